Context: an optimization exercise on an open-source flow, tuned for small area, a short achievable clock period and few clock cycles per item. The choices shown serve that exercise and are no tape-out recipe. Where RTL was checked, it was by simulation tests only, not by an equivalence proof against the original. Order is by start time. A run may have started before the one above it ended, and the first run may already hold edits. Not every run is shown, and edits may drop behaviour that the tests do not exercise. Function not checked in run 2: the RTL went through the layout flow alone. Power is estimated from default activity; no workload was simulated.

==> design.v <==
`default_nettype none
package pcie_tlp_pkg;
    localparam int TLP_DATA_W  = 128;
    localparam int TLP_LEN_W   = 10;
    localparam int TLP_BCNT_W  = 12;
    localparam int TLP_LADDR_W = 7;
    localparam logic [7:0] FMT_TYPE_MRD32 = 8'h00;
    localparam logic [7:0] FMT_TYPE_MWR32 = 8'h40;
    localparam logic [7:0] FMT_TYPE_CPLD  = 8'h4a;
    localparam logic [2:0] CPL_STATUS_SC  = 3'b000;
    typedef struct packed {
        logic [31:0]            data;
        logic [29:0]            addr;
        logic [1:0]             addr_rsvd;
        logic [15:0]            req_id;
        logic [7:0]             tag;
        logic [3:0]             last_be;
        logic [3:0]             first_be;
        logic [7:0]             fmt_type;
        logic                   rsvd0;
        logic [2:0]             tc;
        logic [3:0]             rsvd1;
        logic                   td;
        logic                   ep;
        logic [1:0]             attr;
        logic [1:0]             at;
        logic [TLP_LEN_W-1:0]   length;
    } req_hdr_t;
    typedef struct packed {
        logic [31:0]            data;
        logic [15:0]            req_id;
        logic [7:0]             tag;
        logic                   rsvd2;
        logic [TLP_LADDR_W-1:0] lower_addr;
        logic [15:0]            cpl_id;
        logic [2:0]             status;
        logic                   bcm;
        logic [TLP_BCNT_W-1:0]  byte_cnt;
        logic [7:0]             fmt_type;
        logic                   rsvd0;
        logic [2:0]             tc;
        logic [3:0]             rsvd1;
        logic                   td;
        logic                   ep;
        logic [1:0]             attr;
        logic [1:0]             at;
        logic [TLP_LEN_W-1:0]   length;
    } cpl_hdr_t;
    typedef union packed {
        req_hdr_t req;
        cpl_hdr_t cpl;
    } tlp_hdr_u;
endpackage
`default_nettype wire
`default_nettype none
package dma_mem_pkg;
    localparam int MEM_WORD_W     = 32;
    localparam int MEM_BE_W       = 4;
    localparam int DEF_ADDR_WIDTH = 6;
    localparam int DEF_CPL_DEPTH  = 4;
    localparam int CPL_LO_W  = 5;
    localparam int CPL_IDX_W = 12;
    localparam int CPL_REQ_W = 3 + 2 + 16 + 8 + CPL_LO_W + CPL_IDX_W;
endpackage
`default_nettype wire
`timescale 1ns/1ns
`default_nettype none
module tlp_rx_parser #(
    parameter int ADDR_WIDTH = dma_mem_pkg::DEF_ADDR_WIDTH
)(
    input  wire                                clk,
    input  wire                                i_rst_n,
    input  wire                                i_axis_master_tvld,
    output logic                               o_axis_master_trdy,
    input  wire [pcie_tlp_pkg::TLP_DATA_W-1:0] i_axis_master_tdata,
    input  wire                                i_axis_master_tlast,
    input  wire                                i_fifo_full,
    input  wire                                i_fifo_empty,
    input  wire                                i_cpl_busy,
    output logic                               o_mem_wr_en,
    output logic [ADDR_WIDTH-1:0]              o_mem_wr_addr,
    output logic [dma_mem_pkg::MEM_WORD_W-1:0] o_mem_wr_data,
    output logic [dma_mem_pkg::MEM_BE_W-1:0]   o_mem_wr_be,
    output logic                               o_req_push,
    output logic [dma_mem_pkg::CPL_REQ_W-1:0]  o_req_data
);
    pcie_tlp_pkg::tlp_hdr_u   hdr;
    logic       rx_en;
    logic       discard_q;
    logic       beat_ok;
    logic       is_mwr;
    logic       is_mrd;
    logic       accept;
    assign hdr = i_axis_master_tdata;
    assign beat_ok = !discard_q && i_axis_master_tlast
                     && (hdr.req.length == pcie_tlp_pkg::TLP_LEN_W'(1));
    assign is_mwr  = (hdr.req.fmt_type == pcie_tlp_pkg::FMT_TYPE_MWR32);
    assign is_mrd  = (hdr.req.fmt_type == pcie_tlp_pkg::FMT_TYPE_MRD32);
    always_comb
    begin
        o_axis_master_trdy = rx_en && !i_fifo_full;
        if (!discard_q && is_mwr && (!i_fifo_empty || i_cpl_busy))
            o_axis_master_trdy = 1'b0;
    end
    assign accept = i_axis_master_tvld && o_axis_master_trdy;
    assign o_req_push = accept && beat_ok && is_mrd;
    assign o_req_data = {hdr.req.tc, hdr.req.attr, hdr.req.req_id, hdr.req.tag,
                         hdr.req.addr[dma_mem_pkg::CPL_LO_W-1:0],
                         dma_mem_pkg::CPL_IDX_W'(hdr.req.addr[ADDR_WIDTH-1:0])};
    always_ff @(posedge clk or negedge i_rst_n)
    begin
        if (!i_rst_n)
        begin
            rx_en       <= 1'b0;
            discard_q   <= 1'b0;
            o_mem_wr_en <= 1'b0;
        end
        else
        begin
            rx_en       <= 1'b1;
            o_mem_wr_en <= accept && beat_ok && is_mwr;
            if (accept)
                discard_q <= !i_axis_master_tlast;
        end
    end
    always_ff @(posedge clk)
    begin
        if (accept)
        begin
            o_mem_wr_addr <= hdr.req.addr[ADDR_WIDTH-1:0];
            o_mem_wr_data <= hdr.req.data;
            o_mem_wr_be   <= hdr.req.first_be;
        end
    end
endmodule
`default_nettype wire
`timescale 1ns/1ns
`default_nettype none
module bar_mem #(
    parameter int ADDR_WIDTH = dma_mem_pkg::DEF_ADDR_WIDTH
)(
    input  wire                                clk,
    input  wire                                i_rst_n,
    input  wire                                i_wr_en,
    input  wire [ADDR_WIDTH-1:0]               i_wr_addr,
    input  wire [dma_mem_pkg::MEM_WORD_W-1:0]  i_wr_data,
    input  wire [dma_mem_pkg::MEM_BE_W-1:0]    i_wr_be,
    input  wire                                i_rd_en,
    input  wire [ADDR_WIDTH-1:0]               i_rd_addr,
    output logic [dma_mem_pkg::MEM_WORD_W-1:0] o_rd_data
);
    localparam int DEPTH = 2 ** ADDR_WIDTH;
    logic [dma_mem_pkg::MEM_WORD_W-1:0] mem [DEPTH];
    always_ff @(posedge clk or negedge i_rst_n)
    begin
        if (!i_rst_n)
        begin
            for (int i = 0; i < DEPTH; i++)
                mem[i] <= '0;
        end
        else if (i_wr_en)
        begin
            for (int b = 0; b < dma_mem_pkg::MEM_BE_W; b++)
                if (i_wr_be[b])
                    mem[i_wr_addr][b*8 +: 8] <= i_wr_data[b*8 +: 8];
        end
    end
    always_ff @(posedge clk)
    begin
        if (i_rd_en)
            o_rd_data <= mem[i_rd_addr];
    end
endmodule
`default_nettype wire
`timescale 1ns/1ns
`default_nettype none
module cpl_req_fifo #(
    parameter int CPL_DEPTH = dma_mem_pkg::DEF_CPL_DEPTH
)(
    input  wire                               clk,
    input  wire                               i_rst_n,
    input  wire                               i_push,
    input  wire [dma_mem_pkg::CPL_REQ_W-1:0]  i_push_data,
    input  wire                               i_pop,
    output logic [dma_mem_pkg::CPL_REQ_W-1:0] o_pop_data,
    output logic                              o_empty,
    output logic                              o_full
);
    localparam int PTR_W = (CPL_DEPTH > 1) ? $clog2(CPL_DEPTH) : 1;
    logic [dma_mem_pkg::CPL_REQ_W-1:0] buf_q [CPL_DEPTH];
    logic [PTR_W-1:0]     wr_ptr;
    logic [PTR_W-1:0]     rd_ptr;
    logic [PTR_W:0]       count;
    logic                 push_ok;
    logic                 pop_ok;
    assign o_empty    = (count == '0);
    assign o_full     = (count == (PTR_W+1)'(CPL_DEPTH));
    assign push_ok    = i_push && !o_full;
    assign pop_ok     = i_pop && !o_empty;
    assign o_pop_data = buf_q[rd_ptr];
    always_ff @(posedge clk or negedge i_rst_n)
    begin
        if (!i_rst_n)
        begin
            wr_ptr <= '0;
            rd_ptr <= '0;
            count  <= '0;
        end
        else
        begin
            if (push_ok)
                wr_ptr <= (wr_ptr == PTR_W'(CPL_DEPTH-1)) ? '0 : wr_ptr + 1'b1;
            if (pop_ok)
                rd_ptr <= (rd_ptr == PTR_W'(CPL_DEPTH-1)) ? '0 : rd_ptr + 1'b1;
            if (push_ok && !pop_ok)
                count <= count + 1'b1;
            else if (pop_ok && !push_ok)
                count <= count - 1'b1;
        end
    end
    always_ff @(posedge clk)
    begin
        if (push_ok)
            buf_q[wr_ptr] <= i_push_data;
    end
endmodule
`default_nettype wire
`timescale 1ns/1ns
`default_nettype none
module cpl_tx_builder #(
    parameter int ADDR_WIDTH = dma_mem_pkg::DEF_ADDR_WIDTH
)(
    input  wire                                 clk,
    input  wire                                 i_rst_n,
    input  wire [7:0]                           i_cfg_pbus_num,
    input  wire [4:0]                           i_cfg_pbus_dev_num,
    input  wire                                 i_fifo_empty,
    output logic                                o_fifo_pop,
    input  wire [dma_mem_pkg::CPL_REQ_W-1:0]    i_req_data,
    output logic                                o_mem_rd_en,
    output logic [ADDR_WIDTH-1:0]               o_mem_rd_addr,
    input  wire [dma_mem_pkg::MEM_WORD_W-1:0]   i_mem_rd_data,
    output logic                                o_cpl_busy,
    output logic                                o_axis_slave_tvld,
    input  wire                                 i_axis_slave_trdy,
    output logic [pcie_tlp_pkg::TLP_DATA_W-1:0] o_axis_slave_tdata,
    output logic                                o_axis_slave_tlast
);
    localparam logic [1:0] ST_IDLE = 2'd0;
    localparam logic [1:0] ST_READ = 2'd1;
    localparam logic [1:0] ST_SEND = 2'd2;
    logic [1:0]           state;
    logic [dma_mem_pkg::CPL_REQ_W-1:0] req_q;
    logic [2:0]           rq_tc;
    logic [1:0]           rq_attr;
    logic [15:0]          rq_id;
    logic [7:0]           rq_tag;
    logic [dma_mem_pkg::CPL_LO_W-1:0]  rq_lo;
    logic [dma_mem_pkg::CPL_IDX_W-1:0] rq_idx;
    pcie_tlp_pkg::tlp_hdr_u             beat;
    assign {rq_tc, rq_attr, rq_id, rq_tag, rq_lo, rq_idx} = req_q;
    assign o_fifo_pop         = (state == ST_IDLE) && !i_fifo_empty;
    assign o_mem_rd_en        = (state == ST_READ);
    assign o_mem_rd_addr      = rq_idx[ADDR_WIDTH-1:0];
    assign o_cpl_busy         = (state != ST_IDLE);
    assign o_axis_slave_tvld  = (state == ST_SEND);
    assign o_axis_slave_tlast = 1'b1;
    assign o_axis_slave_tdata = beat;
    always_ff @(posedge clk or negedge i_rst_n)
    begin
        if (!i_rst_n)
            state <= ST_IDLE;
        else
        begin
            case (state)
                ST_IDLE: if (!i_fifo_empty) state <= ST_READ;
                ST_READ: state <= ST_SEND;
                ST_SEND: if (i_axis_slave_trdy) state <= ST_IDLE;
                default: state <= ST_IDLE;
            endcase
        end
    end
    always_ff @(posedge clk)
    begin
        if (o_fifo_pop)
            req_q <= i_req_data;
    end
    always_comb
    begin
        beat                = '0;
        beat.cpl.fmt_type   = pcie_tlp_pkg::FMT_TYPE_CPLD;
        beat.cpl.tc         = rq_tc;
        beat.cpl.attr       = rq_attr;
        beat.cpl.length     = pcie_tlp_pkg::TLP_LEN_W'(1);
        beat.cpl.cpl_id     = {i_cfg_pbus_num, i_cfg_pbus_dev_num, 3'b000};
        beat.cpl.status     = pcie_tlp_pkg::CPL_STATUS_SC;
        beat.cpl.byte_cnt   = pcie_tlp_pkg::TLP_BCNT_W'(4);
        beat.cpl.req_id     = rq_id;
        beat.cpl.tag        = rq_tag;
        beat.cpl.lower_addr = {rq_lo, 2'b00};
        beat.cpl.data       = i_mem_rd_data;
    end
endmodule
`default_nettype wire
`timescale 1ns/1ns
`default_nettype none
module pcie_dma_top #(
    parameter int ADDR_WIDTH = dma_mem_pkg::DEF_ADDR_WIDTH,
    parameter int CPL_DEPTH  = dma_mem_pkg::DEF_CPL_DEPTH
)(
    input  wire                                 clk,
    input  wire                                 i_rst_n,
    input  wire [7:0]                           i_cfg_pbus_num,
    input  wire [4:0]                           i_cfg_pbus_dev_num,
    input  wire                                 i_axis_master_tvld,
    output logic                                o_axis_master_trdy,
    input  wire [pcie_tlp_pkg::TLP_DATA_W-1:0]  i_axis_master_tdata,
    input  wire [3:0]                           i_axis_master_tkeep,
    input  wire                                 i_axis_master_tlast,
    input  wire                                 i_axis_slave_trdy,
    output logic                                o_axis_slave_tvld,
    output logic [pcie_tlp_pkg::TLP_DATA_W-1:0] o_axis_slave_tdata,
    output logic                                o_axis_slave_tlast
);
    logic                   mem_wr_en;
    logic [ADDR_WIDTH-1:0]  mem_wr_addr;
    logic [dma_mem_pkg::MEM_WORD_W-1:0]  mem_wr_data;
    logic [dma_mem_pkg::MEM_BE_W-1:0]    mem_wr_be;
    logic                   mem_rd_en;
    logic [ADDR_WIDTH-1:0]  mem_rd_addr;
    logic [dma_mem_pkg::MEM_WORD_W-1:0]  mem_rd_data;
    logic                   req_push;
    logic [dma_mem_pkg::CPL_REQ_W-1:0]   req_push_data;
    logic                   req_pop;
    logic [dma_mem_pkg::CPL_REQ_W-1:0]   req_pop_data;
    logic                   fifo_empty;
    logic                   fifo_full;
    logic                   cpl_busy;
    tlp_rx_parser #(
        .ADDR_WIDTH         (ADDR_WIDTH)
    ) u_tlp_rx_parser (
        .clk                (clk),
        .i_rst_n            (i_rst_n),
        .i_axis_master_tvld (i_axis_master_tvld),
        .o_axis_master_trdy (o_axis_master_trdy),
        .i_axis_master_tdata(i_axis_master_tdata),
        .i_axis_master_tlast(i_axis_master_tlast),
        .i_fifo_full        (fifo_full),
        .i_fifo_empty       (fifo_empty),
        .i_cpl_busy         (cpl_busy),
        .o_mem_wr_en        (mem_wr_en),
        .o_mem_wr_addr      (mem_wr_addr),
        .o_mem_wr_data      (mem_wr_data),
        .o_mem_wr_be        (mem_wr_be),
        .o_req_push         (req_push),
        .o_req_data         (req_push_data)
    );
    bar_mem #(
        .ADDR_WIDTH         (ADDR_WIDTH)
    ) u_bar_mem (
        .clk                (clk),
        .i_rst_n            (i_rst_n),
        .i_wr_en            (mem_wr_en),
        .i_wr_addr          (mem_wr_addr),
        .i_wr_data          (mem_wr_data),
        .i_wr_be            (mem_wr_be),
        .i_rd_en            (mem_rd_en),
        .i_rd_addr          (mem_rd_addr),
        .o_rd_data          (mem_rd_data)
    );
    cpl_req_fifo #(
        .CPL_DEPTH          (CPL_DEPTH)
    ) u_cpl_req_fifo (
        .clk                (clk),
        .i_rst_n            (i_rst_n),
        .i_push             (req_push),
        .i_push_data        (req_push_data),
        .i_pop              (req_pop),
        .o_pop_data         (req_pop_data),
        .o_empty            (fifo_empty),
        .o_full             (fifo_full)
    );
    cpl_tx_builder #(
        .ADDR_WIDTH         (ADDR_WIDTH)
    ) u_cpl_tx_builder (
        .clk                (clk),
        .i_rst_n            (i_rst_n),
        .i_cfg_pbus_num     (i_cfg_pbus_num),
        .i_cfg_pbus_dev_num (i_cfg_pbus_dev_num),
        .i_fifo_empty       (fifo_empty),
        .o_fifo_pop         (req_pop),
        .i_req_data         (req_pop_data),
        .o_mem_rd_en        (mem_rd_en),
        .o_mem_rd_addr      (mem_rd_addr),
        .i_mem_rd_data      (mem_rd_data),
        .o_cpl_busy         (cpl_busy),
        .o_axis_slave_tvld  (o_axis_slave_tvld),
        .i_axis_slave_trdy  (i_axis_slave_trdy),
        .o_axis_slave_tdata (o_axis_slave_tdata),
        .o_axis_slave_tlast (o_axis_slave_tlast)
    );
endmodule
`default_nettype wire
==> run.sh <==
#!/bin/bash
# synth_recipe.tcl (not shown) runs the flow's synth.tcl, then flattens the netlist and writes it again
# the make line also repeats each setting of config.mk as NAME=value (left out here)
make -C /OpenROAD-flow-scripts/flow DESIGN_CONFIG=/design/flow/config.mk WORK_HOME=/design/flow/orfs CLKGATE_MAP_FILE= SYNTH_SCRIPT=/design/flow/synth_recipe.tcl finish
==> config.mk <==
export PLATFORM = sky130hd
export DESIGN_NAME = pcie_dma_top
export DESIGN_NICKNAME = pcie_dma_top
export VERILOG_FILES = /design/flow/design.v
export SDC_FILE = /design/flow/constraint.sdc
export NUM_CORES = 4
export LEC_CHECK = 0
export CAP_MARGIN = 20
export CORE_MARGIN = 2
export CORE_UTILIZATION = 40
export SLEW_MARGIN = 20
==> constraint.sdc <==
create_clock -name core_clock -period 5.5 [get_ports {clk}]
set_input_delay 1.1000 -clock core_clock [delete_from_list [all_inputs] [get_ports {clk}]]
set_output_delay 1.1000 -clock core_clock [all_outputs]
set_load 0.01 [all_outputs]
==> results of run 1 <==
Yosys cell counts (43+ instances only):
cell	number	area, µm²
buf_1	48	180.2
nand4_1	145	907.1
and3_1	133	832.1
a22oi_1	780	5856
buf_2	77	385.4
buf_4	79	593.1
nor2_1	228	855.8
nand2_1	276	1036
dfrtp_1	2060	51550
edfxtp_1	249	7477
a2111oi_0	43	376.6
a21oi_1	72	360.4
mux2_2	2081	23430
clkbuf_1	356	1336
nor4_1	57	356.6
nand3_1	68	340.3
per-stage QoR:
step / worst slack, ns / power [µW]
5_1_grt: 1.020 / 41370
3_5_place_dp: 1.157 / 24270
6_report: 0.8741 / 40590
3_3_place_gp: 1.155 / 24230
4_1_cts: 1.124 / 40390
2_1_floorplan: 0.2471 / 20390
cell type report:
cell class,instances,area [µm²],area share [%]
tap,3312,4144,3.631
inverter,8,30.03,0.02631
multi-input combinational,4260,38530,33.76
antenna,33,82.58,0.07236
sequential,2309,59030,51.73
clock buffer,354,6994,6.129
timing repair buffer,473,4466,3.913
clock inverter,82,848.3,0.7434
power by group through the flow:
stage / registers [µW] / clock network, µW / logic [µW]
global placement: 18200 / 0 / 6010
CTS: 17900 / 16400 / 6080
floorplan: 18200 / 0 / 2210
global route: 17900 / 17100 / 6310
finish: 17900 / 16300 / 6340
detailed placement: 18200 / 0 / 6060
sequential cells by signal, indices dropped and copies added, names as in the netlist:
name / flops
u_bar_mem.o_rd_data: 32
u_cpl_req_fifo.wr_ptr: 2
u_tlp_rx_parser.discard_q: 1
u_tlp_rx_parser.rx_en: 1
u_cpl_tx_builder.state: 2
u_tlp_rx_parser.o_mem_wr_en: 1
u_cpl_tx_builder.req_q: 35
u_tlp_rx_parser.o_mem_wr_data: 32
u_tlp_rx_parser.o_mem_wr_addr: 6
u_cpl_req_fifo.buf_q: 140
u_bar_mem.mem: 2048
u_tlp_rx_parser.o_mem_wr_be: 4
u_cpl_req_fifo.rd_ptr: 2
u_cpl_req_fifo.count: 3
worst min-delay path by stage:
stage | startpoint | to | slack [ns] | cells past startpoint
2_1_floorplan | u_cpl_tx_builder.state[0]$_DFFE_PN0P_ | u_cpl_tx_builder.state[0]$_DFFE_PN0P_ | 0.47 | 1
5_1_grt | i_rst_n | u_bar_mem.mem[50][24]$_DFFE_PN0P_ | 0.16 | 1
6_report | i_rst_n | u_bar_mem.mem[18][30]$_DFFE_PN0P_ | 0.16 | 1
4_1_cts | i_rst_n | u_bar_mem.mem[10][21]$_DFFE_PN0P_ | 0.15 | 1
3_5_place_dp | u_bar_mem.mem[8][8]$_DFFE_PN0P_ | u_bar_mem.mem[8][8]$_DFFE_PN0P_ | 0.48 | 1
3_3_place_gp | u_bar_mem.mem[25][9]$_DFFE_PN0P_ | u_bar_mem.mem[25][9]$_DFFE_PN0P_ | 0.48 | 1
worst max-delay path, delay by kind of cell, from the launching register on:
kind,cells,cell delay [ns]
and+or+nand+nor,4,2.08
DFF,1,0.96
AOI/OAI and AO/OA,2,0.80
buffers and inverters,1,0.41
layer usage:
layer	wire, µm	up-vias
met3	52860	1308
met1	163400	37715
li1	-	26947
met5	274	-
met4	29830	38
met2	180000	5047
logic make-up (layout without fill, tap and decap cells):
logic type / after synthesis / in the layout / share of synthesized area [%]
XOR/XNOR: 3 / 3 / 0.02650
multiplexers: 2152 / 2152 / 24.79
adder cells (fa/ha/maj): 7 / 7 / 0.09589
AO/OA/AOI/OAI: 1012 / 1012 / 7.655
other: 2 / 84 / 0.007573
flip-flops: 2309 / 2309 / 59.52
buffers and inverters: 571 / 917 / 2.580
AND/OR/NAND/NOR: 1035 / 1035 / 5.323
==> reports/results.ini, run 1 <==
[route]
viasPerCell = 6.560
drc = 0
via_count = 71055
drtIter0Drc = 10512
first_pass_iters = 8
wl_per_cell_um = 39.37
ant_nets = 0
wl_mm = 426.4

[logic_synthesis]
yosysWarnings = 5
avgSynthCellArea_um2 = 13.98
synth-edff-count = 249
synth-seq-cells = 2309
synth_cell_types = 70
netlist_instances = 7091
synthArstFlopShare_pct = 89.22
synth.cell_area_um2 = 99170
yosys_most_used_dff = dfrtp_1
seq_area_frac_synth_pct = 59.52

[clock_network]
root_buffer = clkbuf_16
cts.htree.levels = 4
clock_path_buffers = 3
clock_latency_ns = 0.92
cts_tree = built
holdBufCountCts = 0
post_cts_buffers = 0
cts_num_sinks = 2309
numCtsBuffers = 235
clkTransAtPathRegs_ns = 0.06
cts.repair.resized = 0

[timing]
tightestPinTransition_ns = 1.288
slew_headroom_pct = 14.01
finalSetupViolCount = 0
min_period_ns = 4.626
skew_ns = 0.07991
fin_tns_setup_ns = 0
rsz0062_at_grt = no
maxSlewViolCount = 0
finalCritPeriodShare_pct = 84.11
hold-worst-slack_ns = 0.1588
fmax_mhz = 216.2
hold_viol = 0

[setup_path]
crit_chain = buf_4 -> and4bb_4 -> and2_4 -> a22oi_1 -> nand4_1 -> nor4_1 -> a21oi_1
reg2reg_from = u_cpl_tx_builder.req_q[14]$_DFFE_PP_
cpPeakStageDelay_ns = 0.96
criticalPathCategory = reg2reg
cp_max_fo = 26
slowest_stage = edfxtp_1
startpoint_type = register
startpoint = u_cpl_tx_builder.req_q[14]$_DFFE_PP_
cp-end-kind = register
cp.arrival_ns = 5.22
timing.critical_path.to = u_bar_mem.o_rd_data[25]$_DFFE_PN_
rrSetupSlack_ns = 0.87
worstRegToRegCells = 7
r2r-end = u_bar_mem.o_rd_data[25]$_DFFE_PN_
cp.required_ns = 6.09

[power_and_ir_drop]
power_frac_comb_pct = 15.6
p_sw_share_pct = 30.18
max-vdd-ir-drop_mv = 0.3309
p_switching_uw = 12250
pwr-share-seq_pct = 44.1
p_leak_uw = 0.05413
power_density_nw_per_um2 = 355.7
power.clock.fraction_pct = 40.2
p_int_uw = 28340

[die]
fp-row-count = 182
die-area_um2 = 251900
core_area_um2 = 246200
die_y_um = 501.9
ios = 281
start_util_pct = 40.28
die_w_um = 501.9

[layout]
final_common_cell = mux2_2
syn_to_final_growth_pct = 15.08
final_area_um2 = 114100
layout.nets = 7444
fillers = 21759
drive_gt1_share_pct = 39.41
fin_util_pct = 46.36
layout_common_cells = mux2_2 (2081), dfrtp_1 (2059), a22oi_1 (780)
fin_cells = 10831

[grt]
antenna_found_initial = 41
overflow = 0
grt.total_usage_pct = 33.31
gr-usage-met2_pct = 47.36
grt_pass1_wl_mm = 576.1
grt_max_degree = 168
busiest_layer = met2
grt_use_met3_pct = 12.49
grt_use_met1_pct = 43.04
grt_pass1_vias = 69070

[place]
dp_hpwl_mm = 270.8
gp_congestion = 0.9988
place_area_um2 = 106100
portBuffers = 161
place_inst = 10358

[outcome]
status = finished clean

[flow_run]
maxCapViolCount = 0

[hold_path]
hold_path_class = in2async

Testbench counts, summed over its fixed seeds: cycles 40,862, items 16,000.
==> inputs of run 2 (changes only) <==
==> design.v (replaced) <==
`timescale 1ns/1ns
`default_nettype none
module pcie_dma_top #(
    parameter int FDEPTH = 3           
)(
    input  wire          clk,
    input  wire          i_rst_n,
    input  wire [7:0]    i_cfg_pbus_num,
    input  wire [4:0]    i_cfg_pbus_dev_num,
    input  wire          i_axis_master_tvld,
    output logic         o_axis_master_trdy,
    input  wire [127:0]  i_axis_master_tdata,
    input  wire [3:0]    i_axis_master_tkeep,
    input  wire          i_axis_master_tlast,
    input  wire          i_axis_slave_trdy,
    output logic         o_axis_slave_tvld,
    output logic [127:0] o_axis_slave_tdata,
    output logic         o_axis_slave_tlast
);
    localparam int CAP = FDEPTH + 1;               
    localparam int NW  = $clog2(CAP + 1);
    localparam int PW  = (FDEPTH > 1) ? $clog2(FDEPTH) : 1;
    localparam int QW  = 32 + 16 + 8 + 5 + 3 + 2;  
    logic        trdy_q;
    logic        v1;
    logic [31:0] d1;
    logic [5:0]  a1;
    logic [15:0] rid1;
    logic [7:0]  tag1;
    logic [3:0]  be1;
    logic [2:0]  tc1;
    logic [1:0]  attr1;
    logic        l1;
    logic        w1;
    logic        r1;
    logic [12:0] cfg_q;
    wire accept = i_axis_master_tvld && trdy_q;
    wire len1   = (i_axis_master_tdata[9:0] == 10'd1);
    wire acc_rd = accept && !i_axis_master_tdata[30];
    assign o_axis_master_trdy = trdy_q;
    always_ff @(posedge clk)
    begin
        d1    <= i_axis_master_tdata[127:96];
        a1    <= i_axis_master_tdata[71:66];
        rid1  <= i_axis_master_tdata[63:48];
        tag1  <= i_axis_master_tdata[47:40];
        be1   <= i_axis_master_tdata[35:32];
        tc1   <= i_axis_master_tdata[22:20];
        attr1 <= i_axis_master_tdata[13:12];
        l1    <= i_axis_master_tlast;
        w1    <= i_axis_master_tlast && len1 && (i_axis_master_tdata[31:24] == 8'h40);
        r1    <= i_axis_master_tlast && len1 && (i_axis_master_tdata[31:24] == 8'h00);
        cfg_q <= {i_cfg_pbus_num, i_cfg_pbus_dev_num};
    end
    logic disc;
    wire ok = v1 && !disc;
    wire wr = ok && w1;
    wire rd = ok && r1;
    logic [63:0][31:0] mem;
    logic [31:0]       wdat;
    logic [63:0][3:0]  wen;
    assign wdat = d1 & {32{i_rst_n}};
    always_comb
    begin
        for (int w = 0; w < 64; w++)
            for (int b = 0; b < 4; b++)
                wen[w][b] = (wr && (a1 == 6'(w)) && be1[b]) || !i_rst_n;
    end
    always_ff @(posedge clk)
    begin
        for (int w = 0; w < 64; w++)
            for (int b = 0; b < 4; b++)
                if (wen[w][b])
                    mem[w][b*8 +: 8] <= wdat[b*8 +: 8];
    end
    wire [QW-1:0] p1 = {mem[a1], rid1, tag1, a1[4:0], tc1, attr1};
    logic          ov;
    logic [QW-1:0] od;
    logic [QW-1:0] fb [FDEPTH];
    logic [PW-1:0] wp;
    logic [PW-1:0] rp;
    logic [NW-1:0] fc;
    wire o_free = !ov || i_axis_slave_trdy;
    wire f_empty = (fc == '0);
    wire o_from_f = o_free && !f_empty;
    wire o_from_p = o_free && f_empty && rd;
    wire f_push = rd && !o_from_p;
    wire f_pop  = o_from_f;
    wire pop    = ov && i_axis_slave_trdy;
    wire [NW:0] n_next = NW'(ov) + fc + NW'(rd) - NW'(pop);
    always_ff @(posedge clk or negedge i_rst_n)
    begin
        if (!i_rst_n)
        begin
            trdy_q <= 1'b0;
            v1     <= 1'b0;
            disc   <= 1'b0;
            ov     <= 1'b0;
            wp     <= '0;
            rp     <= '0;
            fc     <= '0;
        end
        else
        begin
            trdy_q <= (n_next + (NW+1)'(acc_rd)) <= (NW+1)'(CAP - 1);
            v1     <= accept;
            if (v1)
                disc <= !l1;
            ov     <= o_from_f || o_from_p || (ov && !i_axis_slave_trdy);
            if (f_push)
                wp <= (wp == PW'(FDEPTH - 1)) ? '0 : wp + 1'b1;
            if (f_pop)
                rp <= (rp == PW'(FDEPTH - 1)) ? '0 : rp + 1'b1;
            if (f_push && !f_pop)
                fc <= fc + 1'b1;
            else if (f_pop && !f_push)
                fc <= fc - 1'b1;
        end
    end
    always_ff @(posedge clk)
    begin
        if (o_from_f)
            od <= fb[rp];
        else if (o_from_p)
            od <= p1;
        if (f_push)
            fb[wp] <= p1;
    end
    always_comb
    begin
        o_axis_slave_tdata          = '0;
        o_axis_slave_tdata[127:96]  = od[QW-1 -: 32];           
        o_axis_slave_tdata[95:80]   = od[33:18];                
        o_axis_slave_tdata[79:72]   = od[17:10];                
        o_axis_slave_tdata[70:64]   = {od[9:5], 2'b00};         
        o_axis_slave_tdata[63:48]   = {cfg_q, 3'b000};          
        o_axis_slave_tdata[43:32]   = 12'd4;                    
        o_axis_slave_tdata[31:24]   = 8'h4a;                    
        o_axis_slave_tdata[22:20]   = od[4:2];                  
        o_axis_slave_tdata[13:12]   = od[1:0];                  
        o_axis_slave_tdata[9:0]     = 10'd1;                    
    end
    assign o_axis_slave_tvld  = ov;
    assign o_axis_slave_tlast = 1'b1;
endmodule
`default_nettype wire
==> run 2 against run 1 <==
Net effect: sequential cell count is 101 higher; largest cell class unchanged; critical path type unchanged; combinational power is 31% lower; power is 7.7% higher; register-to-register slack better by 0.66 ns; area after synthesis is 4.9% lower; die area is 4.9% lower; sequential share of layout area is 14 points higher; still clean on timing, DRC and antenna.
==> reports/results.ini, run 2 <==
[outcome]
status = finished clean

[route]
wl_per_cell_um = 26.91
wl_mm = 252.7
wl_met3_mm = 20.86
first_pass_iters = 9
ant_nets = 0
drt-met1-wl_mm = 106.7
via_count = 51756
drtIter0Drc = 5550
wl_met2_mm = 116.5
highest-signal-layer = met5
drc = 0
viasPerCell = 5.511

[layout]
layout.nets = 6168
fin_cells = 9392
final_common_cell = edfxtp_1
multi_input_area_um2 = 20890
fillers = 20026
syn_to_final_growth_pct = 15.67
drive_gt1_share_pct = 12.22
reg_top3 = mem x2048, fb x198, od x66
largest_register_ffs = 2048
seq_area_um2 = 71460
largest_register = mem
layout_common_cells = edfxtp_1 (2312), mux2i_1 (1090), a22oi_1 (320)
fin_util_pct = 46.46

[die]
ios = 281
die_w_um = 489.5
die_y_um = 489.5
start_util_pct = 40.17
fp-row-count = 178
die-area_um2 = 239600
core_area_um2 = 234700

[clock_network]
cts_tree = built
clock_path_buffers = 4
post_cts_buffers = 0
clkTransAtPathRegs_ns = 0.05
root_buffer = clkbuf_16
clock_latency_ns = 0.91
cts.repair.resized = 0
cts_num_sinks = 2410
numCtsBuffers = 274
cts.htree.levels = 5
holdBufCountCts = 0

[power_and_ir_drop]
p_leak_uw = 0.03871
power.clock.fraction_pct = 38.3
power_density_nw_per_um2 = 400.7
max-vdd-ir-drop_mv = 0.3314
p_sw_share_pct = 23.58
p_int_uw = 33400
pwr-share-seq_pct = 51.7
p_switching_uw = 10310
power_frac_comb_pct = 10.0

[logic_synthesis]
synth-seq-cells = 2410
synth.cell_area_um2 = 94290
avgSynthCellArea_um2 = 16.86
yosys_most_used_dff = edfxtp_1
yosys.area.top_type = edfxtp_1
synth-edff-count = 2312
netlist_instances = 5591
synth_cell_types = 49
synth_top_area_share_pct = 73.63
synthTopCellsByCount = edfxtp_1 (2312), mux2i_1 (1090), o21ai_0 (323)
yosysWarnings = 1
synth_area_leaders = edfxtp_1 (74%), mux2i_1 (12%), a22oi_1 (2.5%), dfxtp_1 (1.8%), o21ai_0 (1.7%)
synth.most_common_cell = edfxtp_1
synthArstFlopShare_pct = 0.4564
seq_area_frac_synth_pct = 75.77

[setup_path]
cp_max_fo = 16
cp.required_ns = 5.98
startpoint_type = register
criticalPathCategory = reg2reg
cp-end-kind = register
cp.arrival_ns = 4.45

[grt]
grt_max_degree = 105
antenna_found_initial = 31
grt_pass1_vias = 49533
grt_pass1_wl_mm = 356.8
grt.total_usage_pct = 20.68
overflow = 0

[timing]
finalSetupViolCount = 0
min_period_ns = 3.968
rsz0062_at_grt = no
slew_headroom_pct = 17.90
maxSlewViolCount = 0
skew_ns = 0.05089
fmax_mhz = 252.0
fin_tns_setup_ns = 0
tightestPinTransition_ns = 1.229
hold_viol = 0
finalCritPeriodShare_pct = 72.15

[place]
gp_congestion = 0.8465
place_inst = 8884
portBuffers = 187
dp_hpwl_mm = 153.6

[flow_run]
maxCapViolCount = 0

[hold_path]
hold_path_class = in2async

==> run 2: cell count changes after synthesis, moves of 94 or more <==
cell / previous run / this run
a21oi_1: 72 / 259
a22oi_1: 780 / 320
and3_1: 133 / 0
clkbuf_1: 356 / 147
dfrtp_1: 2060 / 11
edfxtp_1: 249 / 2312
mux2_2: 2081 / 1
mux2i_1: 36 / 1090
nand2_1: 276 / 167
nand4_1: 145 / 34
o21ai_0: 2 / 323
o22ai_1: 2 / 96
==> run 2: critical path: stages, from the launching register on <==
cell      delay [ns]
dfrtp_1         0.39
nand3b_1        0.55
nor3_2          0.86
nand2_1         0.81
o21ai_1         0.93
==> run 2: path summary, 6_finish.rpt <==
path / start / slack [ns] / depth (start not counted) / endpoint
setup / recovery: disc$_DFFE_PN0P_ / 1.53 / 4 / mem[357]$_DFFE_PP_
hold / removal: i_rst_n / 0.18 / 1 / trdy_q$_DFF_PN0_
max in group asynchronous: i_rst_n / 4.13 / 2 / rp[1]$_DFFE_PN0N_
hold reg to reg: l1$_DFF_P_ / 0.42 / 1 / disc$_DFFE_PN0P_
setup reg to reg: disc$_DFFE_PN0P_ / 1.53 / 4 / mem[357]$_DFFE_PP_
min in group core_clock: l1$_DFF_P_ / 0.42 / 1 / disc$_DFFE_PN0P_
==> run 2: per-stage QoR <==
| step | setup slack (ns) | total power [µW] | instance area, µm² | hold WS (ns) |
|---|---|---|---|---|
| after floorplan | 0.5985 | 25330 | 94480 | 0.3819 |
| after global placement | 1.378 | 27270 | 100800 | 0.4058 |
| after detailed placement | 1.484 | 27400 | 100800 | 0.4105 |
| after CTS | 1.448 | 44100 | 108900 | 0.1955 |
| after global routing | 1.483 | 45210 | 109000 | 0.1964 |
| final | 1.532 | 43710 | 109100 | 0.1785 |
==> run 2: routing by layer <==
layer  global-route usage, %  vias to the layer above
li1                        -                    22820
met1                   28.86                    26263
met2                   31.71                     2208
met3                   4.269                      451
met4                   8.244                       14
met5                       0                        -
==> run 2: final cells by class <==
cell class	instances	share of cell area [%]
flip-flops and latches	2410	65.52
multi-input cells	2805	19.15
clock buffers	345	6.676
repair buffers	503	4.122
well taps	3150	3.614
clock inverters	110	0.7388
diodes	53	0.1216
inverters	16	0.05507
==> run 2: power groups by stage <==
stage | combinational, µW | clock (µW) | sequential [µW]
floorplan | 2620 | 0 | 22700
global placement | 4340 | 0 | 22900
detailed placement | 4400 | 0 | 23000
CTS | 4420 | 17100 | 22600
global route | 4750 | 17700 | 22700
finish | 4380 | 16700 | 22600
==> run 2: cells by family (layout without fill, tap and decap cells) <==
| kind of cell | after synthesis | after routing | synth area share, % |
|---|---|---|---|
| compound gates | 1069 | 1069 | 7.182 |
| xor+xnor | 4 | 4 | 0.03716 |
| fa+ha+maj | 8 | 8 | 0.1221 |
| buf+inv | 424 | 974 | 2.426 |
| flops | 2410 | 2410 | 75.77 |
| mux | 1091 | 1091 | 11.58 |
| other cells | 2 | 103 | 0.007965 |
| simple gates | 583 | 583 | 2.870 |
==> inputs of run 3 (changes only) <==
--- a/design.v
+++ b/design.v
@@ -22,17 +22,16 @@
     localparam int PW  = (FDEPTH > 1) ? $clog2(FDEPTH) : 1;
     localparam int QW  = 32 + 16 + 8 + 5 + 3 + 2;  
     logic        trdy_q;
-    logic        v1;
     logic [31:0] d1;
-    logic [5:0]  a1;
+    logic [4:0]  a1;
+    logic [63:0] oh1;
     logic [15:0] rid1;
     logic [7:0]  tag1;
-    logic [3:0]  be1;
+    logic [3:0]  bw1;      
     logic [2:0]  tc1;
     logic [1:0]  attr1;
-    logic        l1;
-    logic        w1;
-    logic        r1;
+    logic        rv1;      
+    logic        disc;     
     logic [12:0] cfg_q;
     wire accept = i_axis_master_tvld && trdy_q;
     wire len1   = (i_axis_master_tdata[9:0] == 10'd1);
@@ -41,21 +40,33 @@
     always_ff @(posedge clk)
     begin
         d1    <= i_axis_master_tdata[127:96];
-        a1    <= i_axis_master_tdata[71:66];
+        a1    <= i_axis_master_tdata[70:66];
+        for (int w = 0; w < 64; w++)
+            oh1[w] <= (i_axis_master_tdata[71:66] == 6'(w));
         rid1  <= i_axis_master_tdata[63:48];
         tag1  <= i_axis_master_tdata[47:40];
-        be1   <= i_axis_master_tdata[35:32];
         tc1   <= i_axis_master_tdata[22:20];
         attr1 <= i_axis_master_tdata[13:12];
-        l1    <= i_axis_master_tlast;
-        w1    <= i_axis_master_tlast && len1 && (i_axis_master_tdata[31:24] == 8'h40);
-        r1    <= i_axis_master_tlast && len1 && (i_axis_master_tdata[31:24] == 8'h00);
         cfg_q <= {i_cfg_pbus_num, i_cfg_pbus_dev_num};
     end
-    logic disc;
-    wire ok = v1 && !disc;
-    wire wr = ok && w1;
-    wire rd = ok && r1;
+    wire ok0 = accept && !disc && i_axis_master_tlast && len1;
+    always_ff @(posedge clk or negedge i_rst_n)
+    begin
+        if (!i_rst_n)
+        begin
+            disc <= 1'b0;
+            bw1  <= '0;
+            rv1  <= 1'b0;
+        end
+        else
+        begin
+            if (accept)
+                disc <= !i_axis_master_tlast;
+            bw1 <= (ok0 && (i_axis_master_tdata[31:24] == 8'h40)) ? i_axis_master_tdata[35:32] : 4'h0;
+            rv1 <= ok0 && (i_axis_master_tdata[31:24] == 8'h00);
+        end
+    end
+    wire rd = rv1;
     logic [63:0][31:0] mem;
     logic [31:0]       wdat;
     logic [63:0][3:0]  wen;
@@ -64,7 +75,7 @@
     begin
         for (int w = 0; w < 64; w++)
             for (int b = 0; b < 4; b++)
-                wen[w][b] = (wr && (a1 == 6'(w)) && be1[b]) || !i_rst_n;
+                wen[w][b] = (oh1[w] && bw1[b]) || !i_rst_n;
     end
     always_ff @(posedge clk)
     begin
@@ -73,7 +84,14 @@
                 if (wen[w][b])
                     mem[w][b*8 +: 8] <= wdat[b*8 +: 8];
     end
-    wire [QW-1:0] p1 = {mem[a1], rid1, tag1, a1[4:0], tc1, attr1};
+    logic [31:0] rdat;
+    always_comb
+    begin
+        rdat = '0;
+        for (int w = 0; w < 64; w++)
+            rdat = rdat | (mem[w] & {32{oh1[w]}});
+    end
+    wire [QW-1:0] p1 = {rdat, rid1, tag1, a1, tc1, attr1};
     logic          ov;
     logic [QW-1:0] od;
     logic [QW-1:0] fb [FDEPTH];
@@ -93,8 +111,6 @@
         if (!i_rst_n)
         begin
             trdy_q <= 1'b0;
-            v1     <= 1'b0;
-            disc   <= 1'b0;
             ov     <= 1'b0;
             wp     <= '0;
             rp     <= '0;
@@ -103,9 +119,6 @@
         else
         begin
             trdy_q <= (n_next + (NW+1)'(acc_rd)) <= (NW+1)'(CAP - 1);
-            v1     <= accept;
-            if (v1)
-                disc <= !l1;
             ov     <= o_from_f || o_from_p || (ov && !i_axis_slave_trdy);
             if (f_push)
                 wp <= (wp == PW'(FDEPTH - 1)) ? '0 : wp + 1'b1;
--- a/config.mk
+++ b/config.mk
@@ -8,4 +8,5 @@
 export CAP_MARGIN = 20
 export CORE_MARGIN = 2
 export CORE_UTILIZATION = 40
+export SETUP_SLACK_MARGIN = 3.0
 export SLEW_MARGIN = 20
==> run 3 against run 2 <==
Net effect: non-clock buffer count fell by 68; sequential cell count rose by 60; sequential power rose by 2%; sequential share of layout area rose by 2.7 points; critical path depth rose by 2; cell count fell by 7.6%; via count fell by 3.0%; design area fell by 2.1%; first-iteration DRC count rose by 26%; power fell by 2.1%; area after synthesis fell by 4.4%.
==> reports/results.ini, run 3 <==
[die]
die_y_um = 478.7
die_w_um = 478.7
ios = 281
die-area_um2 = 229200
core_area_um2 = 224500
fp-row-count = 174
start_util_pct = 40.16

[setup_path]
rrSetupSlack_ns = 2.66
slowest_stage = or4_4
cp.arrival_ns = 3.45
r2r-end = od[52]$_DFFE_PP_
timing.critical_path.to = od[52]$_DFFE_PP_
criticalPathCategory = reg2reg
cp-end-kind = register
worstRegToRegCells = 6
crit_chain = buf_12 -> a22o_1 -> a221oi_2 -> nand4_1 -> or4_4 -> mux2_4
reg2reg_from = oh1[5]$_DFF_P_
cp.required_ns = 6.11
cp_max_fo = 10
cp.buffers_inverters = 1
cpPeakStageDelay_ns = 0.78
cp.depth = 6
startpoint_type = register
startpoint = oh1[5]$_DFF_P_
critPathTopFamily = simple AND/OR/NAND/NOR gates

[logic_synthesis]
yosys.area.top_type = edfxtp_1
synth_compound_area_share_pct = 10.39
yosys.area_share.adder_pct = 0.1138
seq_area_frac_synth_pct = 80.62
synth-seq-cells = 2470
synth-edff-count = 2312
synth_cell_types = 45
avgSynthCellArea_um2 = 17.50
synthArstFlopShare_pct = 0.6073
synth_top_area_share_pct = 77.02
synth.area.mux_share_pct = 1.270
yosysWarnings = 1
netlist_instances = 5151
synthSimpleGateAreaFrac_pct = 5.118
synthXorXnorAreaFrac_pct = 0.02915
yosys_most_used_dff = edfxtp_1
synth.cell_area_um2 = 90140
synth_area_leaders = edfxtp_1 (77%), a221oi_1 (3.7%), a22o_1 (3.7%), dfxtp_1 (3.2%), nand2_1 (2.7%)
synth.most_common_cell = edfxtp_1
synthTopCellsByCount = edfxtp_1 (2312), nand2_1 (659), a221oi_1 (384), a22o_1 (384), a22oi_1 (226)
synth_comb_area_leader = compound AO/OA/AOI/OAI gates

[grt]
antenna_found_initial = 20
grt_use_met1_pct = 29.64
grt_use_met3_pct = 4.928
overflow = 0
grt_pass1_wl_mm = 348.9
grt_max_degree = 86
grt.total_usage_pct = 21.06
gr-usage-met2_pct = 32.02
busiest_layer = met2
grt_pass1_vias = 47980

[route]
drc = 0
wl_mm = 250.0
via_count = 50216
ant_nets = 0
viasPerCell = 5.785
wl_per_cell_um = 28.80
drtIter0Drc = 7002
first_pass_iters = 6

[timing]
maxSlewViolCount = 0
slew_headroom_pct = 29.68
skew_ns = 0.09672
fin_ws_ns = 2.658
min_period_ns = 2.842
fmax_mhz = 351.9
tightestPinTransition_ns = 1.055
finalSetupViolCount = 0
hold_viol = 0
fin_tns_setup_ns = 0
finalCritPeriodShare_pct = 51.67
rsz0062_at_grt = yes

[layout]
layout.nets = 5626
fin_cells = 8681
syn_to_final_growth_pct = 18.49
largest_register = mem
final_common_cell = edfxtp_1
largest_register_ffs = 2048
drive_gt1_share_pct = 19.82
fillers = 18469
layout_common_cells = edfxtp_1 (2312), nand2_1 (658), a22o_1 (371)
reg_top3 = mem x2048, fb x198, od x66

[clock_network]
clock_latency_ns = 0.90
root_buffer = clkbuf_16
cts_num_sinks = 2470
cts.htree.levels = 4
cts_tree = built
clkTransAtPathRegs_ns = 0.06
clock_path_buffers = 3
numCtsBuffers = 239
holdBufCountCts = 0

[place]
gp_congestion = 0.8165
portBuffers = 187
place_inst = 8072
place_ws_ns = 1.859
dp_hpwl_mm = 140.1

[power_and_ir_drop]
power_density_nw_per_um2 = 400.5
power_uw = 42770
max-vdd-ir-drop_mv = 0.3061
p_leak_uw = 0.03636

[outcome]
status = finished clean

[hold_path]
hold_path_class = in2async

[flow_run]
maxCapViolCount = 0

## run 3: cell types whose count changed in the layout (fill, tap and decap cells not counted), moves of 96 or more
cell,delta
buf_4,-186
nand4_1,+96
nand2_1,+496
o21ai_0,-198
a221oi_2,+159
a221oi_1,+200
o22ai_1,-96
a22oi_1,-116
a22o_1,+371
a21oi_1,-225
mux2i_1,-1024
## run 3: layer usage
layer,wire (µm),vias up
li1,-,21416
met1,101300,25799
met2,112700,2608
met3,26780,389
met4,9184,4
met5,21,-
## run 3: repair_timing
action / CTS / global route
gates cloned: 11 / 6
pin swaps: 98 / 68
gates resized for setup: 675 / 135
setup endpoints to repair: 307 / 564
setup buffers: 110 / 20
## run 3: logic make-up (layout without fill, tap and decap cells)
kind of cell | Yosys count | after routing
flops | 2470 | 2470
buf+inv | 414 | 896
other cells | 2 | 57
simple gates | 1021 | 1021
mux | 100 | 100
xor+xnor | 3 | 3
compound gates | 1134 | 1135
fa+ha+maj | 7 | 7
## run 3: worst register-to-register path, stage by stage, from the launching register on
cell and delay, ns:
dfxtp_4 0.36, buf_12 0.15, a22o_1 0.25, a221oi_2 0.22, nand4_1 0.49, or4_4 0.79
mux2_4 0.30
## run 3: area by class of cell
type | count | area (µm²) | share of cell area (%)
multi-input cells | 2316 | 17330 | 16.23
diodes | 7 | 17.52 | 0.01640
inverters | 7 | 26.28 | 0.02460
clock buffers | 299 | 6411 | 6.003
well taps | 2992 | 3744 | 3.505
repair buffers | 435 | 4758 | 4.455
flip-flops and latches | 2470 | 72860 | 68.22
clock inverters | 155 | 1655 | 1.550
## run 3: report_power, final
group,total (µW),internal (µW),switching [µW]
Clock,16600,9540,7100
Combinational,3090,1130,1960
Sequential,23000,22300,692
Total,42800,33000,9750
## run 3: worst min path at each step
| stage | cells past startpoint | start | end |
|---|---|---|---|
| 6_report | 1 | i_rst_n | trdy_q$_DFF_PN0_ |
| 5_1_grt | 1 | i_rst_n | trdy_q$_DFF_PN0_ |
| 4_1_cts | 1 | i_rst_n | trdy_q$_DFF_PN0_ |
| 3_5_place_dp | 0 | a1[3]$_DFF_P_ | fb[0][8]$_DFFE_PP_ |
| 3_3_place_gp | 0 | a1[1]$_DFF_P_ | fb[0][6]$_DFFE_PP_ |
| 2_1_floorplan | 0 | attr1[0]$_DFF_P_ | fb[0][0]$_DFFE_PP_ |
## run 3: per-stage QoR
| step | utilization, % | hold slack (ns) | area [µm²] |
|---|---|---|---|
| floorplan | - | 0.4427 | 90410 |
| global placement | 42.19 | 0.4546 | 94700 |
| detailed placement | 42.19 | 0.4696 | 94710 |
| CTS | 47.07 | 0.1881 | 105700 |
| global route | 47.58 | 0.1788 | 106800 |
| finish | 47.58 | 0.1499 | 106800 |
Testbench counts for the RTL of run 3, summed over its fixed seeds: cycles 16,787, items 16,000.
==> inputs of run 4 (changes only) <==
--- a/design.v
+++ b/design.v
@@ -101,8 +101,7 @@
     wire o_free = !ov || i_axis_slave_trdy;
     wire f_empty = (fc == '0);
     wire o_from_f = o_free && !f_empty;
-    wire o_from_p = o_free && f_empty && rd;
-    wire f_push = rd && !o_from_p;
+    wire f_push = rd;
     wire f_pop  = o_from_f;
     wire pop    = ov && i_axis_slave_trdy;
     wire [NW:0] n_next = NW'(ov) + fc + NW'(rd) - NW'(pop);
@@ -119,7 +118,7 @@
         else
         begin
             trdy_q <= (n_next + (NW+1)'(acc_rd)) <= (NW+1)'(CAP - 1);
-            ov     <= o_from_f || o_from_p || (ov && !i_axis_slave_trdy);
+            ov     <= o_from_f || (ov && !i_axis_slave_trdy);
             if (f_push)
                 wp <= (wp == PW'(FDEPTH - 1)) ? '0 : wp + 1'b1;
             if (f_pop)
@@ -134,8 +133,6 @@
     begin
         if (o_from_f)
             od <= fb[rp];
-        else if (o_from_p)
-            od <= p1;
         if (f_push)
             fb[wp] <= p1;
     end
--- a/config.mk
+++ b/config.mk
@@ -7,6 +7,8 @@
 export LEC_CHECK = 0
 export CAP_MARGIN = 20
 export CORE_MARGIN = 2
-export CORE_UTILIZATION = 40
+export CORE_UTILIZATION = 65
+export CTS_CLUSTER_DIAMETER = 60
+export CTS_CLUSTER_SIZE = 20
 export SETUP_SLACK_MARGIN = 3.0
 export SLEW_MARGIN = 20
==> run 4 against run 3 <==
Net effect: still clean on timing, DRC and antenna; sequential share of layout area grew 5.3 points; die area down 39%; register-to-register slack gained 0.26 ns; sequential cell count unchanged; non-clock buffer count is 15 lower; setup slack better by 0.26 ns; critical path type unchanged; critical endpoint is now fb[0][36]$_DFFE_PP_; largest power group unchanged; highest routed layer unchanged.
==> reports/results.ini, run 4 <==
[place]
portBuffers = 187
dp_hpwl_mm = 168.2
place_area_um2 = 92410
gp_congestion = 0.9093

[route]
ant_nets = 0
first_pass_iters = 6
viasPerCell = 7.305
wl_mm = 277.7
drtIter0Drc = 9008
via_count = 51472
wl_per_cell_um = 39.41
drc = 0

[logic_synthesis]
synth_cell_types = 36
avgSynthCellArea_um2 = 18.05
synth-edff-count = 2312
yosysWarnings = 1
netlist_instances = 4943
synth_top_area_share_pct = 77.82
yosys.area.top_type = edfxtp_1
synth-seq-cells = 2470
synth_area_leaders = edfxtp_1 (78%), a22o_1 (5.0%), a221oi_1 (5.0%), dfxtp_1 (3.2%), nand2_1 (2.5%)
synth.cell_area_um2 = 89210
seq_area_frac_synth_pct = 81.45
synth.most_common_cell = edfxtp_1
yosys_most_used_dff = edfxtp_1
synthArstFlopShare_pct = 0.6073
synthTopCellsByCount = edfxtp_1 (2312), nand2_1 (592), a22o_1 (512)

[clock_network]
cts_num_sinks = 2470
clkTransAtPathRegs_ns = 0.08
root_buffer = clkbuf_16
cts.htree.levels = 4
clock_latency_ns = 0.82
clock_path_buffers = 3
cts_tree = built
numCtsBuffers = 149

[timing]
fin_tns_setup_ns = 0
slew_headroom_pct = 33.95
finalCritPeriodShare_pct = 46.96
hold_viol = 0
rsz0062_at_grt = yes
tightestPinTransition_ns = 0.9907
min_period_ns = 2.583
maxSlewViolCount = 0
finalSetupViolCount = 0
skew_ns = 0.03654
fmax_mhz = 387.1

[setup_path]
cp.arrival_ns = 3.09
cpPeakStageDelay_ns = 0.60
cp_max_fo = 9
criticalPathCategory = reg2reg
crit_chain = buf_4 -> a22o_1 -> a221oi_1 -> nand4_1 -> or4_4
critPathTopFamily = simple AND/OR/NAND/NOR gates
startpoint_type = register
cp.required_ns = 6.00
cp.buffers_inverters = 1
slowest_stage = or4_4
cp-end-kind = register

[layout]
largest_register_ffs = 2048
reg_top3 = mem x2048, fb x198, od x66
final_area_um2 = 99220
layout.nets = 5326
fillers = 8251
layout_common_cells = edfxtp_1 (2312), nand2_1 (589), a22o_1 (512)
syn_to_final_growth_pct = 11.22
final_common_cell = edfxtp_1
largest_register = mem
drive_gt1_share_pct = 14.61

[grt]
grt_pass1_vias = 47633
overflow = 0
grt_pass1_wl_mm = 375.0
grt_max_degree = 100
antenna_found_initial = 9
grt.total_usage_pct = 39.18

[power_and_ir_drop]
power.clock.fraction_pct = 31.4
max-vdd-ir-drop_mv = 0.3560
power_density_nw_per_um2 = 374.4
p_switching_uw = 8409
p_int_uw = 28740
p_leak_uw = 0.03343
p_sw_share_pct = 22.63
power_frac_comb_pct = 7.0
pwr-share-seq_pct = 61.6

[die]
die-area_um2 = 140200
die_y_um = 374.5
start_util_pct = 65.69
core_area_um2 = 135800
fp-row-count = 135
die_w_um = 374.5
ios = 281

[outcome]
status = finished clean

[flow_run]
maxCapViolCount = 0

[hold_path]
hold_path_class = in2async

[run 4: cell count changes after synthesis, sizes merged, moves of 36 or more]
cell,change
a22oi,-256
nand2,-67
nor2,-36
clkbuf,-57
buf,+46
a221oi,+128
a22o,+128
[run 4: final cells by class]
| type | instances | area, µm² | area share (%) |
|---|---|---|---|
| Timing Repair Buffer | 420 | 4023 | 4.054 |
| Tap cell | 1781 | 2228 | 2.246 |
| Antenna cell | 1 | 2.502 | 0.002522 |
| Clock buffer | 218 | 4250 | 4.284 |
| Clock inverter | 29 | 357.8 | 0.3606 |
| Inverter | 11 | 45.04 | 0.04540 |
| Timing Repair inverter | 2 | 12.51 | 0.01261 |
| Sequential cell | 2470 | 72900 | 73.47 |
| Multi-Input combinational cell | 2114 | 15400 | 15.52 |
[run 4: cell families (layout without fill, tap and decap cells)]
kind of cell	count (synthesis)	after routing	synth area share, %
adders and majority gates	8	8	0.1290
xor gates and xnor gates	4	4	0.03928
AOI/OAI and AO/OA	1098	1098	10.50
buffers and inverters	407	680	2.712
other	2	51	0.008418
DFF	2470	2470	81.45
muxes	67	67	0.7531
and+or+nand+nor	887	887	4.407
[run 4: worst paths after layout]
check / end / start / cells past startpoint / slack [ns]
min in group core_clock: fb[1][26]$_DFFE_PP_ / rid1[8]$_DFF_P_ / 0 / 0.45
hold reg to reg: fb[1][26]$_DFFE_PP_ / rid1[8]$_DFF_P_ / 0 / 0.45
setup / recovery: fb[0][36]$_DFFE_PP_ / oh1[16]$_DFF_P_ / 5 / 2.92
max in group asynchronous: rp[1]$_DFFE_PN0P_ / i_rst_n / 2 / 4.44
setup reg to reg: fb[0][36]$_DFFE_PP_ / oh1[16]$_DFF_P_ / 5 / 2.92
hold / removal: bw1[3]$_DFF_PN0_ / i_rst_n / 1 / 0.24
[run 4: power groups by stage]
| stage | sequential (µW) | combinational (µW) | clock [µW] |
|---|---|---|---|
| floorplan | 23100 | 1280 | 0 |
| global placement | 23200 | 2550 | 0 |
| detailed placement | 23300 | 2590 | 0 |
| CTS | 22900 | 2510 | 11700 |
| global route | 23000 | 2740 | 12300 |
| finish | 22900 | 2610 | 11700 |
[run 4: metrics by stage]
step	setup slack, ns	hold WS [ns]	utilization (%)	cells	power (µW)
after detailed placement	1.946	0.4337	68.04	6698	25920
after CTS	2.799	0.2618	72.27	6978	37060
after global routing	2.944	0.2401	73.06	7045	38050
final	2.917	0.2391	73.06	7046	37150
after global placement	1.979	0.4217	68.04	6698	25800
after floorplan	2.734	0.4210	-	4991	24410
[run 4: per-layer routing]
layer	vias up	wire length (µm)	track usage (%)
met4	14	16570	18.87
li1	20475	-	-
met5	-	96	0
met1	25957	95080	54.33
met2	4281	125800	59.31
met3	745	40150	9.530
[run 4: timing repair]
action | in CTS | in global routing
gates cloned | 1 | 1
gates resized for setup | 523 | 81
setup buffers | 32 | 66
hold buffers | 0 | 0
endpoints found under the setup margin | 295 | 419
pin swaps | 31 | 40
Testbench counts for the RTL of run 4, summed over its fixed seeds: cycles 17,095, items 16,000.
==> inputs of run 5 (changes only) <==
--- a/design.v
+++ b/design.v
@@ -18,38 +18,33 @@
     output logic         o_axis_slave_tlast
 );
     localparam int CAP = FDEPTH + 1;               
-    localparam int NW  = $clog2(CAP + 1);
+    localparam int NW  = $clog2(CAP + 3);
     localparam int PW  = (FDEPTH > 1) ? $clog2(FDEPTH) : 1;
-    localparam int QW  = 32 + 16 + 8 + 5 + 3 + 2;  
-    logic        trdy_q;
-    logic [31:0] d1;
-    logic [4:0]  a1;
-    logic [63:0] oh1;
-    logic [15:0] rid1;
-    logic [7:0]  tag1;
-    logic [3:0]  bw1;      
-    logic [2:0]  tc1;
-    logic [1:0]  attr1;
-    logic        rv1;      
-    logic        disc;     
-    logic [12:0] cfg_q;
+    localparam int HW  = 16 + 8 + 5 + 3 + 2;       
+    localparam int QW  = 32 + HW;                  
+    logic          trdy_q;
+    logic [31:0]   d1;
+    logic [63:0]   oh1;        
+    logic [HW-1:0] h1;         
+    logic [3:0]    bw1;        
+    logic          rv1;        
+    logic          disc;       
+    logic [12:0]   cfg_q;
     wire accept = i_axis_master_tvld && trdy_q;
     wire len1   = (i_axis_master_tdata[9:0] == 10'd1);
+    wire ok0    = accept && !disc && i_axis_master_tlast && len1;
     wire acc_rd = accept && !i_axis_master_tdata[30];
     assign o_axis_master_trdy = trdy_q;
     always_ff @(posedge clk)
     begin
         d1    <= i_axis_master_tdata[127:96];
-        a1    <= i_axis_master_tdata[70:66];
         for (int w = 0; w < 64; w++)
             oh1[w] <= (i_axis_master_tdata[71:66] == 6'(w));
-        rid1  <= i_axis_master_tdata[63:48];
-        tag1  <= i_axis_master_tdata[47:40];
-        tc1   <= i_axis_master_tdata[22:20];
-        attr1 <= i_axis_master_tdata[13:12];
+        h1    <= {i_axis_master_tdata[63:48], i_axis_master_tdata[47:40],
+                  i_axis_master_tdata[70:66], i_axis_master_tdata[22:20],
+                  i_axis_master_tdata[13:12]};
         cfg_q <= {i_cfg_pbus_num, i_cfg_pbus_dev_num};
     end
-    wire ok0 = accept && !disc && i_axis_master_tlast && len1;
     always_ff @(posedge clk or negedge i_rst_n)
     begin
         if (!i_rst_n)
@@ -66,7 +61,6 @@
             rv1 <= ok0 && (i_axis_master_tdata[31:24] == 8'h00);
         end
     end
-    wire rd = rv1;
     logic [63:0][31:0] mem;
     logic [31:0]       wdat;
     logic [63:0][3:0]  wen;
@@ -84,32 +78,54 @@
                 if (wen[w][b])
                     mem[w][b*8 +: 8] <= wdat[b*8 +: 8];
     end
-    logic [31:0] rdat;
+    logic [31:0]   rlo;
+    logic [31:0]   rhi;
+    logic [31:0]   rlo_d;
+    logic [31:0]   rhi_d;
+    logic [HW-1:0] h2;
+    logic          rv2;
     always_comb
     begin
-        rdat = '0;
-        for (int w = 0; w < 64; w++)
-            rdat = rdat | (mem[w] & {32{oh1[w]}});
+        rlo_d = '0;
+        rhi_d = '0;
+        for (int w = 0; w < 32; w++)
+        begin
+            rlo_d = rlo_d | (mem[w]      & {32{oh1[w]}});
+            rhi_d = rhi_d | (mem[w + 32] & {32{oh1[w + 32]}});
+        end
     end
-    wire [QW-1:0] p1 = {rdat, rid1, tag1, a1, tc1, attr1};
+    always_ff @(posedge clk)
+    begin
+        rlo <= rlo_d;
+        rhi <= rhi_d;
+        h2  <= h1;
+    end
+    wire [QW-1:0] p2 = {rlo | rhi, h2};
+    wire          rd = rv2;
     logic          ov;
     logic [QW-1:0] od;
     logic [QW-1:0] fb [FDEPTH];
     logic [PW-1:0] wp;
     logic [PW-1:0] rp;
     logic [NW-1:0] fc;
-    wire o_free = !ov || i_axis_slave_trdy;
-    wire f_empty = (fc == '0);
+    wire o_free   = !ov || i_axis_slave_trdy;
+    wire f_empty  = (fc == '0);
     wire o_from_f = o_free && !f_empty;
-    wire f_push = rd;
-    wire f_pop  = o_from_f;
-    wire pop    = ov && i_axis_slave_trdy;
-    wire [NW:0] n_next = NW'(ov) + fc + NW'(rd) - NW'(pop);
+    wire o_from_p = o_free && f_empty && rd;
+    wire f_push   = rd && !o_from_p;
+    wire f_pop    = o_from_f;
+    wire pop      = ov && i_axis_slave_trdy;
+    wire [NW-1:0] held  = NW'(ov) + NW'(fc) + NW'(rv2) + NW'(rv1);
+    wire          k_lo  = (held <= NW'(CAP - 2));
+    wire          k_one = (held == NW'(CAP - 1));
+    wire          k_top = (held == NW'(CAP));
+    wire          room  = k_lo || (k_one && (pop || !acc_rd)) || (k_top && pop && !acc_rd);
     always_ff @(posedge clk or negedge i_rst_n)
     begin
         if (!i_rst_n)
         begin
             trdy_q <= 1'b0;
+            rv2    <= 1'b0;
             ov     <= 1'b0;
             wp     <= '0;
             rp     <= '0;
@@ -117,24 +133,27 @@
         end
         else
         begin
-            trdy_q <= (n_next + (NW+1)'(acc_rd)) <= (NW+1)'(CAP - 1);
-            ov     <= o_from_f || (ov && !i_axis_slave_trdy);
+            trdy_q <= room;
+            rv2    <= rv1;
+            ov     <= o_from_f || o_from_p || (ov && !i_axis_slave_trdy);
             if (f_push)
                 wp <= (wp == PW'(FDEPTH - 1)) ? '0 : wp + 1'b1;
             if (f_pop)
                 rp <= (rp == PW'(FDEPTH - 1)) ? '0 : rp + 1'b1;
-            if (f_push && !f_pop)
-                fc <= fc + 1'b1;
-            else if (f_pop && !f_push)
-                fc <= fc - 1'b1;
+            case ({f_push, f_pop})
+                2'b10:   fc <= fc + 1'b1;
+                2'b01:   fc <= fc - 1'b1;
+                default: fc <= fc;
+            endcase
         end
     end
     always_ff @(posedge clk)
     begin
-        if (o_from_f)
-            od <= fb[rp];
+        od <= ({QW{o_from_f}} & fb[rp])
+            | ({QW{o_from_p}} & p2)
+            | ({QW{ov && !i_axis_slave_trdy}} & od);
         if (f_push)
-            fb[wp] <= p1;
+            fb[wp] <= p2;
     end
     always_comb
     begin
==> run 5 against run 4 <==
Net effect: first-iteration DRC count down 5.5%; global-route usage fell by 3.8 points; wire length down 9.2%; still clean; largest power group unchanged; via count rose by 1.2%.
==> reports/results.ini, run 5 <==
[outcome]
status = finished clean

[setup_path]
startpoint_type = register
reg2reg_from = oh1[27]$_DFF_P_
cp-end-kind = register
startpoint = oh1[27]$_DFF_P_
r2r-end = rlo[29]$_DFF_P_
cp.required_ns = 6.16
cp.arrival_ns = 3.17
cp_max_fo = 36
criticalPathCategory = reg2reg
rrSetupSlack_ns = 2.99
timing.critical_path.to = rlo[29]$_DFF_P_
worstRegToRegCells = 4

[place]
gp_congestion = 0.8691
dp_hpwl_mm = 148.4
portBuffers = 187

[timing]
maxSlewViolCount = 0
fin_tns_setup_ns = 0
fmax_mhz = 398.1
hold-worst-slack_ns = 0.3261
skew_ns = 0.03086
finalCritPeriodShare_pct = 45.67
rsz0062_at_grt = yes
slew_headroom_pct = 25.35
hold_viol = 0
finalSetupViolCount = 0
tightestPinTransition_ns = 1.120
min_period_ns = 2.512

[logic_synthesis]
synthSimpleGateAreaFrac_pct = 5.981
synth_area_leaders = edfxtp_1 (74%), a22oi_1 (8.5%), dfxtp_1 (6.8%), nand2_1 (2.6%), nand4_1 (1.8%)
netlist_instances = 5387
synthArstFlopShare_pct = 0.6228
synth.most_common_cell = edfxtp_1
synth_comb_area_leader = compound AO/OA/AOI/OAI gates
yosysWarnings = 1
yosys.area_share.adder_pct = 0.09356
synth_compound_area_share_pct = 9.674
synth_cell_types = 50
avgSynthCellArea_um2 = 16.88
synthTopCellsByCount = edfxtp_1 (2246), a22oi_1 (1031), nand2_1 (632)
synth.area.mux_share_pct = 0.5173
synthXorXnorAreaFrac_pct = 0.03852
synth_top_area_share_pct = 74.16
yosys.area.top_type = edfxtp_1
synth-seq-cells = 2569
seq_area_frac_synth_pct = 81.36
synth-edff-count = 2246
synth.cell_area_um2 = 90940
yosys_most_used_dff = edfxtp_1

[clock_network]
root_buffer = clkbuf_16
numCtsBuffers = 157
cts.htree.levels = 4
clkTransAtPathRegs_ns = 0.09
clock_path_buffers = 3
cts_num_sinks = 2569
cts_tree = built
clock_latency_ns = 0.81
holdBufCountCts = 0

[die]
fp-row-count = 137
core_area_um2 = 139200
die-area_um2 = 142900
ios = 281
die_y_um = 378.0
die_w_um = 378.0
start_util_pct = 65.34

[route]
first_pass_iters = 6
wl_mm = 252.1
drc = 0
wl_per_cell_um = 33.68
via_count = 52074
drtIter0Drc = 8514
viasPerCell = 6.955
ant_nets = 0

[grt]
grt_max_degree = 86
overflow = 0
grt.total_usage_pct = 35.35
grt_pass1_wl_mm = 354.4
grt_pass1_vias = 48808
antenna_found_initial = 19

[layout]
layout_common_cells = edfxtp_1 (2246), a22oi_1 (1031), nand2_1 (632)
syn_to_final_growth_pct = 9.034
layout.nets = 5635
largest_register = mem
drive_gt1_share_pct = 10.54
fillers = 8902
fin_util_pct = 71.24
largest_register_ffs = 2048
final_common_cell = edfxtp_1
reg_top3 = mem x2048, fb x198, od x66

[power_and_ir_drop]
max-vdd-ir-drop_mv = 0.3320
power_density_nw_per_um2 = 389.9
p_leak_uw = 0.03309

[flow_run]
maxCapViolCount = 0

[hold_path]
hold_path_class = reg2reg

[run 5: cell types whose count changed after synthesis, moves of 34 or more]
cell,delta
edfxtp_1,-66
o21ai_0,-34
nand4_1,+125
a222oi_1,+34
buf_6,-74
buf_2,+85
a22o_1,-499
dfxtp_1,+164
a221oi_1,-510
nand2_1,+40
a22oi_1,+1031
[run 5: layer usage]
metal	vias up	global-route usage (%)	wire, µm	share of wire (%)
met5	-	0	150	0.059
met4	22	9.396	6892	2.7
met3	464	8.243	34450	14
met2	3757	54.58	116700	46
met1	26351	51.52	94010	37
li1	21480	-	-	-
[run 5: cell type report]
class,count,area (µm²),area share (%)
flip-flops and latches,2569,74130,74.77
clock inverters,45,360.3,0.3634
inverters,28,121.4,0.1224
repair inverters,1,8.758,0.008833
multi-input cells,2423,15170,15.30
clock buffers,240,4502,4.540
repair buffers,300,2496,2.517
diodes,5,12.51,0.01262
well taps,1876,2347,2.367
[run 5: how the worst min path moves through the flow]
stage	start	endpoint	slack, ns	cells after the start
3_5_place_dp	h1[7]$_DFF_P_	h2[7]$_DFF_P_	0.31	0
5_1_grt	h1[9]$_DFF_P_	h2[9]$_DFF_P_	0.33	0
2_1_floorplan	h1[0]$_DFF_P_	h2[0]$_DFF_P_	0.31	0
4_1_cts	i_rst_n	bw1[3]$_DFF_PN0_	0.31	1
6_report	h1[7]$_DFF_P_	h2[7]$_DFF_P_	0.33	0
3_3_place_gp	h1[12]$_DFF_P_	h2[12]$_DFF_P_	0.31	0
[run 5: where the power goes]
group	switching [µW]	internal, µW	total, µW	leakage [µW]
clock network	6240	5800	12000	0.00234
registers	729	23000	23700	0.0243
logic	1960	941	2900	0.00643
[run 5: cells by family (layout without fill, tap and decap cells)]
| kind of cell | Yosys count | after routing |
|---|---|---|
| DFF | 2569 | 2569 |
| and+or+nand+nor | 1143 | 1144 |
| other | 2 | 55 |
| muxes | 47 | 47 |
| xor gates and xnor gates | 4 | 4 |
| AOI/OAI and AO/OA | 1173 | 1173 |
| buffers and inverters | 444 | 614 |
| adders and majority gates | 5 | 5 |
[run 5: repair_timing]
action | 4_1_cts | 5_1_grt
setup buffers | 3 | 3
gates cloned | 2 | 0
gates resized for setup | 310 | 29
pin swaps | 3 | 2
endpoints found under the setup margin | 171 | 99
[run 5: worst max-delay path: stages, from the launching register on]
cell,delay [ns]
dfxtp_2,0.32
buf_4,0.33
a22oi_1,0.67
nand4_1,0.39
or4_1,0.65
[run 5: through the flow]
| stage | setup slack [ns] | power (µW) | cell area [µm²] | std cells |
|---|---|---|---|---|
| floorplan | 1.800 | 25480 | 91210 | 5435 |
| global placement | 1.745 | 26980 | 94370 | 7189 |
| detailed placement | 1.686 | 27110 | 94380 | 7189 |
| CTS | 2.815 | 38720 | 99170 | 7479 |
| global route | 2.991 | 39740 | 99150 | 7485 |
| finish | 2.988 | 38660 | 99160 | 7487 |
Testbench counts for the RTL of run 5, summed over its fixed seeds: cycles 17,095, items 16,000.
==> inputs of run 6 (changes only) <==
--- a/design.v
+++ b/design.v
@@ -27,6 +27,8 @@
     logic [63:0]   oh1;        
     logic [HW-1:0] h1;         
     logic [3:0]    bw1;        
+    logic [3:0]    wq1;        
+    logic [15:0]   wl1;        
     logic          rv1;        
     logic          disc;       
     logic [12:0]   cfg_q;
@@ -37,7 +39,6 @@
     assign o_axis_master_trdy = trdy_q;
     always_ff @(posedge clk)
     begin
-        d1    <= i_axis_master_tdata[127:96];
         for (int w = 0; w < 64; w++)
             oh1[w] <= (i_axis_master_tdata[71:66] == 6'(w));
         h1    <= {i_axis_master_tdata[63:48], i_axis_master_tdata[47:40],
@@ -50,33 +51,48 @@
         if (!i_rst_n)
         begin
             disc <= 1'b0;
-            bw1  <= '0;
             rv1  <= 1'b0;
+            d1   <= '0;
         end
         else
         begin
             if (accept)
                 disc <= !i_axis_master_tlast;
+            rv1 <= ok0 && (i_axis_master_tdata[31:24] == 8'h00);
+            d1  <= i_axis_master_tdata[127:96];
+        end
+    end
+    always_ff @(posedge clk or negedge i_rst_n)
+    begin
+        if (!i_rst_n)
+        begin
+            bw1 <= '1;
+            wq1 <= '1;
+            wl1 <= '1;
+        end
+        else
+        begin
             bw1 <= (ok0 && (i_axis_master_tdata[31:24] == 8'h40)) ? i_axis_master_tdata[35:32] : 4'h0;
-            rv1 <= ok0 && (i_axis_master_tdata[31:24] == 8'h00);
+            for (int q = 0; q < 4; q++)
+                wq1[q] <= (i_axis_master_tdata[71:70] == 2'(q));
+            for (int l = 0; l < 16; l++)
+                wl1[l] <= (i_axis_master_tdata[69:66] == 4'(l));
         end
     end
     logic [63:0][31:0] mem;
-    logic [31:0]       wdat;
     logic [63:0][3:0]  wen;
-    assign wdat = d1 & {32{i_rst_n}};
     always_comb
     begin
         for (int w = 0; w < 64; w++)
             for (int b = 0; b < 4; b++)
-                wen[w][b] = (oh1[w] && bw1[b]) || !i_rst_n;
+                wen[w][b] = wq1[w / 16] && wl1[w % 16] && bw1[b];
     end
     always_ff @(posedge clk)
     begin
         for (int w = 0; w < 64; w++)
             for (int b = 0; b < 4; b++)
                 if (wen[w][b])
-                    mem[w][b*8 +: 8] <= wdat[b*8 +: 8];
+                    mem[w][b*8 +: 8] <= d1[b*8 +: 8];
     end
     logic [31:0]   rlo;
     logic [31:0]   rhi;
==> flow/run.sh (new file) <==
#!/bin/bash
set -euo pipefail
bash standard.sh \
  "BUFFER_PORTS_ARGS=-buffer_cell sky130_fd_sc_hd__buf_2" \
  "CTS_ARGS=-sink_clustering_enable -repair_clock_nets -sink_clustering_size 20 -sink_clustering_max_diameter 60 -dont_use_dummy_load" \
  finish > standard_flow.log 2>&1
==> standard.sh (new file) <==
#!/bin/bash
# synth_recipe.tcl (not shown) runs the flow's synth.tcl, then flattens the netlist and writes it again
# the make line also repeats each setting of config.mk as NAME=value (left out here)
make -C /OpenROAD-flow-scripts/flow DESIGN_CONFIG=/design/flow/config.mk WORK_HOME=/design/flow/orfs CLKGATE_MAP_FILE= SYNTH_SCRIPT=/design/flow/synth_recipe.tcl "${@:-finish}"
--- a/config.mk
+++ b/config.mk
@@ -10,5 +10,5 @@
 export CORE_UTILIZATION = 65
 export CTS_CLUSTER_DIAMETER = 60
 export CTS_CLUSTER_SIZE = 20
-export SETUP_SLACK_MARGIN = 3.0
+export SETUP_SLACK_MARGIN = 3.2
 export SLEW_MARGIN = 20
removed: run.sh
==> run 6 against run 5 <==
Net effect: still clean on timing, DRC and antenna; cell count down 4.2%; area after synthesis up 0.31%; clock skew up 0.023 ns; utilization down 0.24 points; setup slack better by 0.085 ns; clock power down 8%; largest cell class unchanged.
==> reports/results.ini, run 6 <==
[layout]
syn_to_final_growth_pct = 8.454
layout.nets = 5447
layout_common_cells = edfxtp_1 (2246), a22oi_1 (1024), nand4_1 (320)
final_area_um2 = 98940
multi_input_area_um2 = 15240
final_common_cell = edfxtp_1
fin_cells = 7171
fillers = 8828
seq_area_um2 = 74940
largest_register = mem
drive_gt1_share_pct = 14.99
reg_top3 = mem x2048, fb x198, od x66
largest_register_ffs = 2048

[place]
gp_congestion = 0.8636
place_ws_ns = 2.072
dp_hpwl_mm = 152.5
place_area_um2 = 94040
portBuffers = 187
place_inst = 6979

[die]
die-area_um2 = 143400
start_util_pct = 65.46
die_y_um = 378.6
fp-row-count = 137
die_w_um = 378.6
core_area_um2 = 139400
ios = 281

[route]
first_pass_iters = 6
wl_per_cell_um = 38.22
drtIter0Drc = 9343
viasPerCell = 7.400
drc = 0
via_count = 53067
ant_nets = 0
wl_mm = 274.1

[setup_path]
cp-end-kind = output port
startpoint = ov$_DFF_PN0_
cp_max_fo = 2
reg2reg_from = wq1[0]$_DFF_PN1_
cpPeakStageDelay_ns = 0.41
cp.arrival_ns = 1.33
r2r-end = mem[427]$_DFFE_PP_
slowest_stage = dfrtp_2
cp.buffers_inverters = 1
timing.critical_path.to = o_axis_slave_tvld
crit_chain = buf_6
cp.depth = 1
critPathTopFamily = flip-flops
rrSetupSlack_ns = 3.15
worstRegToRegCells = 2
startpoint_type = register
criticalPathCategory = reg2out
cp.required_ns = 4.40

[clock_network]
numCtsBuffers = 158
clock_path_buffers = 3
clock_latency_ns = 0.83
cts.htree.levels = 4
root_buffer = clkbuf_16
holdBufCountCts = 0
clkTransAtPathRegs_ns = 0.08
cts_num_sinks = 2589
cts_tree = built

[grt]
grt_pass1_vias = 49345
overflow = 0
antenna_found_initial = 20
grt.total_usage_pct = 38.27
grt_pass1_wl_mm = 376.0
grt_max_degree = 90

[power_and_ir_drop]
power_density_nw_per_um2 = 362.8
pwr-share-seq_pct = 62.1
power_frac_comb_pct = 7.3
power.clock.fraction_pct = 30.5
power_uw = 35890
max-vdd-ir-drop_mv = 0.3453
p_int_uw = 28020
p_sw_share_pct = 21.94
p_leak_uw = 0.03225
p_switching_uw = 7876

[logic_synthesis]
synth-edff-count = 2246
synth.most_common_cell = edfxtp_1
synthSimpleGateAreaFrac_pct = 6.154
synth_top_area_share_pct = 73.93
synthTopCellsByCount = edfxtp_1 (2246), a22oi_1 (1024), nand4_1 (320)
synth_cell_types = 43
yosysWarnings = 1
avgSynthCellArea_um2 = 17.73
yosys.area_share.adder_pct = 0.09327
synth_compound_area_share_pct = 9.421
yosys_most_used_dff = edfxtp_1
synth-seq-cells = 2589
netlist_instances = 5146
synth.cell_area_um2 = 91220
synthArstFlopShare_pct = 2.626
synth_area_leaders = edfxtp_1 (74%), a22oi_1 (8.4%), dfxtp_1 (6.0%), nand4_1 (2.2%), and3_1 (1.8%)
seq_area_frac_synth_pct = 81.87
synth.area.mux_share_pct = 0.5294
yosys.area.top_type = edfxtp_1
synthXorXnorAreaFrac_pct = 0.03840
synth_comb_area_leader = compound AO/OA/AOI/OAI gates

[timing]
hold_viol = 0
fin_ws_ns = 3.073
finalSetupViolCount = 0
skew_ns = 0.05419
min_period_ns = 2.427
fin_tns_setup_ns = 0
slew_headroom_pct = 30.43
rsz0062_at_grt = yes
maxSlewViolCount = 0
tightestPinTransition_ns = 1.044
fmax_mhz = 412.1
finalCritPeriodShare_pct = 44.12

[flow_run]
maxCapViolCount = 0

[outcome]
status = finished clean

[hold_path]
hold_path_class = in2async

run 6: repair_timing:
action	CTS	global route
pin swaps	2	5
endpoints found under the setup margin	843	247
setup buffers	10	16
resized for setup	205	27
cloned	2	1
run 6: per-stage QoR:
| stage | hold WS, ns | utilization (%) |
|---|---|---|
| final | 0.1243 | 70.99 |
| after global routing | 0.1116 | 70.99 |
| after CTS | 0.08013 | 70.81 |
| after detailed placement | 0.3147 | 67.48 |
| after global placement | 0.3114 | 67.48 |
| after floorplan | 0.3096 | - |
run 6: final cells by class:
| type | instances | area share (%) |
|---|---|---|
| Tap cell | 1876 | 2.372 |
| Multi-Input combinational cell | 2203 | 15.40 |
| Sequential cell | 2589 | 75.74 |
| Timing Repair Buffer | 314 | 2.376 |
| Antenna cell | 5 | 0.01265 |
| Clock buffer | 158 | 3.996 |
| Inverter | 26 | 0.09864 |
run 6: kinds of logic after synthesis:
kind of cell / count (synthesis)
adder cells (fa/ha/maj): 5
other: 2
AO/OA/AOI/OAI: 1143
multiplexers: 48
buffers and inverters: 405
XOR/XNOR: 4
flip-flops: 2589
AND/OR/NAND/NOR: 950
run 6: how the worst min path moves through the flow:
stage                         startpoint                end  slack (ns)  depth (start not counted)
final                            i_rst_n  rp[0]$_DFFE_PN0P_        0.12                          1
after global routing             i_rst_n      rv2$_DFF_PN0_        0.11                          1
after CTS                        i_rst_n      rv2$_DFF_PN0_        0.08                          1
after detailed placement  h1[27]$_DFF_P_     h2[27]$_DFF_P_        0.31                          0
after global placement    h1[23]$_DFF_P_     h2[23]$_DFF_P_        0.31                          0
after floorplan            h1[0]$_DFF_P_      h2[0]$_DFF_P_        0.31                          0
run 6: power by group through the flow:
stage / Combinational [µW] / Sequential [µW] / Clock [µW]
after floorplan: 1250 / 22500 / 0
after global placement: 2140 / 22600 / 0
after detailed placement: 2200 / 22600 / 0
after CTS: 2490 / 22300 / 11000
after global routing: 2820 / 22300 / 11600
final: 2640 / 22300 / 11000
run 6: metal layers:
metal  GRT usage (%)  vias to the layer above  part of all wire, %
met2           55.99                     4269                   44
met4           13.14                       10                  3.9
li1                -                    21049                    -
met1           55.48                    27133                   36
met5               0                        -                0.019
met3           11.65                      606                   16
Testbench counts for the RTL of run 6, summed over its fixed seeds: cycles 17,095, items 16,000.
==> inputs of run 7 (changes only) <==
--- a/design.v
+++ b/design.v
@@ -24,7 +24,6 @@
     localparam int QW  = 32 + HW;                  
     logic          trdy_q;
     logic [31:0]   d1;
-    logic [63:0]   oh1;        
     logic [HW-1:0] h1;         
     logic [3:0]    bw1;        
     logic [3:0]    wq1;        
@@ -39,8 +38,6 @@
     assign o_axis_master_trdy = trdy_q;
     always_ff @(posedge clk)
     begin
-        for (int w = 0; w < 64; w++)
-            oh1[w] <= (i_axis_master_tdata[71:66] == 6'(w));
         h1    <= {i_axis_master_tdata[63:48], i_axis_master_tdata[47:40],
                   i_axis_master_tdata[70:66], i_axis_master_tdata[22:20],
                   i_axis_master_tdata[13:12]};
@@ -79,13 +76,19 @@
                 wl1[l] <= (i_axis_master_tdata[69:66] == 4'(l));
         end
     end
+    logic [63:0] oh1;
+    always_comb
+    begin
+        for (int w = 0; w < 64; w++)
+            oh1[w] = wq1[w / 16] && wl1[w % 16];
+    end
     logic [63:0][31:0] mem;
     logic [63:0][3:0]  wen;
     always_comb
     begin
         for (int w = 0; w < 64; w++)
             for (int b = 0; b < 4; b++)
-                wen[w][b] = wq1[w / 16] && wl1[w % 16] && bw1[b];
+                wen[w][b] = oh1[w] && bw1[b];
     end
     always_ff @(posedge clk)
     begin
==> flow/run.sh (replaced) <==
#!/bin/bash
set -euo pipefail
bash standard.sh \
  "BUFFER_PORTS_ARGS=-buffer_cell sky130_fd_sc_hd__buf_2" \
  "CTS_ARGS=-sink_clustering_enable -repair_clock_nets -sink_clustering_size 25 -sink_clustering_max_diameter 70 -dont_use_dummy_load" \
  finish > standard_flow.log 2>&1
--- a/config.mk
+++ b/config.mk
@@ -7,8 +7,8 @@
 export LEC_CHECK = 0
 export CAP_MARGIN = 20
 export CORE_MARGIN = 2
-export CORE_UTILIZATION = 65
-export CTS_CLUSTER_DIAMETER = 60
-export CTS_CLUSTER_SIZE = 20
-export SETUP_SLACK_MARGIN = 3.2
+export CORE_UTILIZATION = 72
+export CTS_CLUSTER_DIAMETER = 70
+export CTS_CLUSTER_SIZE = 25
+export SETUP_SLACK_MARGIN = 3.1
 export SLEW_MARGIN = 20
==> run 7 against run 6 <==
Net effect: now fails the layout checks on antenna rules; register-to-register slack got worse by 0.06 ns; non-clock buffer count decreased by 23; sequential cell count decreased by 64; largest cell class unchanged.
==> reports/results.ini, run 7 <==
[power_and_ir_drop]
pwr-share-seq_pct = 63.4
max-vdd-ir-drop_mv = 0.3856
power.clock.fraction_pct = 28.8
p_switching_uw = 7584
p_int_uw = 26780
power_frac_comb_pct = 7.8
p_sw_share_pct = 22.07
p_leak_uw = 0.03209
power_density_nw_per_um2 = 352.9

[route]
wl_per_cell_um = 31.69
drc = 0
wl_met3_mm = 23.40
wl_mm = 212.8
drtIter0Drc = 7667
viasPerCell = 7.310
via_count = 49092
highest-signal-layer = met5
wl_met2_mm = 101.8
drt-met1-wl_mm = 82.05
ant_nets = 1
first_pass_iters = 6

[logic_synthesis]
netlist_instances = 5015
yosys.area.top_type = edfxtp_1
synth.cell_area_um2 = 90870
synth-seq-cells = 2525
synth-edff-count = 2246
synth_cell_types = 47
avgSynthCellArea_um2 = 18.12
synthArstFlopShare_pct = 2.693
synthTopCellsByCount = edfxtp_1 (2246), a22o_1 (488), a22oi_1 (379)
synth.most_common_cell = edfxtp_1
synth_area_leaders = edfxtp_1 (74%), a22o_1 (4.7%), dfxtp_1 (4.6%), a22oi_1 (3.1%), a221oi_1 (2.8%)
yosysWarnings = 1
yosys_most_used_dff = edfxtp_1
synth_top_area_share_pct = 74.22
seq_area_frac_synth_pct = 80.78

[grt]
grt_pass1_vias = 46355
antenna_found_initial = 12
grt.total_usage_pct = 32.34
grt_pass1_wl_mm = 306.4
overflow = 0
grt_max_degree = 98

[setup_path]
cpPeakStageDelay_ns = 0.41
slowest_stage = dfrtp_1
r2r-end = rlo[7]$_DFF_P_
cp.depth = 1
cp-end-kind = output port
rrSetupSlack_ns = 3.09
critPathTopFamily = flip-flops
startpoint_type = register
cp_max_fo = 3
worstRegToRegCells = 5
timing.critical_path.to = o_axis_slave_tvld
cp.required_ns = 4.40
cp.arrival_ns = 1.33
cp.buffers_inverters = 1
crit_chain = buf_2
reg2reg_from = wl1[4]$_DFF_PN1_
criticalPathCategory = reg2out
startpoint = ov$_DFF_PN0_

[outcome]
violations = antenna rules
status = complete, but fails checks

[clock_network]
numCtsBuffers = 136
clkTransAtPathRegs_ns = 0.08
clock_latency_ns = 0.80
holdBufCountCts = 0
cts.htree.levels = 4
root_buffer = clkbuf_16
cts_num_sinks = 2525
clock_path_buffers = 3
cts_tree = built

[layout]
reg_top3 = mem x2048, fb x198, od x66
syn_to_final_growth_pct = 7.148
final_common_cell = edfxtp_1
fillers = 6743
layout.nets = 5215
fin_util_pct = 77.64
largest_register_ffs = 2048
drive_gt1_share_pct = 12.36
layout_common_cells = edfxtp_1 (2246), a22o_1 (488), a22oi_1 (379)
largest_register = mem

[timing]
slew_headroom_pct = 31.86
hold_viol = 0
finalSetupViolCount = 0
finalCritPeriodShare_pct = 44.20
maxSlewViolCount = 0
fmax_mhz = 411.4
tightestPinTransition_ns = 1.022
rsz0062_at_grt = yes
skew_ns = 0.05268
fin_tns_setup_ns = 0
hold-worst-slack_ns = 0.3183
min_period_ns = 2.431

[die]
ios = 281
die_w_um = 359.3
fp-row-count = 130
die-area_um2 = 129100
core_area_um2 = 125400
start_util_pct = 72.46
die_y_um = 359.3

[flow_run]
maxCapViolCount = 0

[hold_path]
hold_path_class = reg2reg

[place]
portBuffers = 187
dp_hpwl_mm = 111.8
gp_congestion = 0.7826

## run 7: worst min-delay path by stage
stage                     endpoint  slack (ns)            from  cells past startpoint
floorplan            h2[0]$_DFF_P_        0.31   h1[0]$_DFF_P_                      0
global placement    h2[25]$_DFF_P_        0.31  h1[25]$_DFF_P_                      0
detailed placement   h2[0]$_DFF_P_        0.31   h1[0]$_DFF_P_                      0
CTS                 h2[13]$_DFF_P_        0.32  h1[13]$_DFF_P_                      0
global route        h2[13]$_DFF_P_        0.33  h1[13]$_DFF_P_                      0
finish              h2[13]$_DFF_P_        0.32  h1[13]$_DFF_P_                      0
## run 7: cell families after synthesis
group | count (synthesis) | share of synthesized area [%]
AOI/OAI and AO/OA | 1289 | 11.93
xor gates and xnor gates | 4 | 0.03856
adders and majority gates | 5 | 0.09363
buffers and inverters | 440 | 2.328
DFF | 2525 | 80.78
muxes | 50 | 0.5508
other | 2 | 0.008265
and+or+nand+nor | 700 | 4.278
## run 7: area by class of cell
cell class	count	area, µm²	area share [%]
diodes	8	20.02	0.02056
flip-flops and latches	2525	73630	75.62
clock buffers	136	3403	3.495
multi-input cells	2098	15680	16.10
well taps	1650	2064	2.120
inverters	8	32.53	0.03341
repair buffers	291	2536	2.605
## run 7: power by group through the flow
stage          clock network [µW]  logic (µW)  registers [µW]
6_report                     9890        2680           21800
5_1_grt                     10600        2880           21800
4_1_cts                      9940        2630           21800
3_5_place_dp                    0        2360           22200
3_3_place_gp                    0        2300           22200
2_1_floorplan                   0        1430           22000
## run 7: through the flow
| step | std cells | setup WS (ns) | power [µW] | cell area, µm² |
|---|---|---|---|---|
| finish | 6716 | 3.069 | 34360 | 97360 |
| global route | 6708 | 3.028 | 35300 | 97340 |
| CTS | 6702 | 3.032 | 34360 | 97070 |
| detailed placement | 6536 | 2.041 | 24550 | 92730 |
| global placement | 6536 | 2.073 | 24470 | 92730 |
| floorplan | 5063 | 1.853 | 23470 | 91090 |
## run 7: worst reg2reg max path, delay by kind of cell (launching register included)
kind / cells / cell delay [ns]
buf+inv: 1 / 0.33
compound gates: 3 / 0.99
flops: 1 / 0.65
simple gates: 1 / 0.32
## run 7: per-layer routing
metal,vias up,track usage [%]
li1,20615,-
met1,25163,48.75
met2,2979,50.78
met3,331,5.046
met4,4,8.340
met5,-,0
## run 7: repair_timing
item                                    in CTS  in global routing
endpoints found under the setup margin    1453                415
setup buffers                               28                  6
pin swaps                                    5                  5
resized for setup                          135                 41
gates cloned                                 2                  0
Testbench counts for the RTL of run 7, summed over its fixed seeds: cycles 17,095, items 16,000.
==> inputs of run 8 (changes only) <==
==> flow/run.sh (replaced) <==
#!/bin/bash
set -uo pipefail

RES=orfs/results/sky130hd/pcie_dma_top/base
REP=orfs/reports/sky130hd/pcie_dma_top/base

attempt() {
  local n=$1; shift
  bash standard.sh \
    "BUFFER_PORTS_ARGS=-buffer_cell sky130_fd_sc_hd__buf_2" \
    "CTS_ARGS=-sink_clustering_enable -repair_clock_nets -sink_clustering_size 25 -sink_clustering_max_diameter 70 -dont_use_dummy_load" \
    "$@" finish > standard_flow_$n.log 2>&1 || return 1
  [[ -f out/final.def ]] || return 1
  printf 'read_db %s/6_final.odb\nputs "BENCHFLOW antennas [check_antennas]"\n' $RES > check_$n.tcl
  openroad -no_init -exit check_$n.tcl > check_$n.log 2>&1 || return 1
  grep -q "^BENCHFLOW antennas 0$" check_$n.log || return 1
  # the detailed router's own violation report is empty when it left none
  [[ ! -s $REP/5_route_drc.rpt ]] || return 1
  return 0
}

if attempt 1; then
  exit 0
fi
mv orfs orfs_try1
rm -f out/final.def
attempt 2 CORE_UTILIZATION=70
--- a/config.mk
+++ b/config.mk
@@ -7,7 +7,7 @@
 export LEC_CHECK = 0
 export CAP_MARGIN = 20
 export CORE_MARGIN = 2
-export CORE_UTILIZATION = 72
+export CORE_UTILIZATION = 80
 export CTS_CLUSTER_DIAMETER = 70
 export CTS_CLUSTER_SIZE = 25
 export SETUP_SLACK_MARGIN = 3.1
==> run 8 against run 7 <==
Net effect: the run now finishes clean; via count increased by 1.1%; combinational power decreased by about 10%; clock skew shrank 0.014 ns; power decreased by 2.7%; synthesized cell count did not move; sequential cell count did not move; count of clock-buffer cells in the layout down 17; critical endpoint is now rhi[26]$_DFF_P_.
==> reports/results.ini, run 8 <==
[outcome]
status = finished clean

[hold_path]
hold_depth = 0
holdPathEnd = h2[17]$_DFF_P_
min_from = h1[17]$_DFF_P_
hold_path_class = reg2reg

[route]
viasPerCell = 7.609
ant_nets = 0
wl_per_cell_um = 32.66
wl_mm = 213.1
first_pass_iters = 8
drtIter0Drc = 8605
via_count = 49641
drc = 0

[logic_synthesis]
avgSynthCellArea_um2 = 18.12
synth.cell_area_um2 = 90870
synthArstFlopShare_pct = 2.693
synthSimpleGateAreaFrac_pct = 4.278
synth.most_common_cell = edfxtp_1
synth_cell_types = 47
synthXorXnorAreaFrac_pct = 0.03855
yosys.area.top_type = edfxtp_1
synth-edff-count = 2246
synth_comb_area_leader = compound AO/OA/AOI/OAI gates
yosys.area_share.adder_pct = 0.09363
synth_top_area_share_pct = 74.22
synth_compound_area_share_pct = 11.93
seq_area_frac_synth_pct = 80.78
yosys_most_used_dff = edfxtp_1
synthTopCellsByCount = edfxtp_1 (2246), a22o_1 (488), a22oi_1 (379)
synth-seq-cells = 2525
netlist_instances = 5015
synth.area.mux_share_pct = 0.5508
synth_area_leaders = edfxtp_1 (74%), a22o_1 (4.7%), dfxtp_1 (4.6%), a22oi_1 (3.1%), a221oi_1 (2.8%)
yosysWarnings = 1

[die]
start_util_pct = 80.66
die_y_um = 341.0
ios = 281
fp-row-count = 123
core_area_um2 = 112700
die_w_um = 341.0
die-area_um2 = 116300

[timing]
fin_tns_setup_ns = 0
hold-worst-slack_ns = 0.3313
hold_viol = 0
skew_ns = 0.03874
maxSlewViolCount = 0
fmax_mhz = 381.5
finalCritPeriodShare_pct = 47.66
finalSetupViolCount = 0
slew_headroom_pct = 22.76
tightestPinTransition_ns = 1.149
min_period_ns = 2.621
rsz0062_at_grt = yes

[place]
dp_hpwl_mm = 111.4
portBuffers = 187
place_area_um2 = 92430
gp_congestion = 0.8214
place_inst = 6370

[layout]
seq_area_um2 = 73610
layout.nets = 5178
multi_input_area_um2 = 15650
largest_register_ffs = 2048
reg_top3 = mem x2048, fb x198, od x66
syn_to_final_growth_pct = 6.027
drive_gt1_share_pct = 10.87
fin_cells = 6524
fillers = 4753
largest_register = mem
layout_common_cells = edfxtp_1 (2246), a22o_1 (488), a22oi_1 (379)
final_common_cell = edfxtp_1
final_area_um2 = 96350

[grt]
grt_pass1_vias = 47330
grt_pass1_wl_mm = 306.2
antenna_found_initial = 11
grt.total_usage_pct = 36.07
grt_max_degree = 145
overflow = 0

[clock_network]
clock_path_buffers = 3
root_buffer = clkbuf_16
cts_tree = built
cts_num_sinks = 2525
cts.htree.levels = 3
clock_latency_ns = 0.76
holdBufCountCts = 0
numCtsBuffers = 119
clkTransAtPathRegs_ns = 0.10

[power_and_ir_drop]
p_int_uw = 26020
p_leak_uw = 0.03173
power.clock.fraction_pct = 27.4
p_sw_share_pct = 22.19
max-vdd-ir-drop_mv = 0.3866
p_switching_uw = 7423
power_frac_comb_pct = 7.2
power_density_nw_per_um2 = 347.1
pwr-share-seq_pct = 65.4

[setup_path]
critPathTopFamily = compound AO/OA/AOI/OAI gates
criticalPathCategory = reg2reg
reg2reg_from = wl1[2]$_DFF_PN1_
cp_max_fo = 144
cp.required_ns = 6.11
cpPeakStageDelay_ns = 0.49
startpoint_type = register
slowest_stage = dfstp_4
rrSetupSlack_ns = 2.88
r2r-end = rhi[26]$_DFF_P_
cp.arrival_ns = 3.23
cp-end-kind = register
crit_chain = buf_12 -> a22o_1 -> a221oi_1 -> nand4_1 -> a22o_1
worstRegToRegCells = 5
cp.buffers_inverters = 1
crit_top_cell = a22o_1

[flow_run]
maxCapViolCount = 0

## run 8: power groups by stage
| stage | clock, µW | sequential, µW | combinational [µW] |
|---|---|---|---|
| floorplan | 0 | 22000 | 1430 |
| global placement | 0 | 22300 | 2130 |
| detailed placement | 0 | 22300 | 2210 |
| CTS | 9130 | 21900 | 2350 |
| global route | 9760 | 21900 | 2590 |
| finish | 9150 | 21900 | 2410 |
## run 8: cells by family after synthesis
group | count (synthesis)
AO/OA/AOI/OAI | 1289
XOR/XNOR | 4
adder cells (fa/ha/maj) | 5
buffers and inverters | 440
flip-flops | 2525
multiplexers | 50
other | 2
AND/OR/NAND/NOR | 700
## run 8: layout make-up
class	instances	share of cell area [%]
Multi-Input combinational cell	2098	16.24
Clock buffer	119	3.091
Tap cell	1500	1.948
Sequential cell	2525	76.40
Inverter	8	0.03376
Antenna cell	3	0.007792
Timing Repair Buffer	271	2.278
## run 8: repair_timing
| action | in CTS | in global routing |
|---|---|---|
| gates cloned | 2 | 0 |
| setup buffers | 22 | 8 |
| gates resized for setup | 47 | 29 |
| endpoints found under the setup margin | 1547 | 311 |
| pin swaps | 0 | 1 |
## run 8: stage by stage
stage	setup slack, ns	power [µW]	utilization, %
finish	2.879	33450	85.52
global placement	2.078	24420	82.02
global route	2.849	34270	85.52
CTS	2.953	33350	85.27
detailed placement	2.015	24530	82.05
floorplan	1.853	23470	-
## run 8: worst max-delay path by stage
stage,cells after the start,slack (ns),endpoint,from
4_1_cts,3,2.95,fb[0][62]$_DFFE_PP_,fc[0]$_DFFE_PN0P_
3_5_place_dp,8,2.01,od[11]$_DFF_P_,i_axis_slave_trdy
6_report,5,2.88,rhi[26]$_DFF_P_,wl1[2]$_DFF_PN1_
3_3_place_gp,11,2.08,fc[2]$_DFFE_PN0P_,i_axis_slave_trdy
2_1_floorplan,4,1.85,fb[1][0]$_DFFE_PP_,i_axis_slave_trdy
5_1_grt,5,2.85,fb[0][65]$_DFFE_PP_,i_axis_slave_trdy
## run 8: worst register-to-register path: stages (launching register included)
cell,delay [ns]
dfstp_4,0.49
buf_12,0.22
a22o_1,0.83
a221oi_1,0.34
nand4_1,0.31
a22o_1,0.30
## run 8: layer usage
metal	global-route usage, %	up-vias	share of wire (%)
met5	0	-	0.010
met4	10.98	4	3.7
met3	6.941	474	14
met2	57.05	3807	48
met1	52.75	24841	35
li1	-	20515	-
==> inputs of run 9 (changes only) <==
--- a/design.v
+++ b/design.v
@@ -28,6 +28,7 @@
     logic [3:0]    bw1;        
     logic [3:0]    wq1;        
     logic [15:0]   wl1;        
+    logic [63:0]   oh1;        
     logic          rv1;        
     logic          disc;       
     logic [12:0]   cfg_q;
@@ -38,6 +39,8 @@
     assign o_axis_master_trdy = trdy_q;
     always_ff @(posedge clk)
     begin
+        for (int w = 0; w < 64; w++)
+            oh1[w] <= (i_axis_master_tdata[71:66] == 6'(w));
         h1    <= {i_axis_master_tdata[63:48], i_axis_master_tdata[47:40],
                   i_axis_master_tdata[70:66], i_axis_master_tdata[22:20],
                   i_axis_master_tdata[13:12]};
@@ -76,19 +79,13 @@
                 wl1[l] <= (i_axis_master_tdata[69:66] == 4'(l));
         end
     end
-    logic [63:0] oh1;
-    always_comb
-    begin
-        for (int w = 0; w < 64; w++)
-            oh1[w] = wq1[w / 16] && wl1[w % 16];
-    end
     logic [63:0][31:0] mem;
     logic [63:0][3:0]  wen;
     always_comb
     begin
         for (int w = 0; w < 64; w++)
             for (int b = 0; b < 4; b++)
-                wen[w][b] = oh1[w] && bw1[b];
+                wen[w][b] = wq1[w / 16] && wl1[w % 16] && bw1[b];
     end
     always_ff @(posedge clk)
     begin
@@ -97,12 +94,10 @@
                 if (wen[w][b])
                     mem[w][b*8 +: 8] <= d1[b*8 +: 8];
     end
-    logic [31:0]   rlo;
-    logic [31:0]   rhi;
-    logic [31:0]   rlo_d;
-    logic [31:0]   rhi_d;
-    logic [HW-1:0] h2;
-    logic          rv2;
+    logic [31:0] rlo;
+    logic [31:0] rhi;
+    logic [31:0] rlo_d;
+    logic [31:0] rhi_d;
     always_comb
     begin
         rlo_d = '0;
@@ -117,24 +112,23 @@
     begin
         rlo <= rlo_d;
         rhi <= rhi_d;
-        h2  <= h1;
     end
-    wire [QW-1:0] p2 = {rlo | rhi, h2};
-    wire          rd = rv2;
+    wire [31:0] r2 = rlo | rhi;
     logic          ov;
     logic [QW-1:0] od;
-    logic [QW-1:0] fb [FDEPTH];
+    logic [HW-1:0] fh [FDEPTH];    
+    logic [31:0]   fd [FDEPTH];    
     logic [PW-1:0] wp;
     logic [PW-1:0] rp;
     logic [NW-1:0] fc;
-    wire o_free   = !ov || i_axis_slave_trdy;
-    wire f_empty  = (fc == '0);
-    wire o_from_f = o_free && !f_empty;
-    wire o_from_p = o_free && f_empty && rd;
-    wire f_push   = rd && !o_from_p;
-    wire f_pop    = o_from_f;
-    wire pop      = ov && i_axis_slave_trdy;
-    wire [NW-1:0] held  = NW'(ov) + NW'(fc) + NW'(rv2) + NW'(rv1);
+    logic          dv2;            
+    logic [PW-1:0] ds;
+    wire head_new  = dv2 && (fc == NW'(1));
+    wire o_free    = !ov || i_axis_slave_trdy;
+    wire f_pop     = o_free && (fc != '0);
+    wire f_push    = rv1;
+    wire pop       = ov && i_axis_slave_trdy;
+    wire [NW-1:0] held  = NW'(ov) + NW'(fc) + NW'(rv1);
     wire          k_lo  = (held <= NW'(CAP - 2));
     wire          k_one = (held == NW'(CAP - 1));
     wire          k_top = (held == NW'(CAP));
@@ -144,19 +138,23 @@
         if (!i_rst_n)
         begin
             trdy_q <= 1'b0;
-            rv2    <= 1'b0;
             ov     <= 1'b0;
             wp     <= '0;
             rp     <= '0;
             fc     <= '0;
+            dv2    <= 1'b0;
+            ds     <= '0;
         end
         else
         begin
             trdy_q <= room;
-            rv2    <= rv1;
-            ov     <= o_from_f || o_from_p || (ov && !i_axis_slave_trdy);
+            ov     <= f_pop || (ov && !i_axis_slave_trdy);
+            dv2    <= f_push;
             if (f_push)
+            begin
+                ds <= wp;
                 wp <= (wp == PW'(FDEPTH - 1)) ? '0 : wp + 1'b1;
+            end
             if (f_pop)
                 rp <= (rp == PW'(FDEPTH - 1)) ? '0 : rp + 1'b1;
             case ({f_push, f_pop})
@@ -168,11 +166,12 @@
     end
     always_ff @(posedge clk)
     begin
-        od <= ({QW{o_from_f}} & fb[rp])
-            | ({QW{o_from_p}} & p2)
+        od <= ({QW{f_pop}} & {head_new ? r2 : fd[rp], fh[rp]})
             | ({QW{ov && !i_axis_slave_trdy}} & od);
         if (f_push)
-            fb[wp] <= p2;
+            fh[wp] <= h1;
+        if (dv2)
+            fd[ds] <= r2;
     end
     always_comb
     begin
--- a/flow/run.sh
+++ b/flow/run.sh
@@ -24,4 +24,4 @@
 fi
 mv orfs orfs_try1
 rm -f out/final.def
-attempt 2 CORE_UTILIZATION=70
+attempt 2 CORE_UTILIZATION=62
--- a/config.mk
+++ b/config.mk
@@ -7,8 +7,8 @@
 export LEC_CHECK = 0
 export CAP_MARGIN = 20
 export CORE_MARGIN = 2
-export CORE_UTILIZATION = 80
+export CORE_UTILIZATION = 70
 export CTS_CLUSTER_DIAMETER = 70
 export CTS_CLUSTER_SIZE = 25
-export SETUP_SLACK_MARGIN = 3.1
+export SETUP_SLACK_MARGIN = 3.15
 export SLEW_MARGIN = 20
==> run 9 against run 8 <==
Net effect: fmax up 8.4%; sequential power is essentially flat; critical endpoint is now rlo[26]$_DFF_P_; via count increased by 3.1%; largest cell class unchanged; highest routed layer unchanged; combinational power up 2%; clock skew grew 0.017 ns; cell count is 4.6% higher; power grew 2.9%; wire length is 17% higher; non-clock buffer count increased by 36.
==> reports/results.ini, run 9 <==
[setup_path]
cp.buffers_inverters = 1
worstRegToRegCells = 4
criticalPathCategory = reg2reg
crit_chain = buf_4 -> a22oi_1 -> nand4_1 -> or4_1
slowest_stage = dfxtp_1
cp.required_ns = 6.16
startpoint_type = register
cp_max_fo = 17
cp.arrival_ns = 3.08
critPathTopFamily = simple AND/OR/NAND/NOR gates
cpPeakStageDelay_ns = 0.69
cp-end-kind = register
cp.depth = 4

[logic_synthesis]
synth_cell_types = 43
synthArstFlopShare_pct = 2.738
synth.cell_area_um2 = 90380
synthTopCellsByCount = edfxtp_1 (2246), a22oi_1 (1024), clkbuf_1 (284)
synth_top_area_share_pct = 74.62
yosys_most_used_dff = edfxtp_1
synth-edff-count = 2246
synth-seq-cells = 2557
yosys.area.top_type = edfxtp_1
avgSynthCellArea_um2 = 17.99
synth_area_leaders = edfxtp_1 (75%), a22oi_1 (8.5%), dfxtp_1 (5.3%), nand4_1 (1.8%), and3_1 (1.8%)
netlist_instances = 5024
synth.most_common_cell = edfxtp_1
yosysWarnings = 1
seq_area_frac_synth_pct = 81.93

[grt]
grt_pass1_wl_mm = 346.7
overflow = 0
grt.total_usage_pct = 37.94
grt_max_degree = 83
antenna_found_initial = 21
grt_pass1_vias = 47666

[place]
portBuffers = 187
gp_congestion = 0.8690
dp_hpwl_mm = 145.7
place_inst = 6654
place_ws_ns = 2.471

[route]
wl_per_cell_um = 36.53
viasPerCell = 7.497
ant_nets = 0
wl_mm = 249.4
via_count = 51182
first_pass_iters = 6
drc = 0
drtIter0Drc = 8970

[layout]
layout_common_cells = edfxtp_1 (2246), a22oi_1 (1024), nand4_1 (258)
layout.nets = 5312
drive_gt1_share_pct = 13.06
fin_cells = 6827
largest_register_ffs = 2048
reg_top3 = mem x2048, fh x102, fd x96
largest_register = mem
final_common_cell = edfxtp_1
syn_to_final_growth_pct = 7.246

[timing]
maxSlewViolCount = 0
fin_ws_ns = 3.082
skew_ns = 0.05574
fmax_mhz = 413.5
finalSetupViolCount = 0
hold_viol = 0
tightestPinTransition_ns = 1.206
fin_tns_setup_ns = 0
slew_headroom_pct = 19.60
rsz0062_at_grt = yes
finalCritPeriodShare_pct = 43.97
min_period_ns = 2.418

[outcome]
status = finished clean

[clock_network]
clock_path_buffers = 3
cts_tree = built
numCtsBuffers = 133
root_buffer = clkbuf_16
cts.htree.levels = 4
cts_num_sinks = 2557
clock_latency_ns = 0.80
clkTransAtPathRegs_ns = 0.09

[die]
core_area_um2 = 127800
fp-row-count = 131
ios = 281
die-area_um2 = 132000
die_y_um = 363.3
start_util_pct = 70.70
die_w_um = 363.3

[flow_run]
maxCapViolCount = 0

[power_and_ir_drop]
max-vdd-ir-drop_mv = 0.3766
p_leak_uw = 0.03170
power_density_nw_per_um2 = 355.2

[hold_path]
hold_path_class = in2async

[run 9: cell types whose count changed in the layout (fill, tap and decap cells not counted), sizes merged, moves of 30 or more]
cell / before / now
a22o: 488 / 34
o221ai: 0 / 32
buf: 269 / 306
dfxtp: 211 / 241
inv: 8 / 57
a221oi: 312 / 0
nand2: 193 / 85
mux2: 0 / 33
or2: 33 / 1
or4: 0 / 64
a221o: 32 / 0
nand4: 160 / 258
a22oi: 379 / 1024
nor2: 11 / 103
[run 9: per-layer routing]
metal  up-vias  GRT usage (%)  part of all wire, %
met1     25813          55.88                   36
met3       572          10.40                   16
met4        26          14.47                  4.3
met5         -              0                0.070
met2      4250          55.28                   44
li1      20521              -                    -
[run 9: area by class of cell]
class | instances | area [µm²]
inverter | 57 | 214.0
fill | 7250 | 30920
sequential | 2557 | 74270
antenna | 12 | 30.03
tap | 1662 | 2079
clock buffer | 133 | 3328
timing repair buffer | 307 | 2253
multi-input combinational | 2099 | 14760
[run 9: stage by stage]
stage                     power (µW)  util, %  instance area, µm²  hold WS (ns)
after detailed placement       24510    72.58               92800        0.4329
after global routing           35300    75.79               96900        0.1454
final                          34430    75.82               96930        0.1689
after global placement         24440    72.58               92800        0.4223
after floorplan                23550        -               90590        0.4210
after CTS                      34390    75.67               96740        0.1283
[run 9: final timing paths]
check                                             start            endpoint  slack, ns
worst max-delay path                    oh1[18]$_DFF_P_     rlo[26]$_DFF_P_       3.08
worst min-delay path                            i_rst_n       rv1$_DFF_PN0_       0.17
worst max register to register          oh1[18]$_DFF_P_     rlo[26]$_DFF_P_       3.08
worst min register to register            h1[5]$_DFF_P_  fh[2][5]$_DFFE_PP_       0.45
max in group asynchronous                       i_rst_n    d1[15]$_DFF_PN0_       4.20
min in group core_clock         i_axis_master_tdata[43]      h1[13]$_DFF_P_       0.41
[run 9: logic make-up after synthesis]
logic type                 Yosys count  synth area share (%)
AOI/OAI and AO/OA                 1136                 9.628
xor gates and xnor gates             4               0.03877
adders and majority gates            7                0.1052
buffers and inverters              416                 2.021
DFF                               2557                 81.93
muxes                              100                 1.153
other                                2              0.008309
and+or+nand+nor                    802                 5.115
[run 9: where the power goes]
group,switching [µW],internal [µW]
clock network,5560,4320
registers,577,21500
logic,1310,1150
[run 9: timing repair]
action                                  4_1_cts  5_1_grt
setup buffers                                20        6
hold buffers                                  0        0
endpoints found under the setup margin       85       60
gates resized for setup                     136       10
cloned                                        0        0
Testbench counts for the RTL of run 9, summed over its fixed seeds: cycles 17,095, items 16,000.
==> inputs of run 10 (changes only) <==
--- a/flow/run.sh
+++ b/flow/run.sh
@@ -24,4 +24,4 @@
 fi
 mv orfs orfs_try1
 rm -f out/final.def
-attempt 2 CORE_UTILIZATION=62
+attempt 2 CORE_UTILIZATION=58
--- a/config.mk
+++ b/config.mk
@@ -7,8 +7,8 @@
 export LEC_CHECK = 0
 export CAP_MARGIN = 20
 export CORE_MARGIN = 2
-export CORE_UTILIZATION = 70
+export CORE_UTILIZATION = 65
 export CTS_CLUSTER_DIAMETER = 70
 export CTS_CLUSTER_SIZE = 25
-export SETUP_SLACK_MARGIN = 3.15
+export SETUP_SLACK_MARGIN = 3.3
 export SLEW_MARGIN = 20
==> run 10 against run 9 <==
Net effect: clock power about the same; clock skew down 0.0077 ns; non-clock buffer count up 8; hold slack worse by 0.012 ns; count of clock-buffer cells in the layout up 5; wire length up 1.4%; sequential share of layout area down 0.52 points; die area up 7.6%; global-route usage down 2.3 points; power up 0.86%; fmax down 0.75%; setup slack worse by 0.018 ns; highest routed layer unchanged.
==> reports/results.ini, run 10 <==
[logic_synthesis]
synth_area_leaders = edfxtp_1 (75%), a22oi_1 (8.5%), dfxtp_1 (5.3%), nand4_1 (1.8%), and3_1 (1.8%)
netlist_instances = 5024
synthTopCellsByCount = edfxtp_1 (2246), a22oi_1 (1024), clkbuf_1 (284)
synthSimpleGateAreaFrac_pct = 5.115
synth_comb_area_leader = compound AO/OA/AOI/OAI gates
synth-edff-count = 2246
seq_area_frac_synth_pct = 81.93
synth.cell_area_um2 = 90380
synth-seq-cells = 2557
yosys.area.top_type = edfxtp_1
yosysWarnings = 1
synthXorXnorAreaFrac_pct = 0.03876
synth_cell_types = 43
synth_top_area_share_pct = 74.62
avgSynthCellArea_um2 = 17.99
synth.most_common_cell = edfxtp_1
synth_compound_area_share_pct = 9.628
synthArstFlopShare_pct = 2.738
synth.area.mux_share_pct = 1.153
yosys.area_share.adder_pct = 0.1052
yosys_most_used_dff = edfxtp_1

[layout]
largest_register = mem
syn_to_final_growth_pct = 7.996
final_area_um2 = 97610
layout_common_cells = edfxtp_1 (2246), a22oi_1 (1022), nand4_1 (258)
layout.nets = 5326
final_common_cell = edfxtp_1
largest_register_ffs = 2048
reg_top3 = mem x2048, fh x102, fd x96
fin_util_pct = 70.91
drive_gt1_share_pct = 16.24

[route]
first_pass_iters = 6
viasPerCell = 7.272
ant_nets = 0
drc = 0
drtIter0Drc = 8000
via_count = 50717
wl_per_cell_um = 36.27
wl_mm = 253.0

[hold_path]
hold_path_class = in2async

[setup_path]
cp_max_fo = 3
cp.required_ns = 4.40
startpoint_type = register
criticalPathCategory = reg2out
cp.buffers_inverters = 1
cpPeakStageDelay_ns = 0.42
slowest_stage = dfrtp_1
crit_chain = buf_2
cp-end-kind = output port
critPathTopFamily = flip-flops
rrSetupSlack_ns = 3.21
cp.arrival_ns = 1.34

[grt]
grt_pass1_wl_mm = 350.7
antenna_found_initial = 16
overflow = 0
grt_max_degree = 89
grt.total_usage_pct = 35.64
grt_pass1_vias = 47163

[die]
die_y_um = 376.9
ios = 281
core_area_um2 = 137700
die-area_um2 = 142100
start_util_pct = 65.66
die_w_um = 376.9
fp-row-count = 136

[clock_network]
numCtsBuffers = 138
root_buffer = clkbuf_16
cts_tree = built
cts_num_sinks = 2557
clkTransAtPathRegs_ns = 0.09
clock_path_buffers = 3
cts.htree.levels = 4
clock_latency_ns = 0.78

[timing]
maxSlewViolCount = 0
finalSetupViolCount = 0
skew_ns = 0.04805
hold_viol = 0
fin_tns_setup_ns = 0
min_period_ns = 2.437
tightestPinTransition_ns = 1.212
hold-worst-slack_ns = 0.1572
finalCritPeriodShare_pct = 44.30
fmax_mhz = 410.4
slew_headroom_pct = 19.18
rsz0062_at_grt = yes

[outcome]
status = finished clean

[place]
portBuffers = 187
place_area_um2 = 93010
gp_congestion = 0.8530
dp_hpwl_mm = 147.4

[power_and_ir_drop]
p_leak_uw = 0.03177
power_density_nw_per_um2 = 355.7
max-vdd-ir-drop_mv = 0.5171

[flow_run]
maxCapViolCount = 0

-- run 10: kinds of logic after synthesis --
logic type               count (synthesis)
buffers and inverters                  416
AND/OR/NAND/NOR                        802
XOR/XNOR                                 4
AO/OA/AOI/OAI                         1136
adder cells (fa/ha/maj)                  7
other                                    2
flip-flops                            2557
multiplexers                           100
-- run 10: worst paths after layout --
| path | start | end | cells past startpoint |
|---|---|---|---|
| min in group core_clock | i_axis_master_tdata[109] | d1[13]$_DFF_PN0_ | 1 |
| worst min register to register | h1[9]$_DFF_P_ | fh[0][9]$_DFFE_PP_ | 0 |
| worst max-delay path | trdy_q$_DFF_PN0_ | o_axis_master_trdy | 1 |
| max in group asynchronous | i_rst_n | d1[15]$_DFF_PN0_ | 2 |
| worst min-delay path | i_rst_n | ov$_DFF_PN0_ | 1 |
| worst max register to register | wl1[15]$_DFF_PN1_ | mem[1525]$_DFFE_PP_ | 1 |
-- run 10: power by group --
| part | total (µW) | switching (µW) | internal (µW) |
|---|---|---|---|
| clock | 10100 | 5610 | 4480 |
| sequential | 22000 | 476 | 21500 |
| combinational | 2650 | 1430 | 1230 |
-- run 10: metrics by stage --
| step | setup WS (ns) | cells | power [µW] |
|---|---|---|---|
| floorplan | 3.142 | 5072 | 23560 |
| global placement | 2.330 | 6787 | 24490 |
| detailed placement | 2.356 | 6787 | 24540 |
| CTS | 3.023 | 6950 | 34720 |
| global route | 3.015 | 6961 | 35650 |
| finish | 3.063 | 6974 | 34720 |
-- run 10: area by class of cell --
class,instances,area (µm²)
Timing Repair Buffer,315,2420
Tap cell,1794,2245
Antenna cell,13,32.53
Fill cell,8668,40050
Sequential cell,2557,74280
Clock buffer,138,3453
Multi-Input combinational cell,2100,14960
Inverter,57,214.0
-- run 10: per-layer routing --
layer	track usage [%]	vias to the layer above	wire, µm
met5	0	-	103
met1	53.42	25967	96810
met2	52.81	3713	113300
li1	-	20570	-
met3	7.840	453	33630
met4	12.04	14	9160
-- run 10: what timing repair did --
action                                  in CTS  in global routing
setup buffers                               24                  9
pin swaps                                    1                  4
resized for setup                          213                 87
hold buffers                                 0                  0
endpoints found under the setup margin     924                529
cloned                                       1                  0
==> inputs of run 11 (changes only) <==
--- a/design.v
+++ b/design.v
@@ -23,6 +23,7 @@
     localparam int HW  = 16 + 8 + 5 + 3 + 2;       
     localparam int QW  = 32 + HW;                  
     logic          trdy_q;
+    logic          trdy_o;     
     logic [31:0]   d1;
     logic [HW-1:0] h1;         
     logic [3:0]    bw1;        
@@ -36,7 +37,7 @@
     wire len1   = (i_axis_master_tdata[9:0] == 10'd1);
     wire ok0    = accept && !disc && i_axis_master_tlast && len1;
     wire acc_rd = accept && !i_axis_master_tdata[30];
-    assign o_axis_master_trdy = trdy_q;
+    assign o_axis_master_trdy = trdy_o;
     always_ff @(posedge clk)
     begin
         for (int w = 0; w < 64; w++)
@@ -115,6 +116,7 @@
     end
     wire [31:0] r2 = rlo | rhi;
     logic          ov;
+    logic          ov_o;           
     logic [QW-1:0] od;
     logic [HW-1:0] fh [FDEPTH];    
     logic [31:0]   fd [FDEPTH];    
@@ -133,12 +135,20 @@
     wire          k_one = (held == NW'(CAP - 1));
     wire          k_top = (held == NW'(CAP));
     wire          room  = k_lo || (k_one && (pop || !acc_rd)) || (k_top && pop && !acc_rd);
+    wire          pop_o   = ov_o && i_axis_slave_trdy;
+    wire [NW-1:0] held_o  = NW'(ov_o) + NW'(fc) + NW'(rv1);
+    wire          room_o  = (held_o <= NW'(CAP - 2))
+                         || ((held_o == NW'(CAP - 1)) && (pop_o || !acc_rd))
+                         || ((held_o == NW'(CAP)) && pop_o && !acc_rd);
+    wire          f_pop_o = (!ov_o || i_axis_slave_trdy) && (fc != '0);
     always_ff @(posedge clk or negedge i_rst_n)
     begin
         if (!i_rst_n)
         begin
             trdy_q <= 1'b0;
+            trdy_o <= 1'b0;
             ov     <= 1'b0;
+            ov_o   <= 1'b0;
             wp     <= '0;
             rp     <= '0;
             fc     <= '0;
@@ -148,7 +158,9 @@
         else
         begin
             trdy_q <= room;
+            trdy_o <= room_o;
             ov     <= f_pop || (ov && !i_axis_slave_trdy);
+            ov_o   <= f_pop_o || (ov_o && !i_axis_slave_trdy);
             dv2    <= f_push;
             if (f_push)
             begin
@@ -187,7 +199,7 @@
         o_axis_slave_tdata[13:12]   = od[1:0];                  
         o_axis_slave_tdata[9:0]     = 10'd1;                    
     end
-    assign o_axis_slave_tvld  = ov;
+    assign o_axis_slave_tvld  = ov_o;
     assign o_axis_slave_tlast = 1'b1;
 endmodule
 `default_nettype wire
==> run 11 against run 10 <==
Net effect: fmax grew 2.8%; sequential share of layout area is 0.11 points lower; hold slack better by 0.16 ns; critical path depth did not move; sequential cell count increased by 2; synthesized cell count rose by 0.30%; first-iteration DRC count is 6.6% higher; non-clock buffer count up 12; critical endpoint is now o_axis_slave_tvld.
==> reports/results.ini, run 11 <==
[outcome]
status = finished clean

[setup_path]
slowest_stage = dfrtp_1
cp.arrival_ns = 1.27
cpPeakStageDelay_ns = 0.38
cp_max_fo = 2
crit_chain = buf_2
reg2reg_from = wq1[2]$_DFF_PN1_
startpoint = ov_o$_DFF_PN0_
criticalPathCategory = reg2out
cp-end-kind = output port
cp.buffers_inverters = 1
cp.required_ns = 4.40
startpoint_type = register
critPathTopFamily = flip-flops

[clock_network]
root_buffer = clkbuf_16
numCtsBuffers = 139
cts_tree = built
clock_latency_ns = 0.78
cts.htree.levels = 4
clock_path_buffers = 3
cts_num_sinks = 2559
clkTransAtPathRegs_ns = 0.09

[logic_synthesis]
synth_compound_area_share_pct = 9.625
synthSimpleGateAreaFrac_pct = 5.132
seq_area_frac_synth_pct = 81.84
synth_cell_types = 45
synthTopCellsByCount = edfxtp_1 (2246), a22oi_1 (1024), clkbuf_1 (286)
synth_top_area_share_pct = 74.49
synth.area.mux_share_pct = 1.151
synth.most_common_cell = edfxtp_1
avgSynthCellArea_um2 = 17.97
synthXorXnorAreaFrac_pct = 0.04837
synthArstFlopShare_pct = 2.814
synth_comb_area_leader = compound AO/OA/AOI/OAI gates
yosys_most_used_dff = edfxtp_1
yosys.area.top_type = edfxtp_1
synth-edff-count = 2246
synth.cell_area_um2 = 90540
synth-seq-cells = 2559
yosysWarnings = 1
synth_area_leaders = edfxtp_1 (74%), a22oi_1 (8.5%), dfxtp_1 (5.3%), nand4_1 (1.8%), and3_1 (1.8%)
netlist_instances = 5039
yosys.area_share.adder_pct = 0.1410

[power_and_ir_drop]
max-vdd-ir-drop_mv = 0.3538
p_leak_uw = 0.03189
power_density_nw_per_um2 = 357.1

[timing]
fmax_mhz = 421.9
hold-worst-slack_ns = 0.3194
finalSetupViolCount = 0
hold_viol = 0
fin_tns_setup_ns = 0
maxSlewViolCount = 0
finalCritPeriodShare_pct = 43.09
rsz0062_at_grt = yes
min_period_ns = 2.370
tightestPinTransition_ns = 1.210
slew_headroom_pct = 19.33
skew_ns = 0.06097

[layout]
largest_register_ffs = 2048
layout.nets = 5358
layout_common_cells = edfxtp_1 (2246), a22oi_1 (1024), nand4_1 (258)
syn_to_final_growth_pct = 8.016
fin_cells = 7006
multi_input_area_um2 = 15030
final_common_cell = edfxtp_1
seq_area_um2 = 74320
final_area_um2 = 97800
drive_gt1_share_pct = 15.80
reg_top3 = mem x2048, fh x102, fd x96
largest_register = mem
fillers = 8663

[place]
place_inst = 6815
dp_hpwl_mm = 148.2
gp_congestion = 0.8614
place_area_um2 = 93180
portBuffers = 187

[grt]
grt.total_usage_pct = 35.42
overflow = 0
grt_max_degree = 68
grt_pass1_wl_mm = 350.8
antenna_found_initial = 25
grt_pass1_vias = 47343

[die]
fp-row-count = 136
ios = 281
die-area_um2 = 142300
die_y_um = 377.2
start_util_pct = 65.69
core_area_um2 = 137800
die_w_um = 377.2

[route]
wl_per_cell_um = 36.10
viasPerCell = 7.241
drtIter0Drc = 8528
wl_mm = 252.9
drc = 0
via_count = 50727
ant_nets = 0
first_pass_iters = 6

[flow_run]
maxCapViolCount = 0

[hold_path]
hold_path_class = in2async

run 11: cell types whose count changed in the layout (fill, tap and decap cells not counted), moves of 3 or more:
cell     previous run  this run
dfxtp_4             7         3
dfstp_4             1         9
a21oi_1             2         5
dfxtp_2           110        84
dfstp_2            23        15
o21ai_0            40        43
dfxtp_1           124       154
buf_4             119       132
nand2_1            85        88
run 11: power breakdown:
part           internal [µW]  switching [µW]  leakage [µW]  total (µW)
registers              21500             537        0.0230       22100
clock network           4510            5600       0.00171       10100
logic                   1250            1490       0.00720        2740
total                  27300            7630        0.0319       34900
run 11: stage by stage:
step | setup slack (ns) | utilization [%] | power [µW]
after global routing | 3.059 | 70.94 | 35880
final | 3.130 | 70.96 | 34930
after global placement | 2.064 | 67.61 | 24600
after CTS | 3.081 | 70.80 | 34920
after floorplan | 3.127 | - | 23620
after detailed placement | 2.061 | 67.61 | 24650
run 11: cells by family after synthesis:
kind of cell | Yosys count
flops | 2559
compound gates | 1140
simple gates | 807
buf+inv | 417
mux | 100
fa+ha+maj | 9
xor+xnor | 5
other cells | 2
run 11: worst paths after layout:
check,to,slack (ns),cells after the start
setup reg to reg,mem[1407]$_DFFE_PP_,3.26,2
setup / recovery,o_axis_slave_tvld,3.13,1
max in group asynchronous,d1[2]$_DFF_PN0_,4.12,2
hold / removal,d1[23]$_DFF_PN0_,0.32,1
min in group core_clock,d1[13]$_DFF_PN0_,0.42,1
hold reg to reg,fh[1][32]$_DFFE_PP_,0.44,0
run 11: layout make-up:
cell class | instances | area share [%]
clock buffer | 139 | 3.557
inverter | 58 | 0.2226
sequential | 2559 | 75.99
antenna | 15 | 0.03838
tap | 1794 | 2.295
multi-input combinational | 2114 | 15.37
timing repair buffer | 327 | 2.536
run 11: routing by layer:
metal	vias to the layer above	share of wire (%)	GRT usage [%]
met5	-	0.025	0
met4	10	3.2	10.47
met3	455	14	8.577
met2	3750	45	53.06
met1	25871	38	52.60
li1	20641	-	-
run 11: timing repair:
item,4_1_cts,5_1_grt
gates resized for setup,259,62
pin swaps,2,0
hold buffers,0,0
cloned,3,0
setup buffers,28,6
setup endpoints to repair,1166,422
endpoints found under the hold margin,0,0
Testbench counts for the RTL of run 11, summed over its fixed seeds: cycles 17,095, items 16,000.

port drivers added, routing unchanged:
How much do the figures lean on ideal ports? The routed layouts below were timed once more, with nothing changed but the port constraints. Step 1 sets driving cells, clkbuf_16 on the clock port and buf_2 on the other inputs (assumed; they add their load-dependent delay and slew). Step 2 also shifts input and output timing later by t, the mid clock arrival at the registers, as if the neighbouring blocks saw the same clock. Three values: ideal, step 1, step 2; two values: the first two.
run	shift t [ns]	slack for setup (ns)	worst setup path at the end	cell pins on the clock port's net
run 1	0.990	0.874 / 0.874 / 0.874	register to register	1
run 2	0.983	1.532 / 1.532 / 1.532	register to register	1
run 3	0.954	2.658 / 2.658 / 2.127	input to register	1
run 4	0.877	2.917 / 2.917 / 2.108	input to register	1
run 5	0.884	2.988 / 2.964 / 2.188	input to register	1
run 6	0.877	3.073 / 2.993 / 2.541	input to register	1
run 7	0.861	3.069 / 2.987 / 2.385	input to register	1
run 8	0.811	2.879 / 2.879 / 2.194	input to register	1
run 9	0.849	3.082 / 3.027 / 2.566	input to register	1
run 10	0.848	3.063 / 2.978 / 2.717	input to register	1
run 11	0.836	3.130 / 3.044 / 2.813	input to register	1
For run 4, which loses most, drivers alone change the setup slack by 0.000 ns; drivers and shift together by -0.809 ns.
